Context: an optimization exercise on an open-source flow, tuned for small area, a short achievable clock period and few clock cycles per item. The choices shown serve that exercise and are no tape-out recipe.
Function was checked by simulation only, so behaviour that the tests miss may differ from the original.
Order is by start time. A run may have started before the one above it ended, and the first run may already hold edits.
Some runs may be left out. An edit can pass the tests and still lose a function that they never use.
Power figures rest on the tool's default switching activity, not on a simulated workload.

==> flow/design.v <==
`timescale 1ns/1ps
module icache_way (
   input  logic                          clk,
   input  logic                          reset,
   input  logic [$clog2(16)-1:0]    rd_index,
   input  logic [(32 - $clog2(16) - $clog2(4 * 32 / 8))-1:0]      lookup_tag,
   input  logic [$clog2(4)-1:0] word_sel,
   input  logic                          wr_en,
   input  logic [$clog2(16)-1:0]    wr_index,
   input  logic [(32 - $clog2(16) - $clog2(4 * 32 / 8))-1:0]      wr_tag,
   input  logic                          wr_valid,
   input  logic [(4 * 32)-1:0]     wr_line,
   output logic                          way_hit,
   output logic [32-1:0]     way_word
);
   logic [(32 - $clog2(16) - $clog2(4 * 32 / 8))-1:0]  tag_mem [0:16-1];
   logic [(4 * 32)-1:0] data_mem [0:16-1];
   logic [16-1:0]   valid_q;
   logic [(32 - $clog2(16) - $clog2(4 * 32 / 8))-1:0]  rd_tag_q;
   logic [(4 * 32)-1:0] rd_line_q;
   logic                      rd_valid_q;
   always_ff @(posedge clk) begin
      if (wr_en && wr_valid) begin
         tag_mem[wr_index] <= wr_tag;
         data_mem[wr_index] <= wr_line;
      end
   end
   always_ff @(posedge clk) begin
      if (reset) begin
         valid_q <= '0;
      end else if (wr_en) begin
         valid_q[wr_index] <= wr_valid;
      end
   end
   always_ff @(posedge clk) begin
      rd_tag_q <= tag_mem[rd_index];
      rd_line_q <= data_mem[rd_index];
   end
   always_ff @(posedge clk) begin
      if (reset) begin
         rd_valid_q <= 1'b0;
      end else begin
         rd_valid_q <= valid_q[rd_index];
      end
   end
   assign way_hit = rd_valid_q && (rd_tag_q == lookup_tag);
   assign way_word = rd_line_q[word_sel*32 +: 32];
endmodule
`timescale 1ns/1ps
module icache_way_select (
   input  logic                                     clk,
   input  logic                                     reset,
   input  logic [2-1:0]                  way_hit,
   input  logic [2*32-1:0]   way_word,
   input  logic [$clog2(16)-1:0]               rd_index,
   input  logic                                     lru_touch,
   output logic                                     hit,
   output logic [32-1:0]                hit_word,
   output logic                                     victim
);
   localparam int WAY_W = $clog2(2);
   logic [16-1:0] lru_q;
   logic [WAY_W-1:0]        hit_way;
   always_comb begin
      hit_way = '0;
      hit_word = '0;
      for (int w = 0; w < 2; w++) begin
         if (way_hit[w]) begin
            hit_way = WAY_W'(w);
         end
         hit_word = hit_word | ({32{way_hit[w]}} & way_word[w*32 +: 32]);
      end
   end
   assign hit = |way_hit;
   assign victim = lru_q[rd_index];
   always_ff @(posedge clk) begin
      if (reset) begin
         lru_q <= '0;
      end else if (lru_touch) begin
         lru_q[rd_index] <= ~hit_way;
      end
   end
endmodule
`timescale 1ns/1ps
module icache_ctrl (
   input  logic                          clk,
   input  logic                          reset,
   input  logic [32:0]       cpu_req,
   input  logic                          req_valid,
   output logic                          req_ready,
   output logic                          resp_valid,
   output logic                          resp_op,
   input  logic                          resp_ready,
   output logic [32-1:0]     mem_req,
   output logic                          mem_valid,
   input  logic                          mem_ready,
   input  logic [32-1:0]     mem_rdata,
   input  logic                          mem_rdata_valid,
   output logic [$clog2(16)-1:0]    rd_index,
   output logic [(32 - $clog2(16) - $clog2(4 * 32 / 8))-1:0]      lookup_tag,
   output logic [$clog2(4)-1:0] word_sel,
   output logic [2-1:0]       way_wr_en,
   output logic [$clog2(16)-1:0]    way_wr_index,
   output logic [(32 - $clog2(16) - $clog2(4 * 32 / 8))-1:0]      way_wr_tag,
   output logic                          way_wr_valid,
   output logic [(4 * 32)-1:0]     way_wr_line,
   input  logic                          hit,
   input  logic                          victim,
   output logic                          lru_touch
);
   localparam logic [2:0] ST_IDLE   = 3'd0;
   localparam logic [2:0] ST_READ   = 3'd1;
   localparam logic [2:0] ST_LOOKUP = 3'd2;
   localparam logic [2:0] ST_REFILL = 3'd3;
   localparam logic [2:0] ST_FILL   = 3'd4;
   localparam logic [$clog2(4)-1:0] LAST_WORD = $clog2(4)'(4 - 1);
   logic [2:0]                    state;
   logic [2:0]                    state_next;
   logic                          req_op_q;
   logic [32-1:0]     req_addr_q;
   logic                          is_inv;
   logic                          mem_pend_q;
   logic [$clog2(4)-1:0] fill_cnt;
   logic [(4 * 32)-1:0]     line_q;
   logic                          fill_done;
   logic                          inv_wr;
   logic                          fill_wr;
   always_ff @(posedge clk) begin
      if (reset) begin
         state <= ST_IDLE;
      end else begin
         state <= state_next;
      end
   end
   always_comb begin
      state_next = state;
      case (state)
         ST_IDLE: begin
            if (req_valid) begin
               state_next = ST_READ;
            end
         end
         ST_READ: begin
            if (!is_inv) begin
               state_next = ST_LOOKUP;
            end else if (resp_ready) begin
               state_next = ST_IDLE;
            end
         end
         ST_LOOKUP: begin
            if (!hit) begin
               state_next = ST_REFILL;
            end else if (resp_ready) begin
               state_next = ST_IDLE;
            end
         end
         ST_REFILL: begin
            if (fill_done) begin
               state_next = ST_FILL;
            end
         end
         ST_FILL: begin
            state_next = ST_READ;
         end
         default: begin
            state_next = ST_IDLE;
         end
      endcase
   end
   always_ff @(posedge clk) begin
      if (state == ST_IDLE && req_valid) begin
         req_op_q <= cpu_req[32];
         req_addr_q <= cpu_req[32-1:0];
      end
   end
   always_ff @(posedge clk) begin
      if (reset) begin
         mem_pend_q <= 1'b0;
      end else if (state == ST_LOOKUP && !hit) begin
         mem_pend_q <= 1'b1;
      end else if (mem_ready) begin
         mem_pend_q <= 1'b0;
      end
   end
   always_ff @(posedge clk) begin
      if (reset) begin
         fill_cnt <= '0;
      end else if (state == ST_REFILL && mem_rdata_valid) begin
         fill_cnt <= fill_cnt + $clog2(4)'(1);
      end
   end
   always_ff @(posedge clk) begin
      if (state == ST_REFILL && mem_rdata_valid) begin
         line_q <= {mem_rdata, line_q[(4 * 32)-1:32]};
      end
   end
   assign fill_done = state == ST_REFILL && mem_rdata_valid && fill_cnt == LAST_WORD;
   assign is_inv = req_op_q == 1'b1;
   assign req_ready = state == ST_IDLE;
   assign resp_valid = (state == ST_READ && is_inv) || (state == ST_LOOKUP && hit);
   assign resp_op = req_op_q;
   assign lru_touch = state == ST_LOOKUP && hit && resp_ready;
   assign mem_valid = mem_pend_q;
   assign mem_req = {req_addr_q[32-1:$clog2(4 * 32 / 8)], {$clog2(4 * 32 / 8){1'b0}}};
   assign rd_index = req_addr_q[$clog2(16)+$clog2(4 * 32 / 8)-1:$clog2(4 * 32 / 8)];
   assign lookup_tag = req_addr_q[32-1:$clog2(16)+$clog2(4 * 32 / 8)];
   assign word_sel = req_addr_q[$clog2(4 * 32 / 8)-1:$clog2(32 / 8)];
   assign inv_wr = state == ST_READ && is_inv;
   assign fill_wr = state == ST_FILL;
   always_comb begin
      for (int w = 0; w < 2; w++) begin
         way_wr_en[w] = (fill_wr && int'(victim) == w) ||
                        (inv_wr && int'(req_addr_q[0]) == w);
      end
   end
   assign way_wr_index = rd_index;
   assign way_wr_tag = lookup_tag;
   assign way_wr_valid = fill_wr;
   assign way_wr_line = line_q;
endmodule
`timescale 1ns/1ps
module icache_top (
   input  logic                      clk,
   input  logic                      reset,
   input  logic [32:0]   cpu_req,
   input  logic                      req_valid,
   output logic                      req_ready,
   output logic [32:0]   cpu_resp,
   output logic                      resp_valid,
   input  logic                      resp_ready,
   output logic [32-1:0] mem_req,
   output logic                      mem_valid,
   input  logic                      mem_ready,
   input  logic [32-1:0] mem_rdata,
   input  logic                      mem_rdata_valid
);
   logic [$clog2(16)-1:0]            rd_index;
   logic [(32 - $clog2(16) - $clog2(4 * 32 / 8))-1:0]              lookup_tag;
   logic [$clog2(4)-1:0]         word_sel;
   logic [2-1:0]               way_wr_en;
   logic [$clog2(16)-1:0]            way_wr_index;
   logic [(32 - $clog2(16) - $clog2(4 * 32 / 8))-1:0]              way_wr_tag;
   logic                                  way_wr_valid;
   logic [(4 * 32)-1:0]             way_wr_line;
   logic [2-1:0]               way_hit;
   logic [2*32-1:0] way_word;
   logic                                  hit;
   logic [32-1:0]             hit_word;
   logic                                  victim;
   logic                                  lru_touch;
   logic                                  resp_op;
   icache_ctrl u_ctrl (
      .clk             (clk),
      .reset           (reset),
      .cpu_req         (cpu_req),
      .req_valid       (req_valid),
      .req_ready       (req_ready),
      .resp_valid      (resp_valid),
      .resp_op         (resp_op),
      .resp_ready      (resp_ready),
      .mem_req         (mem_req),
      .mem_valid       (mem_valid),
      .mem_ready       (mem_ready),
      .mem_rdata       (mem_rdata),
      .mem_rdata_valid (mem_rdata_valid),
      .rd_index        (rd_index),
      .lookup_tag      (lookup_tag),
      .word_sel        (word_sel),
      .way_wr_en       (way_wr_en),
      .way_wr_index    (way_wr_index),
      .way_wr_tag      (way_wr_tag),
      .way_wr_valid    (way_wr_valid),
      .way_wr_line     (way_wr_line),
      .hit             (hit),
      .victim          (victim),
      .lru_touch       (lru_touch)
   );
   for (genvar w = 0; w < 2; w++) begin : g_way
      icache_way u_way (
         .clk        (clk),
         .reset      (reset),
         .rd_index   (rd_index),
         .lookup_tag (lookup_tag),
         .word_sel   (word_sel),
         .wr_en      (way_wr_en[w]),
         .wr_index   (way_wr_index),
         .wr_tag     (way_wr_tag),
         .wr_valid   (way_wr_valid),
         .wr_line    (way_wr_line),
         .way_hit    (way_hit[w]),
         .way_word   (way_word[w*32 +: 32])
      );
   end
   icache_way_select u_way_select (
      .clk       (clk),
      .reset     (reset),
      .way_hit   (way_hit),
      .way_word  (way_word),
      .rd_index  (rd_index),
      .lru_touch (lru_touch),
      .hit       (hit),
      .hit_word  (hit_word),
      .victim    (victim)
   );
   assign cpu_resp = {resp_op, (resp_op == 1'b0) ? hit_word : 32'(0)};
endmodule
==> flow/run.sh <==
#!/bin/bash
# synth_recipe.tcl (not shown) runs the flow's synth.tcl, then flattens the netlist and writes it again
# the make line also repeats each setting of config.mk as NAME=value (left out here)
make -C /OpenROAD-flow-scripts/flow DESIGN_CONFIG=/design/flow/config.mk WORK_HOME=/design/flow/orfs CLKGATE_MAP_FILE= SYNTH_SCRIPT=/design/flow/synth_recipe.tcl finish
==> flow/config.mk <==
export PLATFORM = sky130hd
export DESIGN_NAME = icache_top
export DESIGN_NICKNAME = icache_top
export VERILOG_FILES = /design/flow/design.v
export SDC_FILE = /design/flow/constraint.sdc
export NUM_CORES = 4
export LEC_CHECK = 0
export CAP_MARGIN = 20
export CORE_MARGIN = 2
export CORE_UTILIZATION = 40
export SETUP_SLACK_MARGIN = 1.5
export SLEW_MARGIN = 20
==> flow/constraint.sdc <==
create_clock -name core_clock -period 7.0 [get_ports {clk}]
set_input_delay 1.4000 -clock core_clock [delete_from_list [all_inputs] [get_ports {clk}]]
set_output_delay 1.4000 -clock core_clock [all_outputs]
set_load 0.01 [all_outputs]
==> impl_metrics.tcl, run 1 <==
set metrics [dict create \
    place.gp.congestion 0.768 \
    fin_area_um2 229000 \
    via_per_inst 5.75 \
    crit_top_cell "buf_12" \
    crit_type "register to output port" \
    critical-path-slowest-cell "edfxtp_1" \
    wl_um 500000 \
    cp_cell_sequence "buf_12 -> xor2_2 -> nor4_2 -> nand3_1 -> nor4_4 -> buf_6 -> buf_8 -> buf_12 -> buf_12 -> buf_16 -> buf_12 -> a22oi_2 -> nor2_4 -> buf_2" \
    async_flop_share_pct 0 \
    h-tree-depth 6 \
    timing.fmax_ghz 0.185 \
    ant_nets 0 \
    p_per_area_nw_per_um2 314 \
    hold_viol 0 \
    critPathBufInv 8 \
    cts-hold-fix-buffers 0 \
    setup_slack_ns 1.58 \
    final_common_cell "edfxtp_1" \
    fin_nets 8494 \
    crit_family "buffers and inverters" \
    ys_warn_count 3 \
    crit_required_ns 5.60 \
    cts_root_buf "clkbuf_16" \
    layout_common_cells "edfxtp_1, mux4_2, clkbuf_16, dfxtp_1, buf_4" \
    outcome "complete, no violations" \
    synth.area.top_cells "edfxtp_1, mux4_2, dfxtp_1" \
    std_cell_rows 259 \
    clk_path_buf_depth 4 \
    worst_pin_slew_ns 1.16 \
    slew_headroom_pct 22.4 \
    antenna_found_initial 24 \
    port-buffer-count 133 \
    clk_latency_ns 1.05 \
    dp_slack_ns 0.854 \
    finalMaxSlewViolations 0 \
    cts.sinks 5384 \
    peakVddDrop_mv 0.288 \
    num_vias 89300 \
    area_growth_pct 14.9 \
    hold_ws_ns 0.475 \
    yosysSeqAreaShare_pct 79.4 \
    fin_skew_ns 0.0525 \
    clk_pin_slew_worst_paths_ns 0.06 \
    dp_hpwl_um 234000 \
    floorplan.initialDensity_pct 40.1 \
    grt_pass1_vias 91300 \
    crit_path_end_kind "output port" \
    rsz0062_at_grt "true" \
    core-area_um2 497000 \
    synth_edf_count 5024 \
    drt-initial-drc-count 10600 \
    yosysUniqueCellTypes 62 \
    worstSetupStartpointType "register" \
    dr.pass1.iters 6 \
    cpPeakStageDelay_ns 0.48 \
    drc_errors 0 \
    hp-class "register to register" \
    setup_viol 0 \
    cts_tree "done" \
    grt_pass1_wl_um 701000 \
    wire_per_inst_um 32.1 \
    syn_area_um2 199000 \
    finalCritPeriodShare_pct 77.4 \
    die_height_um 710 \
    track_usage_pct 19.6 \
    max-cap-violations 0 \
    cts-buffers-inserted 551 \
    arrival_ns 4.02 \
    drive_gt1_share_pct 31.6 \
    finalCriticalPeriod_ns 5.42 \
    synth.top_cell.area_share_pct 75.8 \
    dieArea_um2 503000 \
    chipWidth_um 710 \
    p_leak_uw 0.0706 \
    critPathMaxFanout 7 \
    synthCells 7859 \
    grt_max_degree 129 \
    synth_ff_type "edfxtp_1" \
    ys_ff_latch 5384 \
    ios 139 \
    place_area_um2 210000 \
    grt-ovfl-total 0 \
    netlist.top_cell.by_area "edfxtp_1" \
    syn_area_per_cell_um2 25.3 \
]
registers in the layout, summed over array words and instances (netlist names):
name,count
u_ctrl.req_op_q,1
u_ctrl.mem_pend_q,1
g_way.u_way.rd_tag_q,48
g_way.u_way.rd_line_q,256
u_way_select.lru_q,16
g_way.u_way.tag_mem,768
u_ctrl.fill_cnt,2
u_ctrl.req_addr_q,31
g_way.u_way.rd_valid_q,2
u_ctrl.state,3
g_way.u_way.valid_q,32
g_way.u_way.data_mem,4096
u_ctrl.line_q,128
cells by family (layout without fill, tap and decap cells):
kind of cell | after synthesis | after routing | synth area share [%]
muxes | 1605 | 1605 | 18.1
xor gates and xnor gates | 49 | 49 | 0.216
adders and majority gates | 6 | 6 | 0.0377
DFF | 5384 | 5384 | 79.4
buffers and inverters | 435 | 1451 | 1.14
other | 1 | 12 | 0.00188
AOI/OAI and AO/OA | 151 | 151 | 0.514
and+or+nand+nor | 228 | 228 | 0.630
what timing repair did:
action	CTS	global route
cloned	8	3
gates resized for setup	161	34
setup endpoints to repair	33	30
endpoints found under the hold margin	0	0
setup buffers	34	25
pin swaps	38	19
final cells by class:
class | instances | area (um2)
fill | 40000 | 268000
sequential | 5384 | 158000
multi-input combinational | 2043 | 39300
clock buffer | 769 | 15300
tap | 6655 | 8330
timing repair buffer | 431 | 5260
clock inverter | 245 | 2400
inverter | 6 | 36.3
antenna | 8 | 20.0
stage by stage:
stage | TNS (ns) | total power (uW) | utilization, % | cells
after floorplan | 0 | 41800 | - | 7862
after global placement | -0.235 | 43700 | 42.2 | 14400
after detailed placement | 0 | 43800 | 42.2 | 14400
after CTS | 0 | 72500 | 46.0 | 15500
after global routing | 0 | 74100 | 46.0 | 15500
final | 0 | 71900 | 46.0 | 15500
final timing paths:
check / from / endpoint / slack [ns] / cells past startpoint
worst max-delay path: u_ctrl.req_addr_q[25] / cpu_resp[8] / 1.58 / 14
worst min-delay path: g_way[0].u_way.valid_q[0] / g_way[0].u_way.valid_q[0] / 0.47 / 2
worst max register to register: u_ctrl.req_addr_q[4] / g_way[1].u_way.tag_mem[10][17] / 2.24 / 7
worst min register to register: g_way[0].u_way.valid_q[0] / g_way[0].u_way.valid_q[0] / 0.47 / 2
metal layers:
layer / routed length [um] / part of all wire [%] / GRT usage (%) / vias to the layer above
li1: - / - / - / 35200
met5: 65 / 0.013 / 0 / -
met2: 251000 / 50 / 33.0 / 3520
met3: 33700 / 6.7 / 2.74 / 722
met1: 203000 / 41 / 27.2 / 49900
met4: 12000 / 2.4 / 4.60 / 12
power breakdown:
part	internal [uW]	switching [uW]	leakage, uW
combinational	3500	3320	0.0137
sequential	35800	534	0.0482
clock	16500	12200	0.00866
Yosys cell counts, types with 5 or more instances:
master and n:
xnor2_1 18, and2_1 21, o2111ai_1 14, mux4_2 1594, o2bb2ai_1 12, buf_2 111
nor2b_1 48, o31ai_1 6, nand2_1 32, a21oi_1 11, nand3_1 11, buf_6 30
nor4_1 9, edfxtp_1 5024, buf_1 70, nor2_1 54, o21ai_0 48, o21ai_1 8
xor2_1 31, inv_1 5, mux2i_1 9, dfxtp_1 360, nand2b_1 14, nor3_1 6
a22oi_1 34, buf_4 70, ha_1 6, clkbuf_1 147
tightest hold or removal path, cell delays in order (launching register included):
cell,delay (ns)
dfxtp_1,0.30
o21ai_0,0.06
a21oi_1,0.06
Testbench counts, summed over its fixed seeds: cycles 139,897, requests 32,000.
==> run 2, diff against run 1 <==
==> flow/design.v (replaced) <==
`timescale 1ns/1ps
module icache_top (
   input  logic                      clk,
   input  logic                      reset,
   input  logic [32:0]   cpu_req,
   input  logic                      req_valid,
   output logic                      req_ready,
   output logic [32:0]   cpu_resp,
   output logic                      resp_valid,
   input  logic                      resp_ready,
   output logic [32-1:0] mem_req,
   output logic                      mem_valid,
   input  logic                      mem_ready,
   input  logic [32-1:0] mem_rdata,
   input  logic                      mem_rdata_valid
);
   localparam int AW = 32;
   localparam int WW = 32;
   localparam int NS = 16;
   localparam int NL = 4;
   localparam int OW = $clog2(4 * 32 / 8);
   localparam int IW = $clog2(16);
   localparam int TW = (32 - $clog2(16) - $clog2(4 * 32 / 8));
   localparam int SW = $clog2(4);
   localparam int BW = $clog2(32 / 8);
   localparam int LW = AW - OW;
   logic          r0_v, r1_v;
   logic [AW:0]   r0_q, r1_q;
   logic          acc;
   logic          mv;
   assign req_ready = !r1_v;
   assign acc = req_valid && req_ready;
   always_ff @(posedge clk) begin
      if (reset) begin
         r0_v <= 1'b0;
         r1_v <= 1'b0;
      end else if (mv) begin
         if (r1_v) begin
            r0_v <= 1'b1;
            r1_v <= acc;
         end else begin
            r0_v <= acc;
         end
      end else if (acc) begin
         if (!r0_v) begin
            r0_v <= 1'b1;
         end else begin
            r1_v <= 1'b1;
         end
      end
   end
   always_ff @(posedge clk) begin
      if (mv) begin
         if (r1_v) begin
            r0_q <= r1_q;
         end else if (acc) begin
            r0_q <= cpu_req;
         end
         if (acc) begin
            r1_q <= cpu_req;
         end
      end else if (acc) begin
         if (!r0_v) begin
            r0_q <= cpu_req;
         end else begin
            r1_q <= cpu_req;
         end
      end
   end
   logic          r0_op;
   logic [IW-1:0] r0_set;
   logic [SW-1:0] r0_word;
   logic [TW-1:0] r0_tag;
   logic [LW-1:0] r0_line;
   assign r0_op = r0_q[AW];
   assign r0_set = r0_q[OW +: IW];
   assign r0_word = r0_q[BW +: SW];
   assign r0_tag = r0_q[AW-1 -: TW];
   assign r0_line = r0_q[AW-1 -: LW];
   logic [NS-1:0]       valid0_q, valid1_q;
   logic [NS-1:0]       lru_q;
   logic [NS*TW-1:0]    tag0_flat, tag1_flat;
   logic [NS*NL*WW-1:0] data0_flat, data1_flat;
   logic          fill_active;
   logic          fill_live;
   logic          fill_way;
   logic [LW-1:0] fill_line;
   logic [SW-1:0] fill_cnt;
   logic          beat_now;
   logic [IW-1:0] fill_set;
   assign fill_set = fill_line[IW-1:0];
   assign beat_now = fill_active && mem_rdata_valid;
   logic          l_v, l_op, l_hit, l_hway, l_sel1, l_pend;
   logic [AW-1:0] l_a;
   logic [WW-1:0] l_w0, l_w1;
   logic [IW-1:0] l_set;
   logic [SW-1:0] l_word;
   logic [TW-1:0] l_tag;
   assign l_set = l_a[OW +: IW];
   assign l_word = l_a[BW +: SW];
   assign l_tag = l_a[AW-1 -: TW];
   logic miss, commit, victim, l_leave, l_free;
   assign victim = lru_q[l_set];
   assign miss = l_v && !l_op && !l_hit;
   assign commit = miss && !fill_active;
   logic inv_now;
   assign inv_now = mv && r0_op;
   for (genvar s = 0; s < NS; s++) begin : g_set
      logic [TW-1:0] tag0, tag1;
      logic [WW-1:0] d0 [0:NL-1];
      logic [WW-1:0] d1 [0:NL-1];
      always_ff @(posedge clk) begin
         if (commit && l_set == IW'(s)) begin
            if (victim) tag1 <= l_tag;
            else        tag0 <= l_tag;
         end
      end
      for (genvar k = 0; k < NL; k++) begin : g_word
         always_ff @(posedge clk) begin
            if (beat_now && fill_set == IW'(s) && fill_cnt == SW'(k)) begin
               if (fill_way) d1[k] <= mem_rdata;
               else          d0[k] <= mem_rdata;
            end
         end
         assign data0_flat[(s*NL+k)*WW +: WW] = d0[k];
         assign data1_flat[(s*NL+k)*WW +: WW] = d1[k];
      end
      always_ff @(posedge clk) begin
         if (reset) begin
            valid0_q[s] <= 1'b0;
            valid1_q[s] <= 1'b0;
         end else if (commit && l_set == IW'(s)) begin
            if (victim) valid1_q[s] <= 1'b1;
            else        valid0_q[s] <= 1'b1;
         end else if (inv_now && r0_set == IW'(s)) begin
            if (r0_q[0]) valid1_q[s] <= 1'b0;
            else         valid0_q[s] <= 1'b0;
         end
      end
      always_ff @(posedge clk) begin
         if (reset) begin
            lru_q[s] <= 1'b0;
         end else if (l_leave && !l_op && l_set == IW'(s)) begin
            lru_q[s] <= !l_hway;
         end
      end
      assign tag0_flat[s*TW +: TW] = tag0;
      assign tag1_flat[s*TW +: TW] = tag1;
   end
   logic [TW-1:0] rt0, rt1;
   logic [WW-1:0] rd0, rd1;
   logic          h0, h1, fm, fmp, arr_now;
   assign rt0 = tag0_flat[r0_set*TW +: TW];
   assign rt1 = tag1_flat[r0_set*TW +: TW];
   assign rd0 = data0_flat[{r0_set, r0_word}*WW +: WW];
   assign rd1 = data1_flat[{r0_set, r0_word}*WW +: WW];
   assign h0 = valid0_q[r0_set] && rt0 == r0_tag;
   assign h1 = valid1_q[r0_set] && rt1 == r0_tag;
   assign fm = fill_active && fill_live && r0_line == fill_line;
   assign fmp = fm && fill_cnt <= r0_word;
   assign arr_now = beat_now && fill_cnt == r0_word;
   assign resp_valid = l_v && (l_op || (l_hit && !l_pend));
   assign l_leave = resp_valid && resp_ready;
   assign l_free = !l_v || l_leave;
   assign mv = r0_v && l_free;
   always_ff @(posedge clk) begin
      if (reset) begin
         l_v <= 1'b0;
      end else if (mv) begin
         l_v <= 1'b1;
      end else if (l_leave) begin
         l_v <= 1'b0;
      end
   end
   always_ff @(posedge clk) begin
      if (mv) begin
         l_op <= r0_op;
         l_a <= r0_q[AW-1:0];
         l_hit <= h0 || h1;
         l_hway <= h1;
         l_sel1 <= h1 && !fmp;
         l_pend <= fmp && !arr_now;
         l_w0 <= (fmp && arr_now) ? mem_rdata : rd0;
         l_w1 <= rd1;
      end else if (commit) begin
         l_hit <= 1'b1;
         l_hway <= victim;
         l_sel1 <= 1'b0;
         l_pend <= 1'b1;
      end else if (l_pend && beat_now && fill_cnt == l_word) begin
         l_w0 <= mem_rdata;
         l_pend <= 1'b0;
      end
   end
   assign cpu_resp = {l_op, l_op ? WW'(0) : (l_sel1 ? l_w1 : l_w0)};
   logic mreq_q;
   assign mem_valid = commit || mreq_q;
   assign mem_req = {l_a[AW-1:OW], {OW{1'b0}}};
   always_ff @(posedge clk) begin
      if (reset) begin
         mreq_q <= 1'b0;
         fill_active <= 1'b0;
         fill_live <= 1'b0;
      end else begin
         if (commit) begin
            mreq_q <= !mem_ready;
         end else if (mem_ready) begin
            mreq_q <= 1'b0;
         end
         if (commit) begin
            fill_active <= 1'b1;
            fill_live <= 1'b1;
         end else begin
            if (beat_now && fill_cnt == SW'(NL - 1)) begin
               fill_active <= 1'b0;
            end
            if (inv_now && r0_set == fill_set && r0_q[0] == fill_way) begin
               fill_live <= 1'b0;
            end
         end
      end
   end
   always_ff @(posedge clk) begin
      if (commit) begin
         fill_line <= l_a[AW-1:OW];
         fill_way <= victim;
         fill_cnt <= '0;
      end else if (beat_now) begin
         fill_cnt <= fill_cnt + SW'(1);
      end
   end
endmodule
==> impl_metrics.tcl, run 2 <==
set metrics [dict create \
    track_usage_pct 22.7 \
    grt_max_degree 114 \
    cts-hold-fix-buffers 0 \
    dieArea_um2 494000 \
    cp_cell_sequence "buf_4 -> mux2i_1 -> nor2_1 -> clkdlybuf4s50_1" \
    dp_slack_ns 1.83 \
    arrival_ns 3.91 \
    syn_area_per_cell_um2 22.8 \
    wire_per_inst_um 35.4 \
    drive_gt1_share_pct 28.3 \
    netlist.top_cell.by_area "edfxtp_1" \
    std_cell_rows 256 \
    cts_tree "done" \
    synth_most_common_cell "edfxtp_1" \
    finalCritPeriodShare_pct 75.9 \
    crit_path_end_kind "output port" \
    crit_required_ns 5.60 \
    grt_pass1_vias 95300 \
    cts.sinks 5112 \
    ant_nets 0 \
    num_vias 97000 \
    clk_pin_slew_worst_paths_ns 0.06 \
    clk_path_buf_depth 4 \
    final_common_cell "edfxtp_1" \
    fill_cells 39700 \
    r2r_slack_ns 2.35 \
    die_height_um 703 \
    finalMaxSlewViolations 0 \
    synth.top_cell.area_share_pct 77.7 \
    synth_edf_count 5056 \
    critical-path-slowest-cell "nor2_1" \
    floorplan.initialDensity_pct 40.2 \
    yosysUniqueCellTypes 70 \
    ys_ff_latch 5112 \
    async_flop_share_pct 0 \
    critPathBufInv 2 \
    synthCells 8590 \
    syn_area_um2 195000 \
    synth.area.top_cells "edfxtp_1, mux4_2, mux2i_1" \
    crit_family "buffers and inverters" \
    port-buffer-count 133 \
    peakVddDrop_mv 0.233 \
    dp_hpwl_um 343000 \
    critPathMaxFanout 24 \
    wl_um 569000 \
    synth_common_cells "edfxtp_1, mux4_2, nor2_1" \
    area_growth_pct 14.8 \
    reg_top3 "g_set.d0 (2048), g_set.d1 (2048)" \
    hold_viol 0 \
    slew_headroom_pct 15.5 \
    hold_ws_ns 0.471 \
    dr.pass1.iters 9 \
    outcome "complete, no violations" \
    drc_errors 0 \
    place.gp.congestion 0.885 \
    fin_skew_ns 0.0372 \
    cts-buffers-inserted 534 \
    setup_slack_ns 1.69 \
    power.total_uw 65900 \
    timing.fmax_ghz 0.188 \
    cpPeakStageDelay_ns 0.93 \
    drt-initial-drc-count 15000 \
    cts_resized 0 \
    grt-ovfl-total 0 \
    setup-tns-final_ns 0 \
    cts_setup_buffers 0 \
    fin_nets 9232 \
    chipWidth_um 703 \
    worst_pin_slew_ns 1.27 \
    finalCriticalPeriod_ns 5.31 \
    max-cap-violations 0 \
    ios 139 \
    synth_ff_type "edfxtp_1" \
    p_per_area_nw_per_um2 294 \
    cts_root_buf "clkbuf_16" \
    antenna_found_initial 74 \
    core-area_um2 486000 \
    p_leak_uw 0.0691 \
    ys_warn_count 33 \
    setup_viol 0 \
    yosysSeqAreaShare_pct 78.3 \
    crit_type "register to output port" \
    grt_pass1_wl_um 779000 \
    clk_latency_ns 1.05 \
    h-tree-depth 6 \
    rsz0062_at_grt "false" \
    hp-class "register to register" \
    worstSetupStartpointType "register" \
    via_per_inst 6.04 \
    layout_common_cells "edfxtp_1, mux4_2, clkbuf_16, buf_4, a22oi_1" \
]
run 2: layout make-up:
| class | count | area [um2] | area share, % |
|---|---|---|---|
| flip-flops and latches | 5112 | 153000 | 68.2 |
| well taps | 6450 | 8070 | 3.60 |
| diodes | 20 | 50.0 | 0.0223 |
| inverters | 20 | 85.1 | 0.0379 |
| multi-input cells | 2955 | 41300 | 18.4 |
| clock buffers | 661 | 14100 | 6.29 |
| clock inverters | 293 | 2750 | 1.22 |
| repair buffers | 532 | 5140 | 2.29 |
run 2: logic make-up (layout without fill, tap and decap cells):
family	count (synthesis)	in the layout	synth area share, %
mux	1544	1544	16.3
flops	5112	5112	78.3
simple gates	724	724	1.62
compound gates	610	610	2.22
fa+ha+maj	6	6	0.0384
buf+inv	526	1506	1.31
xor+xnor	67	67	0.300
other cells	1	24	0.00192
run 2: where the power goes:
part / leakage (uW) / switching, uW / total (uW) / internal, uW
Clock: 0.00820 / 11800 / 27600 / 15700
Combinational: 0.0149 / 2950 / 4430 / 1480
Sequential: 0.0459 / 128 / 33900 / 33800
run 2: worst paths after layout:
path                            startpoint      endpoint  depth (start not counted)
worst max-delay path                l_sel1  cpu_resp[19]                          4
worst min-delay path             lru_q[12]     lru_q[12]                          2
worst max register to register     r0_q[7]      l_w0[13]                          9
worst min register to register   lru_q[12]     lru_q[12]                          2
run 2: worst register-to-register path, delay by kind of cell (launching register included):
kind	cells	cell delay [ns]
compound gates	4	0.60
buf+inv	2	0.99
flops	1	0.45
simple gates	3	2.46
run 2: per-stage QoR:
| step | std cells | area (um2) | util [%] |
|---|---|---|---|
| 2_1_floorplan | 8593 | 195000 | - |
| 3_3_place_gp | 15000 | 207000 | 42.5 |
| 4_1_cts | 16000 | 224000 | 46.1 |
| 3_5_place_dp | 15100 | 207000 | 42.6 |
| 5_1_grt | 16000 | 224000 | 46.1 |
| 6_report | 16000 | 224000 | 46.2 |
run 2: layer usage:
layer	global-route usage, %	routed length (um)	vias up
met5	0	138	-
met4	7.38	21100	22
met3	6.05	66300	957
met2	35.1	263000	5804
met1	31.4	218000	52400
li1	-	-	37700
Testbench counts for the RTL of run 2, summed over its fixed seeds: cycles 52,025, requests 32,000.
==> run 3, diff against run 2 <==
--- a/flow/config.mk
+++ b/flow/config.mk
@@ -8,5 +8,5 @@
 export CAP_MARGIN = 20
 export CORE_MARGIN = 2
 export CORE_UTILIZATION = 40
-export SETUP_SLACK_MARGIN = 1.5
+export SETUP_SLACK_MARGIN = 4.0
 export SLEW_MARGIN = 20
==> impl_metrics.tcl, run 3 <==
set metrics [dict create \
    synth.area.top_cells "edfxtp_1, mux4_2, mux2i_1" \
    critPathMaxFanout 7 \
    cts-buffers-inserted 538 \
    synth_compound_gate_area_share_pct 2.22 \
    grt_pass1_wl_um 844000 \
    drive_gt1_share_pct 37.3 \
    crit_required_ns 5.60 \
    finalMaxSlewViolations 0 \
    synth.top_cell.area_share_pct 77.7 \
    intPower_uw 51400 \
    timing.rr.end "l_w0[28]" \
    crit_type "register to output port" \
    setup_viol 0 \
    drc_errors 0 \
    area_growth_pct 21.1 \
    cts.sinks 5112 \
    yosys.area_share.simple_pct 1.62 \
    netlist.top_cell.by_area "edfxtp_1" \
    slew_headroom_pct 19.7 \
    dieArea_um2 494000 \
    finalCriticalPeriod_ns 4.10 \
    ys_ff_latch 5112 \
    core-area_um2 486000 \
    num_vias 103000 \
    crit_path_end_kind "output port" \
    p_seq_share_pct 50.7 \
    yosysSeqAreaShare_pct 78.3 \
    p_comb_share_pct 8.5 \
    floorplan.initialDensity_pct 40.2 \
    p_leak_uw 0.0748 \
    cts_tree "done" \
    ant_nets 0 \
    yosysUniqueCellTypes 70 \
    outcome "complete, no violations" \
    finalCritPeriodShare_pct 58.6 \
    async_flop_share_pct 0 \
    ios 139 \
    max-cap-violations 0 \
    dr.pass1.iters 6 \
    clockPowerShare_pct 40.8 \
    via_per_inst 6.17 \
    cts_root_buf "clkbuf_16" \
    wire_per_inst_um 37.4 \
    clk_pin_slew_worst_paths_ns 0.06 \
    place.gp.congestion 0.884 \
    worst_pin_slew_ns 1.19 \
    hp-class "register to register" \
    reg_top3 "g_set.d0 (2048), g_set.d1 (2048)" \
    grt_max_degree 101 \
    synth.area.mux_share_pct 16.3 \
    min_to "lru_q[12]" \
    clk_path_buf_depth 4 \
    peakVddDrop_mv 0.289 \
    power.total_uw 66800 \
    h-tree-depth 6 \
    fin_nets 9918 \
    hold_viol 0 \
    port-buffer-count 133 \
    rsz0062_at_grt "true" \
    clk_latency_ns 1.08 \
    dp_hpwl_um 345000 \
    p_per_area_nw_per_um2 282 \
    seqCellArea_um2 153000 \
    cts-hold-fix-buffers 0 \
    holdPathStages 2 \
    fin_skew_ns 0.0600 \
    reg2reg_depth 10 \
    synth_comb_area_leader "multiplexers" \
    dp_slack_ns 2.17 \
    setup-tns-final_ns 0 \
    grt_pass1_vias 99600 \
    switching_share_pct 23.1 \
    synth_common_cells "edfxtp_1, mux4_2, nor2_1" \
    synth_edf_count 5056 \
    setup_slack_ns 2.90 \
    drt-initial-drc-count 16800 \
    wl_um 626000 \
    synthCells 8590 \
    hold_start "lru_q[12]" \
    synth_fa_ha_area_share_pct 0.0384 \
    synth_ff_type "edfxtp_1" \
    std_cell_rows 256 \
    synthXorXnorAreaFrac_pct 0.300 \
    worstSetupStartpointType "register" \
    final_common_cell "edfxtp_1" \
    track_usage_pct 24.9 \
    multi_input_area_um2 44300 \
    layout_common_cells "edfxtp_1, mux4_2, buf_4, clkbuf_16, nor2_4" \
    timing.fmax_ghz 0.244 \
    arrival_ns 2.70 \
    r2r_start "r0_q[2]" \
    ys_warn_count 33 \
    die_height_um 703 \
    grt-ovfl-total 0 \
    switchingPower_uw 15400 \
    r2r_slack_ns 3.32 \
    syn_area_per_cell_um2 22.8 \
    synth_most_common_cell "edfxtp_1" \
    antenna_found_initial 48 \
    chipWidth_um 703 \
    syn_area_um2 195000 \
    fill_cells 38500 \
]
[run 3: cell counts after synthesis]
No cell type changed its count.
[run 3: worst max-delay path, cell delays in order, from the launching register on]
cell	delay [ns]
edfxtp_1	0.42
buf_12	0.19
buf_16	0.17
mux2i_2	0.19
nor2_4	0.45
buf_6	0.18
[run 3: kinds of logic after synthesis]
kind of cell               Yosys count
DFF                               5112
adders and majority gates            6
muxes                             1544
other                                1
xor gates and xnor gates            67
buffers and inverters              526
AOI/OAI and AO/OA                  610
and+or+nand+nor                    724
[run 3: worst max path at each step]
| stage | from | end | cells after the start |
|---|---|---|---|
| final | l_sel1 | cpu_resp[21] | 5 |
| after global routing | l_sel1 | cpu_resp[11] | 5 |
| after global placement | r0_q[2] | l_w0[0] | 7 |
| after floorplan | resp_ready | valid1_q[12] | 8 |
| after CTS | l_sel1 | cpu_resp[21] | 5 |
| after detailed placement | mem_rdata_valid | g_set[7].d1[2][6] | 7 |
[run 3: layout make-up]
cell class / instances / area share (%)
antenna: 18 / 0.0190
clock buffer: 676 / 6.02
clock inverter: 272 / 0.963
inverter: 20 / 0.0439
multi-input combinational: 2990 / 18.7
sequential: 5112 / 64.6
tap: 6450 / 3.41
timing repair buffer: 1178 / 6.17
timing repair inverter: 1 / 0.00211
[run 3: layer usage]
layer / wire length (um) / track usage, % / vias up
li1: - / - / 39200
met1: 232000 / 34.2 / 55900
met2: 288000 / 38.6 / 6934
met3: 79400 / 6.62 / 1093
met4: 26000 / 8.71 / 20
met5: 122 / 0 / -
[run 3: power by group through the flow]
| stage | combinational (uW) | clock [uW] | sequential [uW] |
|---|---|---|---|
| after detailed placement | 4360 | 0 | 34500 |
| after global routing | 5800 | 28700 | 33800 |
| after floorplan | 2330 | 0 | 34500 |
| final | 5680 | 27200 | 33900 |
| after global placement | 4300 | 0 | 34500 |
| after CTS | 5420 | 27500 | 33800 |
[run 3: repair_timing]
| item | in CTS | in global routing |
|---|---|---|
| hold endpoints to repair | 0 | 0 |
| setup buffers | 456 | 116 |
| resized for setup | 1089 | 211 |
| cloned | 124 | 6 |
| pin swaps | 268 | 151 |
| endpoints found under the setup margin | 4529 | 1265 |
[run 3: stage by stage]
step | hold WS, ns | utilization (%) | area (um2) | instances
after CTS | 0.475 | 48.2 | 235000 | 16600
after floorplan | 0.421 | - | 197000 | 8593
after detailed placement | 0.466 | 42.6 | 207000 | 15000
after global routing | 0.488 | 48.7 | 237000 | 16700
final | 0.473 | 48.7 | 237000 | 16700
after global placement | 0.454 | 42.6 | 207000 | 15000
==> run 4, diff against run 3 <==
--- a/flow/design.v
+++ b/flow/design.v
@@ -24,10 +24,15 @@
    localparam int SW = $clog2(4);
    localparam int BW = $clog2(32 / 8);
    localparam int LW = AW - OW;
+   localparam int NE = NS * NL;
    logic          r0_v, r1_v;
    logic [AW:0]   r0_q, r1_q;
+   logic [NS-1:0] r0_soh;
+   logic [NE-1:0] r0_eoh;
    logic          acc;
    logic          mv;
+   logic          r0_load;
+   logic [AW:0]   r0_src;
    assign req_ready = !r1_v;
    assign acc = req_valid && req_ready;
    always_ff @(posedge clk) begin
@@ -49,22 +54,20 @@
          end
       end
    end
-   always_ff @(posedge clk) begin
-      if (mv) begin
-         if (r1_v) begin
-            r0_q <= r1_q;
-         end else if (acc) begin
-            r0_q <= cpu_req;
-         end
-         if (acc) begin
-            r1_q <= cpu_req;
-         end
-      end else if (acc) begin
-         if (!r0_v) begin
-            r0_q <= cpu_req;
-         end else begin
-            r1_q <= cpu_req;
-         end
+   assign r0_load = mv ? (r1_v || acc) : (acc && !r0_v);
+   assign r0_src = r1_v ? r1_q : cpu_req;
+   always_ff @(posedge clk) begin
+      if (r0_load) begin
+         r0_q <= r0_src;
+         for (int s = 0; s < NS; s++) begin
+            r0_soh[s] <= r0_src[OW +: IW] == IW'(s);
+         end
+         for (int e = 0; e < NE; e++) begin
+            r0_eoh[e] <= r0_src[BW +: IW+SW] == (IW+SW)'(e);
+         end
+      end
+      if (acc) begin
+         r1_q <= cpu_req;
       end
    end
    logic          r0_op;
@@ -77,10 +80,8 @@
    assign r0_word = r0_q[BW +: SW];
    assign r0_tag = r0_q[AW-1 -: TW];
    assign r0_line = r0_q[AW-1 -: LW];
-   logic [NS-1:0]       valid0_q, valid1_q;
-   logic [NS-1:0]       lru_q;
-   logic [NS*TW-1:0]    tag0_flat, tag1_flat;
-   logic [NS*NL*WW-1:0] data0_flat, data1_flat;
+   logic [NS-1:0] valid0_q, valid1_q;
+   logic [NS-1:0] lru_q;
    logic          fill_active;
    logic          fill_live;
    logic          fill_way;
@@ -90,40 +91,43 @@
    logic [IW-1:0] fill_set;
    assign fill_set = fill_line[IW-1:0];
    assign beat_now = fill_active && mem_rdata_valid;
-   logic          l_v, l_op, l_hit, l_hway, l_sel1, l_pend;
+   logic          l_v, l_op, l_hway, l_pend, l_rdy, l_miss;
    logic [AW-1:0] l_a;
-   logic [WW-1:0] l_w0, l_w1;
+   logic [WW-1:0] l_data;
    logic [IW-1:0] l_set;
    logic [SW-1:0] l_word;
    logic [TW-1:0] l_tag;
    assign l_set = l_a[OW +: IW];
    assign l_word = l_a[BW +: SW];
    assign l_tag = l_a[AW-1 -: TW];
-   logic miss, commit, victim, l_leave, l_free;
+   logic commit, victim, l_leave, l_byp;
    assign victim = lru_q[l_set];
-   assign miss = l_v && !l_op && !l_hit;
-   assign commit = miss && !fill_active;
+   assign commit = l_miss && !fill_active;
    logic inv_now;
    assign inv_now = mv && r0_op;
+   logic [NS*TW-1:0] tag0_f, tag1_f;
+   logic [NE*WW-1:0] d0_f, d1_f;
+   logic [TW-1:0] rt0, rt1;
+   logic [WW-1:0] rd0, rd1;
+   logic          rv0, rv1;
+   always_comb begin
+      rt0 = '0;
+      rt1 = '0;
+      rv0 = 1'b0;
+      rv1 = 1'b0;
+      for (int s = 0; s < NS; s++) begin
+         rt0 = rt0 | ({TW{r0_soh[s]}} & tag0_f[s*TW +: TW]);
+         rt1 = rt1 | ({TW{r0_soh[s]}} & tag1_f[s*TW +: TW]);
+      end
+      rv0 = |(r0_soh & valid0_q);
+      rv1 = |(r0_soh & valid1_q);
+   end
    for (genvar s = 0; s < NS; s++) begin : g_set
-      logic [TW-1:0] tag0, tag1;
-      logic [WW-1:0] d0 [0:NL-1];
-      logic [WW-1:0] d1 [0:NL-1];
       always_ff @(posedge clk) begin
          if (commit && l_set == IW'(s)) begin
-            if (victim) tag1 <= l_tag;
-            else        tag0 <= l_tag;
-         end
-      end
-      for (genvar k = 0; k < NL; k++) begin : g_word
-         always_ff @(posedge clk) begin
-            if (beat_now && fill_set == IW'(s) && fill_cnt == SW'(k)) begin
-               if (fill_way) d1[k] <= mem_rdata;
-               else          d0[k] <= mem_rdata;
-            end
-         end
-         assign data0_flat[(s*NL+k)*WW +: WW] = d0[k];
-         assign data1_flat[(s*NL+k)*WW +: WW] = d1[k];
+            if (victim) tag1_f[s*TW +: TW] <= l_tag;
+            else        tag0_f[s*TW +: TW] <= l_tag;
+         end
       end
       always_ff @(posedge clk) begin
          if (reset) begin
@@ -144,55 +148,73 @@
             lru_q[s] <= !l_hway;
          end
       end
-      assign tag0_flat[s*TW +: TW] = tag0;
-      assign tag1_flat[s*TW +: TW] = tag1;
-   end
-   logic [TW-1:0] rt0, rt1;
-   logic [WW-1:0] rd0, rd1;
-   logic          h0, h1, fm, fmp, arr_now;
-   assign rt0 = tag0_flat[r0_set*TW +: TW];
-   assign rt1 = tag1_flat[r0_set*TW +: TW];
-   assign rd0 = data0_flat[{r0_set, r0_word}*WW +: WW];
-   assign rd1 = data1_flat[{r0_set, r0_word}*WW +: WW];
-   assign h0 = valid0_q[r0_set] && rt0 == r0_tag;
-   assign h1 = valid1_q[r0_set] && rt1 == r0_tag;
-   assign fm = fill_active && fill_live && r0_line == fill_line;
+   end
+   for (genvar e = 0; e < NE; e++) begin : g_ent
+      always_ff @(posedge clk) begin
+         if (beat_now && {fill_set, fill_cnt} == (IW+SW)'(e)) begin
+            if (fill_way) d1_f[e*WW +: WW] <= mem_rdata;
+            else          d0_f[e*WW +: WW] <= mem_rdata;
+         end
+      end
+   end
+   always_comb begin
+      rd0 = '0;
+      rd1 = '0;
+      for (int e = 0; e < NE; e++) begin
+         rd0 = rd0 | ({WW{r0_eoh[e]}} & d0_f[e*WW +: WW]);
+         rd1 = rd1 | ({WW{r0_eoh[e]}} & d1_f[e*WW +: WW]);
+      end
+   end
+   logic h0, h1, fm, fmp, arr_now;
+   assign h0 = rv0 && rt0 == r0_tag;
+   assign h1 = rv1 && rt1 == r0_tag;
+   assign fm = !r0_op && fill_active && fill_live && r0_line == fill_line;
    assign fmp = fm && fill_cnt <= r0_word;
    assign arr_now = beat_now && fill_cnt == r0_word;
-   assign resp_valid = l_v && (l_op || (l_hit && !l_pend));
+   assign l_byp = l_pend && beat_now && fill_cnt == l_word;
+   assign resp_valid = l_rdy || l_byp;
    assign l_leave = resp_valid && resp_ready;
-   assign l_free = !l_v || l_leave;
-   assign mv = r0_v && l_free;
+   assign mv = r0_v && (!l_v || l_leave);
    always_ff @(posedge clk) begin
       if (reset) begin
          l_v <= 1'b0;
+         l_rdy <= 1'b0;
+         l_miss <= 1'b0;
+         l_pend <= 1'b0;
       end else if (mv) begin
          l_v <= 1'b1;
+         l_rdy <= r0_op || ((h0 || h1) && !(fmp && !arr_now));
+         l_miss <= !r0_op && !h0 && !h1;
+         l_pend <= fmp && !arr_now;
       end else if (l_leave) begin
          l_v <= 1'b0;
+         l_rdy <= 1'b0;
+         l_pend <= 1'b0;
+      end else if (commit) begin
+         l_miss <= 1'b0;
+         l_pend <= 1'b1;
+      end else if (l_byp) begin
+         l_rdy <= 1'b1;
+         l_pend <= 1'b0;
       end
    end
    always_ff @(posedge clk) begin
       if (mv) begin
          l_op <= r0_op;
          l_a <= r0_q[AW-1:0];
-         l_hit <= h0 || h1;
          l_hway <= h1;
-         l_sel1 <= h1 && !fmp;
-         l_pend <= fmp && !arr_now;
-         l_w0 <= (fmp && arr_now) ? mem_rdata : rd0;
-         l_w1 <= rd1;
+         if (fmp && arr_now) begin
+            l_data <= mem_rdata;
+         end else begin
+            l_data <= ({WW{h0 && !fmp && !r0_op}} & rd0) | ({WW{h1 && !fmp && !r0_op}} & rd1);
+         end
       end else if (commit) begin
-         l_hit <= 1'b1;
          l_hway <= victim;
-         l_sel1 <= 1'b0;
-         l_pend <= 1'b1;
-      end else if (l_pend && beat_now && fill_cnt == l_word) begin
-         l_w0 <= mem_rdata;
-         l_pend <= 1'b0;
-      end
-   end
-   assign cpu_resp = {l_op, l_op ? WW'(0) : (l_sel1 ? l_w1 : l_w0)};
+      end else if (l_byp) begin
+         l_data <= mem_rdata;
+      end
+   end
+   assign cpu_resp = {l_op, l_byp ? mem_rdata : l_data};
    logic mreq_q;
    assign mem_valid = commit || mreq_q;
    assign mem_req = {l_a[AW-1:OW], {OW{1'b0}}};
--- a/flow/config.mk
+++ b/flow/config.mk
@@ -8,5 +8,5 @@
 export CAP_MARGIN = 20
 export CORE_MARGIN = 2
 export CORE_UTILIZATION = 40
-export SETUP_SLACK_MARGIN = 4.0
+export SETUP_SLACK_MARGIN = 4.5
 export SLEW_MARGIN = 20
==> impl_metrics.tcl, run 4 <==
set metrics [dict create \
    outcome "complete, no violations" \
    chipWidth_um 686 \
    min_to "l_a[3]" \
    p_leak_uw 0.0727 \
    drc_errors 0 \
    multi_input_area_um2 32200 \
    worstSetupStartpointType "register" \
    reg_top3 "d0_f (2048), d1_f (2048)" \
    worst_pin_slew_ns 1.35 \
    drive_gt1_share_pct 22.5 \
    floorplan.initialDensity_pct 40.1 \
    ant_nets 0 \
    fin_nets 10800 \
    antenna_found_initial 52 \
    grt-ovfl-total 0 \
    rsz0062_at_grt "true" \
    slew_headroom_pct 9.34 \
    cts_root_buf "clkbuf_16" \
    arrival_ns 2.94 \
    wl_um 841000 \
    grt_max_degree 124 \
    place_inst 15600 \
    dieArea_um2 471000 \
    grt_pass1_vias 113000 \
    track_usage_pct 33.9 \
    drt-initial-drc-count 30100 \
    fin_skew_ns 0.194 \
    critPathMaxFanout 7 \
    crit_required_ns 5.60 \
    r2r_slack_ns 3.13 \
    timing.fmax_ghz 0.230 \
    clockPowerShare_pct 40.1 \
    seqCellArea_um2 154000 \
    synth.area.top_cells "edfxtp_1, a22o_1, a221oi_1" \
    instances_no_fill 17300 \
    timing.rr.end "l_data[11]" \
    intPower_uw 51100 \
    crit_type "register to output port" \
    h-tree-depth 5 \
    area_growth_pct 23.1 \
    setup_viol 0 \
    yosysUniqueCellTypes 57 \
    hold_viol 0 \
    ys_warn_count 1 \
    finalCritPeriodShare_pct 62.0 \
    r2r_start "r0_soh[6]" \
    finalMaxSlewViolations 0 \
    wire_per_inst_um 48.5 \
    hp-class "register to register" \
    switchingPower_uw 16700 \
    clk_latency_ns 1.15 \
    std_cell_rows 250 \
    synthCells 9503 \
    synth_common_cells "edfxtp_1, a22o_1, a221oi_1" \
    p_comb_share_pct 9.2 \
    die_height_um 686 \
    async_flop_share_pct 0 \
    finalCriticalPeriod_ns 4.34 \
    syn_area_um2 186000 \
    cts-hold-fix-buffers 0 \
    dr.pass1.iters 9 \
    p_per_area_nw_per_um2 296 \
    ys_ff_latch 5160 \
    reg2reg_depth 13 \
    place.gp.congestion 0.883 \
    switching_share_pct 24.6 \
    synth_edf_count 5101 \
    netlist.top_cell.by_area "edfxtp_1" \
    layout_common_cells "edfxtp_1, a22o_1, a221oi_1, buf_4, clkbuf_16" \
    holdPathStages 0 \
    final_common_cell "edfxtp_1" \
    synth_most_common_cell "edfxtp_1" \
    cts.sinks 5160 \
    synth.top_cell.area_share_pct 82.3 \
    via_per_inst 7.30 \
    cts-buffers-inserted 478 \
    clk_path_buf_depth 4 \
    yosysSeqAreaShare_pct 82.9 \
    fill_cells 36300 \
    grt_pass1_wl_um 1070000 \
    peakVddDrop_mv 0.237 \
    core-area_um2 464000 \
    max-cap-violations 0 \
    synth_ff_type "edfxtp_1" \
    port-buffer-count 133 \
    p_seq_share_pct 50.7 \
    ios 139 \
    dp_hpwl_um 390000 \
    num_vias 127000 \
    clk_pin_slew_worst_paths_ns 0.08 \
    setup-tns-final_ns 0 \
    syn_area_per_cell_um2 19.6 \
    cts_tree "done" \
    hold_start "r0_q[3]" \
    crit_path_end_kind "output port" \
]
## run 4: through the flow
stage / worst slack [ns] / hold slack (ns) / utilization (%) / instance area (um2) / power [uW]
after detailed placement: 1.57 / 0.450 / 42.9 / 199000 / 40100
after floorplan: 3.24 / 0.424 / - / 187000 / 37200
after global placement: 1.59 / 0.442 / 42.8 / 198000 / 40100
after global routing: 2.69 / 0.482 / 49.4 / 229000 / 68500
final: 2.66 / 0.465 / 49.4 / 229000 / 67800
after CTS: 2.64 / 0.467 / 48.6 / 225000 / 66800
## run 4: kinds of logic after synthesis
| logic type | count (synthesis) | synth area share (%) |
|---|---|---|
| AOI/OAI and AO/OA | 2631 | 12.1 |
| xor gates and xnor gates | 80 | 0.377 |
| adders and majority gates | 6 | 0.0403 |
| buffers and inverters | 697 | 1.54 |
| DFF | 5160 | 82.9 |
| muxes | 70 | 0.443 |
| other | 1 | 0.00202 |
| and+or+nand+nor | 858 | 2.52 |
## run 4: area by class of cell
type                    instances  area share (%)
flip-flops and latches       5160            67.4
multi-input cells            3659            14.1
repair buffers               1346            7.91
clock buffers                 575            5.43
well taps                    6174            3.37
clock inverters               310            1.53
inverters                      61           0.198
repair inverters               20          0.0645
diodes                         38          0.0415
## run 4: metal layers
| metal | track usage, % | vias to the layer above | part of all wire, % |
|---|---|---|---|
| li1 | - | 43700 | - |
| met1 | 42.9 | 63800 | 31 |
| met2 | 47.7 | 15300 | 41 |
| met3 | 13.6 | 3767 | 19 |
| met4 | 23.1 | 34 | 9.2 |
| met5 | 0.0816 | - | 0.037 |
## run 4: power groups by stage
stage | logic, uW | clock network, uW | registers (uW)
floorplan | 2200 | 0 | 35000
finish | 6230 | 27200 | 34400
global route | 6060 | 28100 | 34400
CTS | 5540 | 26900 | 34400
global placement | 5000 | 0 | 35100
detailed placement | 5070 | 0 | 35100
## run 4: how the worst max path moves through the flow
stage,from,endpoint,slack (ns)
after global placement,mem_rdata_valid,valid1_q[1],1.59
final,l_pend,cpu_resp[5],2.66
after detailed placement,mem_rdata_valid,valid1_q[1],1.57
after global routing,l_a[3],cpu_resp[1],2.69
after floorplan,mem_rdata_valid,cpu_resp[0],3.24
after CTS,l_a[2],cpu_resp[28],2.64
## run 4: critical path, cell delays in order, from the launching register on
cell and delay (ns):
dfxtp_2 0.38, nand3_4 0.08, nor3_4 0.22, buf_12 0.22
buf_16 0.21, buf_8 0.14, mux2_4 0.38, buf_6 0.15
## run 4: timing repair
action,4_1_cts,5_1_grt
setup buffers,531,163
pin swaps,201,100
resized for setup,948,347
cloned,95,20
setup endpoints to repair,5259,2445
Testbench counts for the RTL of run 4, summed over its fixed seeds: cycles 48,033, requests 32,000.
==> run 5, diff against run 4 <==
--- a/flow/design.v
+++ b/flow/design.v
@@ -93,7 +93,8 @@
    assign beat_now = fill_active && mem_rdata_valid;
    logic          l_v, l_op, l_hway, l_pend, l_rdy, l_miss;
    logic [AW-1:0] l_a;
-   logic [WW-1:0] l_data;
+   logic [WW-1:0] l_w0, l_w1;
+   logic          l_s0, l_s1;
    logic [IW-1:0] l_set;
    logic [SW-1:0] l_word;
    logic [TW-1:0] l_tag;
@@ -171,31 +172,59 @@
    assign fm = !r0_op && fill_active && fill_live && r0_line == fill_line;
    assign fmp = fm && fill_cnt <= r0_word;
    assign arr_now = beat_now && fill_cnt == r0_word;
-   assign l_byp = l_pend && beat_now && fill_cnt == l_word;
+   logic l_bsel;
+   logic mreq_q, mvq;
+   assign l_byp = l_bsel && mem_rdata_valid;
    assign resp_valid = l_rdy || l_byp;
    assign l_leave = resp_valid && resp_ready;
    assign mv = r0_v && (!l_v || l_leave);
+   logic          l_v_n, l_rdy_n, l_miss_n, l_pend_n, fill_active_n, mreq_n;
+   logic [SW-1:0] l_word_n, fill_cnt_n;
+   always_comb begin
+      l_v_n = l_v;
+      l_rdy_n = l_rdy;
+      l_miss_n = l_miss;
+      l_pend_n = l_pend;
+      if (mv) begin
+         l_v_n = 1'b1;
+         l_rdy_n = r0_op || ((h0 || h1) && !(fmp && !arr_now));
+         l_miss_n = !r0_op && !h0 && !h1;
+         l_pend_n = fmp && !arr_now;
+      end else if (l_leave) begin
+         l_v_n = 1'b0;
+         l_rdy_n = 1'b0;
+         l_pend_n = 1'b0;
+      end else if (commit) begin
+         l_miss_n = 1'b0;
+         l_pend_n = 1'b1;
+      end else if (l_byp) begin
+         l_rdy_n = 1'b1;
+         l_pend_n = 1'b0;
+      end
+      l_word_n = mv ? r0_word : l_word;
+      fill_cnt_n = commit ? SW'(0) : beat_now ? fill_cnt + SW'(1) : fill_cnt;
+      fill_active_n = commit || (fill_active && !(beat_now && fill_cnt == SW'(NL - 1)));
+      mreq_n = commit ? !mem_ready : (mreq_q && !mem_ready);
+   end
    always_ff @(posedge clk) begin
       if (reset) begin
          l_v <= 1'b0;
          l_rdy <= 1'b0;
          l_miss <= 1'b0;
          l_pend <= 1'b0;
-      end else if (mv) begin
-         l_v <= 1'b1;
-         l_rdy <= r0_op || ((h0 || h1) && !(fmp && !arr_now));
-         l_miss <= !r0_op && !h0 && !h1;
-         l_pend <= fmp && !arr_now;
-      end else if (l_leave) begin
-         l_v <= 1'b0;
-         l_rdy <= 1'b0;
-         l_pend <= 1'b0;
-      end else if (commit) begin
-         l_miss <= 1'b0;
-         l_pend <= 1'b1;
-      end else if (l_byp) begin
-         l_rdy <= 1'b1;
-         l_pend <= 1'b0;
+         l_bsel <= 1'b0;
+         mreq_q <= 1'b0;
+         mvq <= 1'b0;
+         fill_active <= 1'b0;
+      end else begin
+         l_v <= l_v_n;
+         l_rdy <= l_rdy_n;
+         l_miss <= l_miss_n;
+         l_pend <= l_pend_n;
+         l_bsel <= l_pend_n && fill_cnt_n == l_word_n;
+         mreq_q <= mreq_n;
+         mvq <= (l_miss_n && !fill_active_n) || mreq_n;
+         fill_active <= fill_active_n;
       end
    end
    always_ff @(posedge clk) begin
@@ -203,43 +232,34 @@
          l_op <= r0_op;
          l_a <= r0_q[AW-1:0];
          l_hway <= h1;
+         l_w1 <= rd1;
          if (fmp && arr_now) begin
-            l_data <= mem_rdata;
+            l_w0 <= mem_rdata;
+            l_s0 <= 1'b1;
+            l_s1 <= 1'b0;
          end else begin
-            l_data <= ({WW{h0 && !fmp && !r0_op}} & rd0) | ({WW{h1 && !fmp && !r0_op}} & rd1);
+            l_w0 <= rd0;
+            l_s0 <= h0 && !fmp && !r0_op;
+            l_s1 <= h1 && !fmp && !r0_op;
          end
       end else if (commit) begin
          l_hway <= victim;
       end else if (l_byp) begin
-         l_data <= mem_rdata;
-      end
-   end
-   assign cpu_resp = {l_op, l_byp ? mem_rdata : l_data};
-   logic mreq_q;
-   assign mem_valid = commit || mreq_q;
+         l_w0 <= mem_rdata;
+         l_s0 <= 1'b1;
+         l_s1 <= 1'b0;
+      end
+   end
+   assign cpu_resp = {l_op, (l_w0 & {WW{l_s0}}) | (l_w1 & {WW{l_s1}}) | (mem_rdata & {WW{l_bsel}})};
+   assign mem_valid = mvq;
    assign mem_req = {l_a[AW-1:OW], {OW{1'b0}}};
    always_ff @(posedge clk) begin
       if (reset) begin
-         mreq_q <= 1'b0;
-         fill_active <= 1'b0;
          fill_live <= 1'b0;
-      end else begin
-         if (commit) begin
-            mreq_q <= !mem_ready;
-         end else if (mem_ready) begin
-            mreq_q <= 1'b0;
-         end
-         if (commit) begin
-            fill_active <= 1'b1;
-            fill_live <= 1'b1;
-         end else begin
-            if (beat_now && fill_cnt == SW'(NL - 1)) begin
-               fill_active <= 1'b0;
-            end
-            if (inv_now && r0_set == fill_set && r0_q[0] == fill_way) begin
-               fill_live <= 1'b0;
-            end
-         end
+      end else if (commit) begin
+         fill_live <= 1'b1;
+      end else if (inv_now && r0_set == fill_set && r0_q[0] == fill_way) begin
+         fill_live <= 1'b0;
       end
    end
    always_ff @(posedge clk) begin
--- a/flow/config.mk
+++ b/flow/config.mk
@@ -8,5 +8,7 @@
 export CAP_MARGIN = 20
 export CORE_MARGIN = 2
 export CORE_UTILIZATION = 40
-export SETUP_SLACK_MARGIN = 4.5
+export CTS_CLUSTER_DIAMETER = 80
+export CTS_CLUSTER_SIZE = 20
+export SETUP_SLACK_MARGIN = 3.6
 export SLEW_MARGIN = 20
==> impl_metrics.tcl, run 5 <==
set metrics [dict create \
    p_comb_share_pct 7.2 \
    port-buffer-count 133 \
    layout_common_cells "edfxtp_1, a22o_1, a221oi_1, buf_4, nand4_1" \
    track_usage_pct 31.3 \
    place.gp.congestion 0.856 \
    h-tree-depth 5 \
    syn_area_per_cell_um2 19.6 \
    chipWidth_um 687 \
    cts.sinks 5196 \
    crit_top_cell "buf_6" \
    final_common_cell "edfxtp_1" \
    area_growth_pct 12.3 \
    syn_area_um2 187000 \
    finalCriticalPeriod_ns 4.47 \
    dr.pass1.iters 7 \
    critPathMaxFanout 4 \
    clockPowerShare_pct 31.9 \
    reg_top3 "d0_f (2048), d1_f (2048)" \
    synth_common_cells "edfxtp_1, a22o_1, a221oi_1" \
    synth.area.top_cells "edfxtp_1, a22o_1, a221oi_1" \
    synth_ff_type "edfxtp_1" \
    hp-class "register to register" \
    cpPeakStageDelay_ns 0.73 \
    fin_skew_ns 0.0517 \
    r2r_slack_ns 3.45 \
    setup-tns-final_ns 0 \
    worstSetupStartpointType "register" \
    floorplan.initialDensity_pct 40.2 \
    worst_pin_slew_ns 1.28 \
    hold_start "valid0_q[3]" \
    crit_required_ns 5.60 \
    cts_root_buf "clkbuf_16" \
    finalCritPeriodShare_pct 63.9 \
    drc_errors 0 \
    yosysUniqueCellTypes 52 \
    grt_pass1_vias 107000 \
    p_per_area_nw_per_um2 270 \
    crit_path_end "cpu_resp[14]" \
    cp_cell_sequence "buf_8 -> buf_6 -> buf_6 -> buf_12 -> buf_12 -> a222oi_1 -> inv_1 -> buf_6" \
    drive_gt1_share_pct 13.3 \
    crit_path_end_kind "output port" \
    synth.top_cell.area_share_pct 82.6 \
    yosysSeqAreaShare_pct 83.2 \
    setup_viol 0 \
    r2r_start "r0_eoh[38]" \
    hold_viol 0 \
    grt_pass1_wl_um 994000 \
    critical-path-slowest-cell "a222oi_1" \
    slew_headroom_pct 14.7 \
    antenna_found_initial 32 \
    switching_share_pct 23.5 \
    async_flop_share_pct 0 \
    setup.worst_path.start "l_s0" \
    synth_most_common_cell "edfxtp_1" \
    switchingPower_uw 13300 \
    clk_latency_ns 0.99 \
    std_cell_rows 250 \
    outcome "complete, no violations" \
    grt-ovfl-total 0 \
    cts-hold-fix-buffers 0 \
    wire_per_inst_um 47.0 \
    dp_hpwl_um 389000 \
    crit_type "register to output port" \
    arrival_ns 3.07 \
    rsz0062_at_grt "true" \
    fin_nets 10100 \
    grt_max_degree 114 \
    timing.rr.end "l_w0[23]" \
    clk_pin_slew_worst_paths_ns 0.09 \
    finalMaxSlewViolations 0 \
    wl_um 764000 \
    core-area_um2 464000 \
    finalCoreUtilization_pct 45.2 \
    ant_nets 0 \
    p_leak_uw 0.0645 \
    ys_warn_count 1 \
    drt-initial-drc-count 26700 \
    ios 139 \
    netlist.top_cell.by_area "edfxtp_1" \
    cts_tree "done" \
    reg2reg_depth 6 \
    via_per_inst 7.15 \
    cts-buffers-inserted 303 \
    timing.fmax_ghz 0.224 \
    synth_edf_count 5135 \
    ys_ff_latch 5196 \
    die_height_um 687 \
    num_vias 116000 \
    max-cap-violations 0 \
    clk_path_buf_depth 4 \
    p_seq_share_pct 60.8 \
    synthCells 9512 \
    dieArea_um2 472000 \
    peakVddDrop_mv 0.198 \
    intPower_uw 43300 \
]
run 5: cell count changes after synthesis, sizes merged, moves of 31 or more:
cell / before / now
nor2: 229 / 306
nand4: 373 / 318
a22oi: 43 / 4
buf: 306 / 271
edfxtp: 5101 / 5135
o31ai: 35 / 2
a222oi: 0 / 32
mux2: 59 / 27
o22ai: 32 / 0
nor4: 16 / 47
run 5: metrics by stage:
step,instance area [um2],hold slack (ns),cells,setup slack [ns],power [uW]
2_1_floorplan,187000,0.424,9515,2.90,36600
3_3_place_gp,199000,0.472,15700,1.46,38900
3_5_place_dp,199000,0.470,15700,1.54,38900
4_1_cts,209000,0.480,16200,2.56,56200
5_1_grt,210000,0.498,16200,2.54,57400
6_report,210000,0.479,16200,2.53,56600
run 5: what timing repair did:
action / CTS / global route
pin swaps: 63 / 36
setup buffers: 145 / 48
resized for setup: 294 / 72
gates cloned: 4 / 2
setup endpoints to repair: 3775 / 778
run 5: critical path: cells and delay by family, from the launching register on:
family                 cells  cell delay [ns]
AOI/OAI and AO/OA          1             0.73
buffers and inverters      7             0.95
DFF                        1             0.40
run 5: power groups by stage:
stage	Combinational [uW]	Clock, uW	Sequential, uW
detailed placement	3710	0	35200
global placement	3650	0	35200
CTS	3850	18000	34400
floorplan	1540	0	35100
finish	4090	18100	34400
global route	4030	19000	34400
run 5: area by class of cell:
class	instances	area [um2]
well taps	6174	7720
inverters	88	368
repair inverters	1	8.76
flip-flops and latches	5196	155000
clock buffers	323	7780
repair buffers	804	8240
multi-input cells	3608	29800
clock inverters	30	373
diodes	20	50.0
fillers	38800	254000
run 5: worst min path at each step:
stage	slack (ns)	cells past startpoint	endpoint
after floorplan	0.42	0	l_a[6]
after global placement	0.47	2	valid0_q[3]
after detailed placement	0.47	2	valid0_q[3]
after CTS	0.48	2	valid0_q[3]
after global routing	0.50	2	valid0_q[3]
final	0.48	2	valid0_q[3]
run 5: cell families after synthesis:
| kind of cell | synth area share, % |
|---|---|
| AND/OR/NAND/NOR | 2.41 |
| XOR/XNOR | 0.375 |
| multiplexers | 0.259 |
| flip-flops | 83.2 |
| adder cells (fa/ha/maj) | 0.0402 |
| other | 0.00201 |
| buffers and inverters | 1.59 |
| AO/OA/AOI/OAI | 12.1 |
run 5: metal layers:
layer	wire length, um	global-route usage (%)
met1	252000	40.4
met2	333000	47.5
met3	118000	8.46
met4	59900	19.1
met5	132	0
Testbench counts for the RTL of run 5, summed over its fixed seeds: cycles 48,033, requests 32,000.
==> run 6, diff against run 5 <==
--- a/flow/design.v
+++ b/flow/design.v
@@ -93,8 +93,7 @@
    assign beat_now = fill_active && mem_rdata_valid;
    logic          l_v, l_op, l_hway, l_pend, l_rdy, l_miss;
    logic [AW-1:0] l_a;
-   logic [WW-1:0] l_w0, l_w1;
-   logic          l_s0, l_s1;
+   logic [WW-1:0] l_data;
    logic [IW-1:0] l_set;
    logic [SW-1:0] l_word;
    logic [TW-1:0] l_tag;
@@ -232,25 +231,18 @@
          l_op <= r0_op;
          l_a <= r0_q[AW-1:0];
          l_hway <= h1;
-         l_w1 <= rd1;
          if (fmp && arr_now) begin
-            l_w0 <= mem_rdata;
-            l_s0 <= 1'b1;
-            l_s1 <= 1'b0;
+            l_data <= mem_rdata;
          end else begin
-            l_w0 <= rd0;
-            l_s0 <= h0 && !fmp && !r0_op;
-            l_s1 <= h1 && !fmp && !r0_op;
+            l_data <= ({WW{h0 && !fmp && !r0_op}} & rd0) | ({WW{h1 && !fmp && !r0_op}} & rd1);
          end
       end else if (commit) begin
          l_hway <= victim;
       end else if (l_byp) begin
-         l_w0 <= mem_rdata;
-         l_s0 <= 1'b1;
-         l_s1 <= 1'b0;
-      end
-   end
-   assign cpu_resp = {l_op, (l_w0 & {WW{l_s0}}) | (l_w1 & {WW{l_s1}}) | (mem_rdata & {WW{l_bsel}})};
+         l_data <= mem_rdata;
+      end
+   end
+   assign cpu_resp = {l_op, l_data | (mem_rdata & {WW{l_bsel}})};
    assign mem_valid = mvq;
    assign mem_req = {l_a[AW-1:OW], {OW{1'b0}}};
    always_ff @(posedge clk) begin
--- a/flow/config.mk
+++ b/flow/config.mk
@@ -8,7 +8,5 @@
 export CAP_MARGIN = 20
 export CORE_MARGIN = 2
 export CORE_UTILIZATION = 40
-export CTS_CLUSTER_DIAMETER = 80
-export CTS_CLUSTER_SIZE = 20
 export SETUP_SLACK_MARGIN = 3.6
 export SLEW_MARGIN = 20
==> impl_metrics.tcl, run 6 <==
set metrics [dict create \
    outcome "complete, no violations" \
    critPathBufInv 5 \
    dr.pass1.iters 8 \
    setup_viol 0 \
    ios 139 \
    fin_skew_ns 0.131 \
    cpPeakStageDelay_ns 0.36 \
    synth.area.top_cells "edfxtp_1, a22o_1, a221oi_1" \
    clk_path_buf_depth 4 \
    rsz0062_at_grt "true" \
    wl_um 790000 \
    grt_pass1_vias 110000 \
    grt_pass1_wl_um 1030000 \
    timing.fmax_ghz 0.264 \
    r2r_slack_ns 3.30 \
    power.total_uw 64800 \
    area_growth_pct 17.6 \
    critPathMaxFanout 5 \
    antenna_found_initial 56 \
    syn_area_per_cell_um2 19.4 \
    netlist.top_cell.by_area "edfxtp_1" \
    finalCoreUtilization_pct 47.2 \
    h-tree-depth 5 \
    synth.top_cell.area_share_pct 82.4 \
    worst_pin_slew_ns 1.34 \
    final_common_cell "edfxtp_1" \
    dp_hpwl_um 387000 \
    hold_ws_ns 0.469 \
    crit_family "buffers and inverters" \
    clk_latency_ns 1.10 \
    hold_viol 0 \
    cts-buffers-inserted 484 \
    crit_path_end_kind "output port" \
    drive_gt1_share_pct 16.9 \
    port-buffer-count 133 \
    crit_type "register to output port" \
    std_cell_rows 250 \
    track_usage_pct 32.6 \
    critical-path-slowest-cell "dfxtp_4" \
    core-area_um2 463000 \
    arrival_ns 2.39 \
    num_vias 120000 \
    setup-tns-final_ns 0 \
    grt-ovfl-total 0 \
    place_inst 15700 \
    dieArea_um2 470000 \
    syn_area_um2 186000 \
    max-cap-violations 0 \
    ant_nets 0 \
    via_per_inst 7.11 \
    cts.sinks 5162 \
    crit_required_ns 5.60 \
    cts_tree "done" \
    synthCells 9574 \
    synth_ff_type "edfxtp_1" \
    finalCritPeriodShare_pct 54.1 \
    finalMaxSlewViolations 0 \
    crit_top_cell "buf_12" \
    p_leak_uw 0.0685 \
    reg_top3 "d0_f (2048), d1_f (2048)" \
    cp_cell_sequence "buf_12 -> buf_12 -> buf_16 -> buf_12 -> a21o_4 -> buf_6" \
    yosysSeqAreaShare_pct 83.1 \
    finalCriticalPeriod_ns 3.79 \
    async_flop_share_pct 0 \
    slew_headroom_pct 10.3 \
    p_per_area_nw_per_um2 297 \
    instances_no_fill 16900 \
    synth_most_common_cell "edfxtp_1" \
    ys_warn_count 1 \
    worstSetupStartpointType "register" \
    grt_max_degree 115 \
    layout_common_cells "edfxtp_1, a22o_1, a221oi_1, a22oi_1, clkbuf_16" \
    place.gp.congestion 0.882 \
    peakVddDrop_mv 0.245 \
    ys_ff_latch 5162 \
    yosysUniqueCellTypes 56 \
    drc_errors 0 \
    drt-initial-drc-count 27900 \
    die_height_um 686 \
    cts-hold-fix-buffers 0 \
    synth_common_cells "edfxtp_1, a22o_1, a221oi_1" \
    synth_edf_count 5101 \
    hp-class "register to register" \
    cts_root_buf "clkbuf_16" \
    fin_nets 10400 \
    wire_per_inst_um 46.8 \
    clk_pin_slew_worst_paths_ns 0.06 \
    chipWidth_um 686 \
    floorplan.initialDensity_pct 40.1 \
]
==> run 6: changes by cell type after synthesis, moves of 32 or more <==
| cell | previous run | this run |
|---|---|---|
| a22oi_1 | 4 | 586 |
| a21oi_1 | 71 | 38 |
| nand3_1 | 21 | 116 |
| a21o_1 | 1 | 34 |
| clkbuf_1 | 352 | 301 |
| a221oi_1 | 1203 | 905 |
| a222oi_1 | 32 | 0 |
| a22o_1 | 1222 | 931 |
| edfxtp_1 | 5135 | 5101 |
| a221o_1 | 0 | 32 |
| inv_1 | 86 | 50 |
| nor3_1 | 12 | 44 |
==> run 6: final timing paths <==
check	depth (start not counted)	start	end
setup reg to reg	8	r0_eoh[37]	l_data[10]
hold reg to reg	2	valid0_q[14]	valid0_q[14]
hold / removal	2	valid0_q[14]	valid0_q[14]
setup / recovery	6	l_bsel	cpu_resp[10]
==> run 6: cell families (layout without fill, tap and decap cells) <==
logic type      Yosys count  in the layout  synth area share [%]
simple gates            976            978                  2.72
compound gates         2636           2636                  12.0
mux                      40             40                 0.261
flops                  5162           5162                  83.1
xor+xnor                 80             80                 0.377
other cells               1             31               0.00202
buf+inv                 673           1784                  1.54
fa+ha+maj                 6              6                0.0404
==> run 6: area by class of cell <==
cell class	instances	area (um2)
diodes	27	67.6
clock buffers	579	12500
clock inverters	321	2980
fillers	37700	245000
inverters	52	196
multi-input cells	3744	30700
flip-flops and latches	5162	154000
well taps	6174	7720
repair buffers	832	9910
==> run 6: metrics by stage <==
step	instance area, um2	setup WS [ns]
floorplan	186000	2.82
global placement	198000	1.59
detailed placement	198000	1.57
CTS	218000	3.00
global route	218000	3.22
finish	219000	3.21
==> run 6: timing repair <==
item	4_1_cts	5_1_grt
cloned	34	2
setup endpoints to repair	2816	112
endpoints found under the hold margin	0	0
setup buffers	181	12
pin swaps	86	23
resized for setup	517	82
==> run 6: routing by layer <==
layer	routed length, um	global-route usage (%)
met5	194	0
met4	56800	19.5
met3	139000	12.6
met2	335000	47.1
met1	260000	41.6
==> run 6: power by group <==
group | internal (uW) | total [uW] | switching, uW
sequential | 34100 | 34200 | 132
clock | 14400 | 26300 | 11900
combinational | 1080 | 4350 | 3270
total | 49500 | 64800 | 15300
==> run 6: worst min-delay path, delay by kind of cell (launching register included) <==
family	cells	cell delay (ns)
flip-flops	1	0.31
AO/OA/AOI/OAI	2	0.11
Testbench counts for the RTL of run 6, summed over its fixed seeds: cycles 48,033, requests 32,000.

[what the ideal ports hide]
In the flow no input, the clock included, has a driving cell. The finished layouts below were timed again as built, in two steps. Step 1 assumes that a clkbuf_16 drives the clock port and a buf_2 every other input. Step 2, shift: input delay + t, output delay - t, t = (earliest + latest rising clock arrival at the registers) / 2. This alone moves slack from input paths to output paths. Slacks: no drivers / after step 1 / after step 2; pairs: no drivers / after step 1.
| run | t (ns) | setup WS [ns] | worst setup path after step 2 | pins driven straight from the clock port |
|---|---|---|---|---|
| run 1 | 1.134 | 1.583 / 1.471 / 2.245 | register to register | 1 |
| run 2 | 1.159 | 1.686 / 1.566 / 1.684 | input to register | 1 |
| run 3 | 1.175 | 2.899 / 2.784 / 2.965 | input to register | 1 |
| run 4 | 1.178 | 2.657 / 2.387 / 2.119 | input to register | 1 |
| run 5 | 1.083 | 2.526 / 2.410 / 2.504 | input to register | 1 |
| run 6 | 1.155 | 3.214 / 3.021 / 2.390 | input to register | 1 |
After both steps every run listed still meets setup and hold. The setup slack of run 6, which loses most, moves by -0.193 ns with the drivers and by -0.824 ns with both steps.
